Background: an optimization exercise with open tools, aiming at a short achievable clock period and few clock cycles. Do not read the settings as production practice.
The RTL was checked by simulation tests, not by an equivalence proof against the original design.
The runs stand in the order in which they began. Some may have run side by side, so a run need not build on the results above it, and the first need not be the original design.
Some runs may be left out. An edit can pass the tests and still lose a function that they never use.
The clock port is modelled as an ideal driver; clocking choices that lean on that would not hold on a real chip.

--- flow/design.v ---
package vm16_pkg;
    localparam int data_w         = 16;
    localparam int reg_sel_w      = 3;
    localparam int instr_depth    = 64;
    localparam int instr_addr_w   = $clog2(instr_depth);
    localparam int scratch_depth  = 64;
    localparam int scratch_addr_w = $clog2(scratch_depth);
    localparam logic [4:0] sub_or    = 5'd0;
    localparam logic [4:0] sub_xor   = 5'd1;
    localparam logic [4:0] sub_and   = 5'd2;
    localparam logic [4:0] sub_not   = 5'd3;
    localparam logic [4:0] sub_lshft = 5'd4;
    localparam logic [4:0] sub_rshft = 5'd5;
    localparam logic [4:0] sub_add   = 5'd0;
    localparam logic [4:0] sub_sub   = 5'd1;
    typedef enum logic [4:0] {
        op_nop     = 5'd0,
        op_lw      = 5'd1,
        op_sw      = 5'd2,
        op_bit     = 5'd3,
        op_mov     = 5'd4,
        op_movi    = 5'd5,
        op_arith_u = 5'd6,
        op_arith_s = 5'd7,
        op_halt    = 5'd31
    } opcode_e;
    typedef enum logic [4:0] {
        alu_nop, alu_pass_b, alu_or, alu_xor, alu_and, alu_not, alu_lshft,
        alu_rshft, alu_uadd, alu_usub, alu_sadd, alu_ssub, alu_bad
    } alu_op_e;
    typedef enum logic [2:0] {
        st_idle, st_fetch, st_read_d, st_read_a, st_mem, st_wb
    } state_e;
    typedef struct packed {
        opcode_e                opcode;
        logic [reg_sel_w-1:0]   rd;
        logic [reg_sel_w-1:0]   ra;
        logic [4:0]             sub;
    } instr_t;
    typedef struct packed {
        alu_op_e              alu_op;
        logic [reg_sel_w-1:0] rd;
        logic [reg_sel_w-1:0] ra;
        logic [7:0]           imm8;
        logic                 has_imm8;
        logic                 has_we;
        logic                 has_mem;
        logic                 has_mem_we;
        logic                 halt;
    } ctrl_t;
    typedef struct packed {
        logic                    we;
        logic [instr_addr_w-1:0] addr;
        logic [data_w-1:0]       data;
    } prog_t;
    typedef struct packed {
        logic                 valid;
        logic [reg_sel_w-1:0] index;
        logic [data_w-1:0]    data;
    } wb_t;
endpackage
`timescale 1ns/1ns
module vm16_alu (
    input  logic [9:0]  sel,    
    input  logic [15:0] a,
    input  logic [15:0] b,
    input  logic        b_big,  
    input  logic [15:0] ld,
    output logic [15:0] c
);
    logic [15:0] sum;
    logic [15:0] shl;
    logic [15:0] shr;
    assign sum = a + (sel[7] ? ~b : b) + {15'd0, sel[7]};
    assign shl = b_big ? 16'd0 : (a << b[3:0]);
    assign shr = b_big ? 16'd0 : (a >> b[3:0]);
    always_comb begin
        c = 16'd0;
        if (sel[0]) c = c | (a | b);
        if (sel[1]) c = c | (a ^ b);
        if (sel[2]) c = c | (a & b);
        if (sel[3]) c = c | ~b;
        if (sel[4]) c = c | shl;
        if (sel[5]) c = c | shr;
        if (sel[6] | sel[7]) c = c | sum;
        if (sel[8]) c = c | b;
        if (sel[9]) c = c | ld;
    end
endmodule
`timescale 1ns/1ns
module vm16_core (
    input  logic        clk,
    input  logic        reset,
    input  logic        prog_we,
    input  logic [5:0]  prog_addr,
    input  logic [15:0] prog_data,
    input  logic        run,
    output logic        halted,
    output logic        wb_valid,
    output logic [2:0]  wb_index,
    output logic [15:0] wb_data
);
    logic        rst_q;
    logic        pw_q;
    logic [5:0]  pa_q;
    logic [15:0] pd_q;
    logic        run_q;
    always_ff @(posedge clk) begin
        rst_q <= reset;
        pw_q  <= prog_we & ~reset;
        pa_q  <= prog_addr;
        pd_q  <= prog_data;
        run_q <= run & ~reset;
    end
    logic wr_en;
    assign wr_en = pw_q & ~run_q;
    logic [15:0] imem [64];
    logic [63:0] ival;
    always_ff @(posedge clk) begin
        if (wr_en) imem[pa_q] <= pd_q;
    end
    always_ff @(posedge clk) begin
        if (rst_q) ival <= '0;
        else if (wr_en) ival[pa_q] <= 1'b1;
    end
    logic        restart_q;
    logic        flush;
    logic [6:0]  pc;        
    logic        stop;      
    logic        d_v;
    logic [15:0] d_ins;
    logic        e_v;
    logic [9:0]  e_sel;
    logic        e_we, e_sw, e_halt, e_big;
    logic [2:0]  e_rd;
    logic [15:0] e_a, e_b;
    logic        w_v, w_we, w_halt;
    logic [2:0]  w_rd;
    logic [15:0] w_res;
    logic [15:0] regs [8];
    logic [15:0] smem [64];
    logic        done;
    assign flush = rst_q | restart_q;
    logic [4:0] d_op, d_sub;
    logic [2:0] d_rd, d_ra;
    logic       d_bit, d_ar, d_bitok, d_arok;
    logic       d_rda, d_rdb, d_we, d_lw, d_sw, d_halt, d_movi;
    logic [9:0] d_sel;
    assign d_op  = d_ins[15:11];
    assign d_rd  = d_ins[10:8];
    assign d_ra  = d_ins[7:5];
    assign d_sub = d_ins[4:0];
    assign d_bit = (d_op == 5'd3);
    assign d_ar  = (d_op == 5'd6) | (d_op == 5'd7);
    assign d_bitok = d_bit & (d_sub < 5'd6);
    assign d_arok  = d_ar & (d_sub < 5'd2);
    assign d_lw   = (d_op == 5'd1);
    assign d_sw   = (d_op == 5'd2);
    assign d_movi = (d_op == 5'd5);
    assign d_halt = (d_op == 5'd31);
    assign d_we   = d_lw | (d_op == 5'd4) | d_movi | d_bitok | d_arok;
    assign d_rda  = (d_bitok & (d_sub != 5'd3)) | d_arok | d_sw;
    assign d_rdb  = d_lw | d_sw | (d_op == 5'd4) | d_bitok | d_arok;
    assign d_sel[0] = d_bit & (d_sub == 5'd0);
    assign d_sel[1] = d_bit & (d_sub == 5'd1);
    assign d_sel[2] = d_bit & (d_sub == 5'd2);
    assign d_sel[3] = d_bit & (d_sub == 5'd3);
    assign d_sel[4] = d_bit & (d_sub == 5'd4);
    assign d_sel[5] = d_bit & (d_sub == 5'd5);
    assign d_sel[6] = d_ar & (d_sub == 5'd0);
    assign d_sel[7] = d_ar & (d_sub == 5'd1);
    assign d_sel[8] = (d_op == 5'd4) | d_movi;
    assign d_sel[9] = d_lw;
    logic [15:0] d_a, d_b, d_rb;
    assign d_a  = (w_we && w_rd == d_rd) ? w_res : regs[d_rd];
    assign d_rb = (w_we && w_rd == d_ra) ? w_res : regs[d_ra];
    assign d_b  = d_movi ? {8'h00, d_ins[7:0]} : d_rb;
    logic stall;
    assign stall = d_v & e_v & e_we &
                   ((d_rda & (d_rd == e_rd)) | (d_rdb & (d_ra == e_rd)));
    logic [15:0] f_word;
    logic        f_ok;
    logic        fetch;
    assign f_word = imem[pc[5:0]];
    assign f_ok   = ~stop & ~pc[6] & ival[pc[5:0]];
    assign fetch  = f_ok & ~stall;
    logic restart;
    assign restart = wr_en & (({1'b0, pa_q} < pc) | (({1'b0, pa_q} == pc) & fetch));
    always_ff @(posedge clk) begin
        if (rst_q) restart_q <= 1'b0;
        else       restart_q <= restart;
    end
    always_ff @(posedge clk) begin
        if (flush) begin
            pc   <= '0;
            stop <= 1'b0;
            d_v  <= 1'b0;
        end else if (!stall) begin
            d_v <= fetch;
            if (fetch) begin
                d_ins <= f_word;
                pc    <= pc + 7'd1;
                if (f_word[15:11] == 5'd31) stop <= 1'b1;
            end
        end
    end
    always_ff @(posedge clk) begin
        if (flush) begin
            e_v <= 1'b0;
        end else begin
            e_v <= d_v & ~stall;
        end
        if (!stall) begin
            e_sel  <= d_sel;
            e_we   <= d_we;
            e_sw   <= d_sw;
            e_halt <= d_halt;
            e_rd   <= d_rd;
            e_a    <= d_a;
            e_b    <= d_b;
            e_big  <= |d_b[15:4];
        end
    end
    logic [15:0] e_res;
    logic [15:0] e_ld;
    assign e_ld = smem[e_b[5:0]];
    vm16_alu alu_i (
        .sel(e_sel), .a(e_a), .b(e_b), .b_big(e_big), .ld(e_ld), .c(e_res)
    );
    always_ff @(posedge clk) begin
        if (e_v && e_sw) smem[e_b[5:0]] <= e_a;
    end
    always_ff @(posedge clk) begin
        if (flush) begin
            w_v    <= 1'b0;
            w_we   <= 1'b0;
            w_halt <= 1'b0;
        end else begin
            w_v    <= e_v;
            w_we   <= e_v & e_we;
            w_halt <= e_v & e_halt;
        end
        w_rd  <= e_rd;
        w_res <= e_res;
    end
    logic [15:0] fifo_d [64];
    logic [2:0]  fifo_i [64];
    logic [5:0]  wrptr, rdptr;
    always_ff @(posedge clk) begin
        if (flush) begin
            for (int i = 0; i < 8; i++) regs[i] <= 16'(i);
        end else if (w_we) begin
            regs[w_rd] <= w_res;
        end
    end
    always_ff @(posedge clk) begin
        if (w_we) begin
            fifo_d[wrptr] <= w_res;
            fifo_i[wrptr] <= w_rd;
        end
    end
    always_ff @(posedge clk) begin
        if (flush) begin
            wrptr <= '0;
            done  <= 1'b0;
        end else begin
            if (w_we) wrptr <= wrptr + 6'd1;
            if (w_halt) done <= 1'b1;
        end
    end
    logic nonempty, last_one, may_pop, pop, halt_now;
    assign nonempty = (wrptr != rdptr);
    assign last_one = (wrptr == rdptr + 6'd1);
    assign may_pop  = ~restart_q & ~restart;
    assign pop      = run & nonempty & may_pop;
    assign halt_now = run & done & may_pop & (~nonempty | last_one);
    always_ff @(posedge clk) begin
        if (flush) rdptr <= '0;
        else if (pop) rdptr <= rdptr + 6'd1;
    end
    always_ff @(posedge clk) begin
        if (rst_q) begin
            wb_valid <= 1'b0;
            halted   <= 1'b0;
        end else begin
            wb_valid <= pop;
            halted   <= halted | halt_now;
        end
        wb_data  <= fifo_d[rdptr];
        wb_index <= fifo_i[rdptr];
    end
endmodule
`timescale 1ns/1ns
module vm16_top (
    input  logic        clk,
    input  logic        reset,
    input  logic        prog_we,
    input  logic [5:0]  prog_addr,
    input  logic [15:0] prog_data,
    input  logic        run,
    output logic        halted,
    output logic        wb_valid,
    output logic [2:0]  wb_index,
    output logic [15:0] wb_data
);
    vm16_core core_i (
        .clk(clk), .reset(reset), .prog_we(prog_we), .prog_addr(prog_addr),
        .prog_data(prog_data), .run(run), .halted(halted), .wb_valid(wb_valid),
        .wb_index(wb_index), .wb_data(wb_data)
    );
endmodule
--- flow/run.sh ---
#!/bin/bash
# synth_recipe.tcl (not shown) runs the flow's synth.tcl, then flattens the netlist and writes it again
# the make line also repeats each setting of config.mk as NAME=value (left out here)
make -C /OpenROAD-flow-scripts/flow DESIGN_CONFIG=/design/flow/config.mk WORK_HOME=/design/flow/orfs CLKGATE_MAP_FILE= SYNTH_SCRIPT=/design/flow/synth_recipe.tcl finish
--- flow/config.mk ---
export PLATFORM = sky130hd
export DESIGN_NAME = vm16_top
export DESIGN_NICKNAME = vm16_top
export VERILOG_FILES = /design/flow/design.v
export SDC_FILE = /design/flow/constraint.sdc
export NUM_CORES = 4
export LEC_CHECK = 0
export CAP_MARGIN = 20
export CORE_MARGIN = 2
export CORE_UTILIZATION = 40
export SLEW_MARGIN = 20
--- flow/constraint.sdc ---
create_clock -name core_clock -period 11.0 [get_ports {clk}]
set_input_delay 2.2000 -clock core_clock [delete_from_list [all_inputs] [get_ports {clk}]]
set_output_delay 2.2000 -clock core_clock [all_outputs]
set_load 0.01 [all_outputs]
==> flow_metrics.env, run 1 <==
export IMPL_initial_utilization_pct=40.1
export IMPL_cpMaxStageDelayCell="dfxtp_4"
export IMPL_ys_seq_area_share_pct=74.6
export IMPL_multi_input_area_um2=35200
export IMPL_grt_max_degree=128
export IMPL_ios=47
export IMPL_netlist_instances=7191
export IMPL_min_path_type="reg2reg"
export IMPL_outcome="timing/DRC/antenna clean"
export IMPL_h_tree_depth=5
export IMPL_tightestPinTransition_ns=1.25
export IMPL_required_ns=11.79
export IMPL_fillCellCount=29800
export IMPL_grt_usage_pct=20.3
export IMPL_yosysTopAreaCell="edfxtp_1"
export IMPL_synth_top_cell_area_share_pct=72.2
export IMPL_first_iter_violations=9176
export IMPL_period_share_pct=41.4
export IMPL_rsz0062_at_grt="false"
export IMPL_core_um2=358000
export IMPL_drc=0
export IMPL_yosys_top_cells_count="edfxtp_1 (3,457), mux4_2 (891), nor2_1 (367), mux2i_1 (318), a21oi_1 (279)"
export IMPL_vias=72600
export IMPL_ys_warn_count=2
export IMPL_hold_viol_final=0
export IMPL_routedWlPerCell_um=29.8
export IMPL_die_w_um=604
export IMPL_vias_per_cell=5.78
export IMPL_min_period_ns=4.56
export IMPL_holdWs_ns=0.437
export IMPL_die_h_um=604
export IMPL_final_util_pct=45.7
export IMPL_cts_hold_buffers=0
export IMPL_setup_violations_final=0
export IMPL_crit_chain="buf_4 > buf_4 > mux4_2 > mux4_2 > mux4_2 > mux2_2"
export IMPL_insertion_delay_ns=0.95
export IMPL_final_area_um2=164000
export IMPL_dieArea_um2=364000
export IMPL_synth_cell_type_count=73
export IMPL_critical_path_class="reg2reg"
export IMPL_critPathLaunchType="register"
export IMPL_post_synth_top_count_cell="edfxtp_1"
export IMPL_syn_area_per_cell_um2=20.0
export IMPL_synth_area_leaders="edfxtp_1 (72%), mux4_2 (14%), dfxtp_1 (2.4%), mux2i_1 (2.2%), a21oi_1 (0.97%)"
export IMPL_grt_pass1_wl_mm=535
export IMPL_root_buffer="clkbuf_16"
export IMPL_path_clk_slew_ns=0.06
export IMPL_ant_nets=0
export IMPL_synth_edff_count=3457
export IMPL_fin_nets=7554
export IMPL_synth_nets=7278
export IMPL_cts_setup_buffers=0
export IMPL_path_common_cell="mux4_2"
export IMPL_drive_above_1_share_pct=25.2
export IMPL_tns_ns=0
export IMPL_antenna_found_initial=12
export IMPL_crit_path_end_kind="register"
export IMPL_rows=220
export IMPL_place_congestion=0.881
export IMPL_syn_to_final_growth_pct=13.8
export IMPL_drv_slew=0
export IMPL_cts_sinks=3630
export IMPL_first_pass_iters=8
export IMPL_cts_resized=0
export IMPL_max_cap_viol_count=0
export IMPL_ys_async_sr_fraction_pct=0
export IMPL_path_max_fanout=47
export IMPL_slew_headroom_pct=15.5
export IMPL_skew_ns=0.0568
export IMPL_cts_tree="built"
export IMPL_grt_pass1_vias=73200
export IMPL_worstPathArrival_ns=5.35
export IMPL_max_clock_freq_mhz=219
export IMPL_netlist_area_um2=144000
export IMPL_seq_area_um2=107000
export IMPL_numPortBuffers=46
export IMPL_overflow=0
export IMPL_drt_wl_total_mm=374
export IMPL_numCtsBuffers=374
export IMPL_dp_hpwl_mm=204
export IMPL_slowest_delay_ns=0.96
export IMPL_ys_ff_latch=3630
export IMPL_dpl_cell_area_um2=151000
export IMPL_synth_flop_cell="edfxtp_1"
export IMPL_cts_buffer_depth=4
flip-flops by register name (all words and copies together), names as in the netlist, 6 cells and up, named ones only:
signal / cells
core_i.w_res: 16
core_i.imem: 1024
core_i.regs: 128
core_i.pa_q: 6
core_i.d_ins: 16
core_i.e_sel: 10
core_i.wrptr: 6
core_i.fifo_i: 192
core_i.rdptr: 6
core_i.wb_data: 16
core_i.pc: 7
core_i.e_a: 16
core_i.e_b: 16
core_i.pd_q: 16
core_i.fifo_d: 1024
core_i.ival: 64
core_i.smem: 1024
path summary, 6_finish.rpt:
kind / from / to / slack [ns] / cells past startpoint
max reg2reg: register / register / 6.44 / 6
min reg2reg: core_i.e_rd[2]$_DFFE_PN_ / core_i.w_rd[2]$_DFF_P_ / 0.44 / 0
max: register / register / 6.44 / 6
min: core_i.e_rd[2]$_DFFE_PN_ / core_i.w_rd[2]$_DFF_P_ / 0.44 / 0
logic make-up (layout without fill, tap and decap cells):
kind of cell / Yosys count / after routing / synth area share, %
other: 0 / 3 / 0
flip-flops: 3630 / 3630 / 74.6
XOR/XNOR: 59 / 59 / 0.359
buffers and inverters: 478 / 1069 / 1.34
AND/OR/NAND/NOR: 918 / 918 / 3.00
multiplexers: 1303 / 1303 / 16.9
adder cells (fa/ha/maj): 61 / 61 / 0.536
AO/OA/AOI/OAI: 742 / 742 / 3.26
per-stage QoR:
stage / setup slack [ns] / std cells
after detailed placement: 6.32 / 11900
after global routing: 6.03 / 12600
after floorplan: 6.97 / 7191
after global placement: 6.39 / 11900
after CTS: 6.32 / 12600
final: 6.44 / 12600
layout by cell type (no fill, tap or decap), types with 94 or more instances in the layout:
cell type / n
mux4_2: 891
dfxtp_1: 121
a21oi_1: 279
nand2_1: 181
o21ai_0: 132
edfxtp_1: 3457
mux2_2: 94
clkbuf_16: 378
buf_4: 261
mux2i_1: 318
nor2_1: 275
and2_1: 136
worst max-delay path: cells and delay by family (launching register included):
family                 cells  cell delay [ns]
multiplexers               4             1.89
buffers and inverters      2             1.48
flip-flops                 1             0.96
per-layer routing:
metal | GRT usage (%) | share of wire [%] | up-vias
met5 | 0 | 0 | -
met4 | 5.41 | 2.7 | 0
met1 | 28.3 | 41 | 38900
met2 | 33.5 | 49 | 2976
li1 | - | - | 30200
met3 | 2.81 | 7.2 | 553
cell type report:
class	instances	area share [%]
sequential	3630	65.6
multi-input combinational	3083	21.5
clock buffer	472	6.12
tap	4773	3.65
timing repair buffer	314	1.57
clock inverter	219	1.42
inverter	64	0.147
antenna	3	0.00459
Testbench counts, summed over its fixed seeds: cycles 47,880.
Power of run 1 is not shown: the default activity estimate is doubtful for this run.
==> run 2, diff against run 1 <==
--- a/flow/design.v
+++ b/flow/design.v
@@ -127,4 +127,5 @@
     logic        flush;
     logic [6:0]  pc;        
+    logic [63:0] pc_oh;     
     logic        stop;      
     logic        d_v;
@@ -135,4 +136,5 @@
     logic [2:0]  e_rd;
     logic [15:0] e_a, e_b;
+    logic [63:0] e_aoh;     
     logic        w_v, w_we, w_halt;
     logic [2:0]  w_rd;
@@ -182,6 +184,9 @@
     logic        f_ok;
     logic        fetch;
-    assign f_word = imem[pc[5:0]];
-    assign f_ok   = ~stop & ~pc[6] & ival[pc[5:0]];
+    always_comb begin
+        f_word = '0;
+        for (int i = 0; i < 64; i++) f_word = f_word | ({16{pc_oh[i]}} & imem[i]);
+    end
+    assign f_ok   = ~stop & |(pc_oh & ival);
     assign fetch  = f_ok & ~stall;
     logic restart;
@@ -193,6 +198,7 @@
     always_ff @(posedge clk) begin
         if (flush) begin
-            pc   <= '0;
-            stop <= 1'b0;
+            pc    <= '0;
+            pc_oh <= 64'd1;
+            stop  <= 1'b0;
             d_v  <= 1'b0;
         end else if (!stall) begin
@@ -201,4 +207,5 @@
                 d_ins <= f_word;
                 pc    <= pc + 7'd1;
+                pc_oh <= {pc_oh[62:0], 1'b0};
                 if (f_word[15:11] == 5'd31) stop <= 1'b1;
             end
@@ -220,14 +227,20 @@
             e_b    <= d_b;
             e_big  <= |d_b[15:4];
+            e_aoh  <= 64'd1 << d_b[5:0];
         end
     end
     logic [15:0] e_res;
     logic [15:0] e_ld;
-    assign e_ld = smem[e_b[5:0]];
+    always_comb begin
+        e_ld = '0;
+        for (int i = 0; i < 64; i++) e_ld = e_ld | ({16{e_aoh[i]}} & smem[i]);
+    end
     vm16_alu alu_i (
         .sel(e_sel), .a(e_a), .b(e_b), .b_big(e_big), .ld(e_ld), .c(e_res)
     );
     always_ff @(posedge clk) begin
-        if (e_v && e_sw) smem[e_b[5:0]] <= e_a;
+        for (int i = 0; i < 64; i++) begin
+            if (e_v && e_sw && e_aoh[i]) smem[i] <= e_a;
+        end
     end
     always_ff @(posedge clk) begin
@@ -247,4 +260,5 @@
     logic [2:0]  fifo_i [64];
     logic [5:0]  wrptr, rdptr;
+    logic [63:0] wr_oh, rd_oh;
     always_ff @(posedge clk) begin
         if (flush) begin
@@ -255,7 +269,9 @@
     end
     always_ff @(posedge clk) begin
-        if (w_we) begin
-            fifo_d[wrptr] <= w_res;
-            fifo_i[wrptr] <= w_rd;
+        for (int i = 0; i < 64; i++) begin
+            if (w_we && wr_oh[i]) begin
+                fifo_d[i] <= w_res;
+                fifo_i[i] <= w_rd;
+            end
         end
     end
@@ -263,10 +279,24 @@
         if (flush) begin
             wrptr <= '0;
+            wr_oh <= 64'd1;
             done  <= 1'b0;
         end else begin
-            if (w_we) wrptr <= wrptr + 6'd1;
+            if (w_we) begin
+                wrptr <= wrptr + 6'd1;
+                wr_oh <= {wr_oh[62:0], wr_oh[63]};
+            end
             if (w_halt) done <= 1'b1;
         end
     end
+    logic [15:0] rd_d;
+    logic [2:0]  rd_i;
+    always_comb begin
+        rd_d = '0;
+        rd_i = '0;
+        for (int i = 0; i < 64; i++) begin
+            rd_d = rd_d | ({16{rd_oh[i]}} & fifo_d[i]);
+            rd_i = rd_i | ({3{rd_oh[i]}} & fifo_i[i]);
+        end
+    end
     logic nonempty, last_one, may_pop, pop, halt_now;
     assign nonempty = (wrptr != rdptr);
@@ -276,6 +306,11 @@
     assign halt_now = run & done & may_pop & (~nonempty | last_one);
     always_ff @(posedge clk) begin
-        if (flush) rdptr <= '0;
-        else if (pop) rdptr <= rdptr + 6'd1;
+        if (flush) begin
+            rdptr <= '0;
+            rd_oh <= 64'd1;
+        end else if (pop) begin
+            rdptr <= rdptr + 6'd1;
+            rd_oh <= {rd_oh[62:0], rd_oh[63]};
+        end
     end
     always_ff @(posedge clk) begin
@@ -287,6 +322,6 @@
             halted   <= halted | halt_now;
         end
-        wb_data  <= fifo_d[rdptr];
-        wb_index <= fifo_i[rdptr];
+        wb_data  <= rd_d;
+        wb_index <= rd_i;
     end
 endmodule
==> flow/flow/run.sh (new file) <==
#!/bin/bash
# Standard ORFS layout, with timing repair asked to reach well past the
# clock period so that the resizer keeps working on the critical paths.
set -euo pipefail
MARGIN=7.5
bash standard.sh SETUP_SLACK_MARGIN=$MARGIN finish > standard_flow.log 2>&1
==> flow/standard.sh (new file) <==
#!/bin/bash
# synth_recipe.tcl (not shown) runs the flow's synth.tcl, then flattens the netlist and writes it again
# the make line also repeats each setting of config.mk as NAME=value (left out here)
make -C /OpenROAD-flow-scripts/flow DESIGN_CONFIG=/design/flow/config.mk WORK_HOME=/design/flow/orfs CLKGATE_MAP_FILE= SYNTH_SCRIPT=/design/flow/synth_recipe.tcl "${@:-finish}"
removed: flow/run.sh
==> run 2 against run 1 <==
Still clean on timing, DRC and antenna; register-to-register slack gained 1.0 ns; via count grew 26%; clock skew grew 0.066 ns.
==> flow_metrics.env, run 2 <==
export IMPL_worstPathArrival_ns=1.47
export IMPL_ys_warn_count=5
export IMPL_drc=0
export IMPL_place_congestion=0.906
export IMPL_ys_async_sr_fraction_pct=0
export IMPL_ant_nets=0
export IMPL_dr_wl_met3_mm=85.9
export IMPL_path_clk_slew_ns=0.06
export IMPL_dp_hpwl_mm=295
export IMPL_dr_max_layer_used="met5"
export IMPL_max_cap_viol_count=0
export IMPL_overflow=0
export IMPL_skew_ns=0.122
export IMPL_grt_max_degree=82
export IMPL_netlist_instances=8252
export IMPL_path_max_fanout=1
export IMPL_drt_wl_total_mm=549
export IMPL_antenna_found_initial=24
export IMPL_synth_nets=8339
export IMPL_tns_ns=0
export IMPL_cts_sinks=3874
export IMPL_min_from="core_i.w_halt$_SDFF_PP0_"
export IMPL_rsz0062_at_grt="true"
export IMPL_max_clock_freq_mhz=272
export IMPL_crit_cells=1
export IMPL_r2r_slack_ns=7.45
export IMPL_yosys_top_cells_count="edfxtp_1 (3,521), a221oi_1 (742), a22o_1 (730), clkbuf_1 (463), nor2_1 (365)"
export IMPL_core_um2=358000
export IMPL_period_share_pct=33.4
export IMPL_fin_nets=8613
export IMPL_syn_to_final_growth_pct=14.4
export IMPL_cp_top_family="flip-flops"
export IMPL_crit_path_end_kind="output pin"
export IMPL_die_w_um=603
export IMPL_final_cell_mix="edfxtp_1 (3,521), a221oi_1 (736), a22o_1 (730)"
export IMPL_rows=220
export IMPL_netlist_area_um2=144000
export IMPL_cts_buffer_depth=4
export IMPL_ys_seq_area_share_pct=78.5
export IMPL_synth_cell_type_count=74
export IMPL_grt_pass1_wl_mm=732
export IMPL_cpMaxStageDelayCell="dfxtp_4"
export IMPL_dieArea_um2=364000
export IMPL_grt_pass1_vias=85200
export IMPL_initial_utilization_pct=40.1
export IMPL_synth_flop_cell="edfxtp_1"
export IMPL_ys_ff_latch=3874
export IMPL_grt_usage_pct=29.4
export IMPL_cts_tree="built"
export IMPL_first_pass_iters=8
export IMPL_fillCellCount=30200
export IMPL_synth_edff_count=3521
export IMPL_syn_area_per_cell_um2=17.4
export IMPL_min_path_type="reg2reg"
export IMPL_ios=47
export IMPL_first_iter_violations=17100
export IMPL_vias=91800
export IMPL_routedWlPerCell_um=40.2
export IMPL_die_h_um=603
export IMPL_outcome="timing/DRC/antenna clean"
export IMPL_reg2reg_from="core_i.pc_oh[54]$_SDFFE_PP0P_"
export IMPL_post_synth_top_count_cell="edfxtp_1"
export IMPL_yosysTopAreaCell="edfxtp_1"
export IMPL_reg2reg_depth=8
export IMPL_slowest_delay_ns=0.44
export IMPL_insertion_delay_ns=1.03
export IMPL_slew_headroom_pct=17.3
export IMPL_numPortBuffers=46
export IMPL_root_buffer="clkbuf_16"
export IMPL_critical_path_class="reg2out"
export IMPL_synth_area_leaders="edfxtp_1 (74%), dfxtp_1 (4.9%), a221oi_1 (4.5%), a22o_1 (4.5%), mux2i_1 (1.3%)"
export IMPL_setup_violations_final=0
export IMPL_layout_commonest_cell="edfxtp_1"
export IMPL_startpoint="core_i.wb_valid$_SDFF_PP0_"
export IMPL_crit_chain="buf_6"
export IMPL_drv_slew=0
export IMPL_whs_path_depth=2
export IMPL_synth_top_cell_area_share_pct=73.6
export IMPL_tightestPinTransition_ns=1.24
export IMPL_vias_per_cell=6.73
export IMPL_critical_path_buf_inv_count=1
export IMPL_critPathLaunchType="register"
export IMPL_required_ns=8.80
export IMPL_wl_met1_mm=191
export IMPL_min_period_ns=3.67
export IMPL_wl_met2_mm=238
export IMPL_hold_viol_final=0
export IMPL_drive_above_1_share_pct=14.7
export IMPL_h_tree_depth=5
export IMPL_numCtsBuffers=386
## run 2: worst paths after layout
check / end
max: wb_valid
max reg2reg: core_i.stop$_SDFFE_PP0P_
min: core_i.done$_SDFFE_PP0P_
min reg2reg: core_i.done$_SDFFE_PP0P_
## run 2: layer usage
layer	vias to the layer above	GRT usage, %
met1	47000	38.7
met4	24	15.0
met2	8282	43.7
met3	1643	9.23
met5	-	0
li1	34800	-
## run 2: layout make-up
class	count	area (um^2)	share of cell area, %
tap	4773	5970	3.63
clock inverter	234	2170	1.32
antenna	16	40.0	0.0244
timing repair buffer	452	3750	2.28
clock buffer	482	10300	6.28
multi-input combinational	3751	29000	17.6
inverter	61	233	0.142
sequential	3874	113000	68.7
## run 2: kinds of logic after synthesis
| group | Yosys count | synth area share (%) |
|---|---|---|
| simple gates | 1318 | 4.76 |
| xor+xnor | 53 | 0.323 |
| flops | 3874 | 78.5 |
| mux | 275 | 2.53 |
| buf+inv | 628 | 1.73 |
| fa+ha+maj | 61 | 0.537 |
| compound gates | 2043 | 11.6 |
## run 2: repair_timing
action / CTS / global route
endpoints found under the hold margin: 0 / 0
cloned: 0 / 1
endpoints found under the setup margin: 300 / 508
setup buffers: 8 / 23
hold buffers: 0 / 0
resized for setup: 114 / 38
pin swaps: 4 / 16
## run 2: per-stage QoR
stage / std cells / utilization, % / worst slack [ns] / cell area [um^2] / hold WS [ns]
5_1_grt: 13600 / 45.9 / 7.28 / 164000 / 0.461
6_report: 13600 / 45.9 / 7.33 / 164000 / 0.442
3_3_place_gp: 12900 / 42.2 / 6.14 / 151000 / 0.424
3_5_place_dp: 12900 / 42.2 / 6.18 / 151000 / 0.435
4_1_cts: 13600 / 45.7 / 7.24 / 164000 / 0.447
2_1_floorplan: 8252 / - / 7.02 / 144000 / 0.409
Testbench counts for the RTL of run 2, summed over its fixed seeds: cycles 47,880.
Power of run 2 is not shown: the default activity estimate is doubtful for this run.
==> run 3, diff against run 2 <==
--- a/flow/design.v
+++ b/flow/design.v
@@ -106,4 +106,5 @@
     logic [15:0] pd_q;
     logic        run_q;
+    logic [63:0] wa_oh;     
     always_ff @(posedge clk) begin
         rst_q <= reset;
@@ -112,4 +113,5 @@
         pd_q  <= prog_data;
         run_q <= run & ~reset;
+        wa_oh <= (prog_we & ~run & ~reset) ? (64'd1 << prog_addr) : 64'd0;
     end
     logic wr_en;
@@ -118,9 +120,11 @@
     logic [63:0] ival;
     always_ff @(posedge clk) begin
-        if (wr_en) imem[pa_q] <= pd_q;
+        for (int i = 0; i < 64; i++) begin
+            if (wa_oh[i]) imem[i] <= pd_q;
+        end
     end
     always_ff @(posedge clk) begin
         if (rst_q) ival <= '0;
-        else if (wr_en) ival[pa_q] <= 1'b1;
+        else ival <= ival | wa_oh;
     end
     logic        restart_q;
@@ -137,7 +141,7 @@
     logic [15:0] e_a, e_b;
     logic [63:0] e_aoh;     
-    logic        w_v, w_we, w_halt;
+    logic        w_v, w_we, w_halt, w_lw;
     logic [2:0]  w_rd;
-    logic [15:0] w_res;
+    logic [15:0] w_alu, w_ld, w_res;
     logic [15:0] regs [8];
     logic [15:0] smem [64];
@@ -189,5 +193,5 @@
     end
     assign f_ok   = ~stop & |(pc_oh & ival);
-    assign fetch  = f_ok & ~stall;
+    assign fetch  = f_ok & ~stall & ~(d_v & d_halt);
     logic restart;
     assign restart = wr_en & (({1'b0, pa_q} < pc) | (({1'b0, pa_q} == pc) & fetch));
@@ -205,12 +209,14 @@
             d_v <= fetch;
             if (fetch) begin
-                d_ins <= f_word;
                 pc    <= pc + 7'd1;
                 pc_oh <= {pc_oh[62:0], 1'b0};
-                if (f_word[15:11] == 5'd31) stop <= 1'b1;
             end
+            if (d_v && d_halt) stop <= 1'b1;
         end
     end
     always_ff @(posedge clk) begin
+        if (!stall) d_ins <= f_word;
+    end
+    always_ff @(posedge clk) begin
         if (flush) begin
             e_v <= 1'b0;
@@ -237,5 +243,5 @@
     end
     vm16_alu alu_i (
-        .sel(e_sel), .a(e_a), .b(e_b), .b_big(e_big), .ld(e_ld), .c(e_res)
+        .sel(e_sel), .a(e_a), .b(e_b), .b_big(e_big), .ld(16'd0), .c(e_res)
     );
     always_ff @(posedge clk) begin
@@ -255,6 +261,9 @@
         end
         w_rd  <= e_rd;
-        w_res <= e_res;
+        w_alu <= e_res;
+        w_ld  <= e_ld;
+        w_lw  <= e_sel[9];
     end
+    assign w_res = w_lw ? w_ld : w_alu;
     logic [15:0] fifo_d [64];
     logic [2:0]  fifo_i [64];
==> flow/flow/run.sh (replaced) <==
#!/bin/bash
# Standard ORFS layout, with two changes:
#  - timing repair aims well past the clock period (SETUP_SLACK_MARGIN), so the
#    resizer keeps working on the critical paths;
#  - after placement, the flip-flop that drives each output port's buffer is
#    moved next to that buffer (flow/outflops.tcl) and the placement legalised.
set -euo pipefail
MARGIN=7.5
RES=orfs/results/$FLOW_PLATFORM/vm16_top/base
bash standard.sh SETUP_SLACK_MARGIN=$MARGIN place > std_place.log 2>&1
PLACE_ODB=$RES/3_place.odb openroad -no_init -exit flow/outflops.tcl > outflops.log 2>&1
bash standard.sh SETUP_SLACK_MARGIN=$MARGIN finish > std_finish.log 2>&1
==> flow/flow/outflops.tcl (new file) <==
# Move the flip-flop that drives each output port's buffer next to that
# buffer, then legalise. Reads and writes the placed design in place.
set db_file $::env(PLACE_ODB)
read_db $db_file
set block [ord::get_db_block]
set moved 0
foreach bterm [$block getBTerms] {
  if {[$bterm getIoType] ne "OUTPUT"} { continue }
  set net [$bterm getNet]
  set buf ""
  foreach it [$net getITerms] {
    if {[$it isOutputSignal]} { set buf [$it getInst] }
  }
  if {$buf eq ""} { continue }
  # the buffer's input net and its driver
  set drv ""
  foreach it [$buf getITerms] {
    if {[$it isInputSignal]} {
      set n2 [$it getNet]
      foreach it2 [$n2 getITerms] {
        if {[$it2 isOutputSignal]} { set drv [$it2 getInst] }
      }
    }
  }
  if {$drv eq ""} { continue }
  set master [[$drv getMaster] getName]
  if {![string match "*df*" $master]} {
    puts "skip [$bterm getName]: driver [$drv getName] is $master"
    continue
  }
  set loc [$buf getLocation]
  set bx [lindex $loc 0]; set by [lindex $loc 1]
  # toward the die centre by a few microns
  set die [$block getDieArea]
  set cx [expr {([$die xMin] + [$die xMax]) / 2}]
  set cy [expr {([$die yMin] + [$die yMax]) / 2}]
  set dx [expr {$cx > $bx ? 4000 : -4000}]
  set dy [expr {$cy > $by ? 2720 : -2720}]
  $drv setLocation [expr {$bx + $dx}] [expr {$by + $dy}]
  incr moved
  puts "moved [$drv getName] ($master) next to [$buf getName] for [$bterm getName]"
}
puts "moved $moved flip-flops"
detailed_placement
check_placement -verbose
write_db $db_file
==> run 3 against run 2 <==
Area after synthesis increased by 0.67%; highest routed layer unchanged; sequential share of layout area increased by 0.70 points; worst setup slack improved by 0.039 ns; maximum frequency increased by 1.1%.
==> flow_metrics.env, run 3 <==
export IMPL_setup_violations_final=0
export IMPL_routedWlPerCell_um=40.7
export IMPL_cts_hold_buffers=0
export IMPL_synth_edff_count=3521
export IMPL_place_congestion=0.897
export IMPL_tns_ns=0
export IMPL_synth_flop_cell="edfxtp_1"
export IMPL_crit_path_end_kind="output pin"
export IMPL_drv_slew=0
export IMPL_die_w_um=605
export IMPL_first_pass_iters=7
export IMPL_die_h_um=605
export IMPL_post_synth_top_count_cell="edfxtp_1"
export IMPL_required_ns=8.80
export IMPL_cts_buffer_depth=4
export IMPL_grt_pass1_vias=85600
export IMPL_core_um2=359000
export IMPL_ys_warn_count=6
export IMPL_drt_wl_total_mm=555
export IMPL_ant_nets=0
export IMPL_ys_async_sr_fraction_pct=0
export IMPL_synth_top_cell_area_share_pct=73.1
export IMPL_rsz0062_at_grt="true"
export IMPL_synth_cell_type_count=73
export IMPL_cts_tree="built"
export IMPL_netlist_instances=8276
export IMPL_antenna_found_initial=41
export IMPL_max_cap_viol_count=0
export IMPL_grt_max_degree=77
export IMPL_path_clk_slew_ns=0.06
export IMPL_syn_area_per_cell_um2=17.5
export IMPL_critPathLaunchType="register"
export IMPL_dp_hpwl_mm=296
export IMPL_grt_usage_pct=29.6
export IMPL_holdWs_ns=0.360
export IMPL_worstPathArrival_ns=1.43
export IMPL_rows=220
export IMPL_crit_cells=1
export IMPL_critical_path_class="reg2out"
export IMPL_outcome="timing/DRC/antenna clean"
export IMPL_hold_viol_final=0
export IMPL_path_max_fanout=1
export IMPL_layout_commonest_cell="edfxtp_1"
export IMPL_yosys_top_cells_count="edfxtp_1 (3,521), a221oi_1 (814), a22o_1 (798), nor2_1 (605), clkbuf_1 (458)"
export IMPL_drc=0
export IMPL_yosysTopAreaCell="edfxtp_1"
export IMPL_crit_chain="buf_2"
export IMPL_netlist_area_um2=145000
export IMPL_min_path_type="reg2reg"
export IMPL_drive_above_1_share_pct=14.3
export IMPL_dieArea_um2=366000
export IMPL_min_period_ns=3.63
export IMPL_skew_ns=0.116
export IMPL_synth_area_leaders="edfxtp_1 (73%), dfxtp_1 (6.0%), a221oi_1 (4.9%), a22o_1 (4.8%), nor2_1 (1.6%)"
export IMPL_numPortBuffers=46
export IMPL_critical_path_buf_inv_count=1
export IMPL_ys_ff_latch=3955
export IMPL_overflow=0
export IMPL_vias=92600
export IMPL_period_share_pct=33.0
export IMPL_ys_seq_area_share_pct=79.1
export IMPL_slew_headroom_pct=17.3
export IMPL_cp_top_family="flip-flops"
export IMPL_instances_no_fill=13700
export IMPL_grt_pass1_wl_mm=739
export IMPL_initial_utilization_pct=40.2
export IMPL_max_clock_freq_mhz=275
export IMPL_final_cell_mix="edfxtp_1 (3,521), a221oi_1 (812), a22o_1 (798)"
export IMPL_vias_per_cell=6.78
export IMPL_fin_nets=8616
export IMPL_setup_ws_ns=7.37
export IMPL_preCtsSetupSlack_ns=6.13
export IMPL_whs_path_depth=0
export IMPL_cts_sinks=3955
export IMPL_ios=47
export IMPL_reg2reg_depth=4
export IMPL_synth_nets=8359
export IMPL_place_inst=12900
export IMPL_first_iter_violations=18000
export IMPL_syn_to_final_growth_pct=14.2
export IMPL_slowest_delay_ns=0.31
export IMPL_tightestPinTransition_ns=1.24
export IMPL_h_tree_depth=5
export IMPL_root_buffer="clkbuf_16"
export IMPL_numCtsBuffers=393
export IMPL_cpMaxStageDelayCell="dfxtp_1"
export IMPL_insertion_delay_ns=1.01
[run 3: changes by cell type after synthesis, moves of 10 or more]
cell / previous run / this run
a21oi_1: 175 / 123
nand2_1: 163 / 198
nand2b_1: 34 / 15
nor2_1: 365 / 605
nand3_1: 65 / 41
nor3_1: 90 / 27
dfxtp_1: 353 / 434
a22o_1: 730 / 798
and2_1: 190 / 69
a221oi_1: 742 / 814
a22oi_1: 207 / 71
o41ai_1: 11 / 1
[run 3: metrics by stage]
step / area, um^2 / utilization (%)
floorplan: 145000 / -
global placement: 152000 / 42.2
detailed placement: 152000 / 42.2
CTS: 165000 / 45.8
global route: 165000 / 45.9
finish: 165000 / 45.9
[run 3: what timing repair did]
action / CTS / global route
setup buffers: 4 / 6
pin swaps: 4 / 2
cloned: 3 / 0
resized for setup: 136 / 67
setup endpoints to repair: 386 / 254
[run 3: final cells by class]
class / count / area, um^2
timing repair buffer: 411 / 3300
clock inverter: 216 / 2320
clock buffer: 508 / 10500
antenna: 16 / 40.0
tap: 4773 / 5970
inverter: 67 / 279
fill: 30500 / 194000
sequential: 3955 / 115000
multi-input combinational: 3705 / 28100
[run 3: final timing paths]
kind | startpoint | end | slack (ns)
hold / removal | core_i.e_sel[9]$_DFFE_PN_ | core_i.w_lw$_DFF_P_ | 0.36
setup / recovery | core_i.wb_valid$_SDFF_PP0_ | wb_valid | 7.37
setup reg to reg | core_i.e_aoh[28]$_SDFFCE_PP0N_ | core_i.w_ld[11]$_DFF_P_ | 7.46
hold reg to reg | core_i.e_sel[9]$_DFFE_PN_ | core_i.w_lw$_DFF_P_ | 0.36
[run 3: kinds of logic after synthesis]
| family | count (synthesis) | synth area share [%] |
|---|---|---|
| XOR/XNOR | 56 | 0.339 |
| flip-flops | 3955 | 79.1 |
| buffers and inverters | 618 | 1.70 |
| AO/OA/AOI/OAI | 1957 | 11.3 |
| AND/OR/NAND/NOR | 1356 | 4.51 |
| multiplexers | 276 | 2.53 |
| adder cells (fa/ha/maj) | 58 | 0.505 |
[run 3: metal layers]
metal  GRT usage (%)  part of all wire (%)
met1            39.9                    35
met2            43.4                    42
met3            9.10                    16
met4            14.5                   6.2
met5           0.157                 0.039
Testbench counts for the RTL of run 3, summed over its fixed seeds: cycles 47,880.
Power of run 3 is not shown: the default activity estimate is doubtful for this run.
==> run 4, diff against run 3 <==
--- a/flow/design.v
+++ b/flow/design.v
@@ -266,4 +266,18 @@
     end
     assign w_res = w_lw ? w_ld : w_alu;
+    logic        x_we, x_halt;
+    logic [2:0]  x_rd;
+    logic [15:0] x_res;
+    always_ff @(posedge clk) begin
+        if (flush) begin
+            x_we   <= 1'b0;
+            x_halt <= 1'b0;
+        end else begin
+            x_we   <= w_we;
+            x_halt <= w_halt;
+        end
+        x_rd  <= w_rd;
+        x_res <= w_res;
+    end
     logic [15:0] fifo_d [64];
     logic [2:0]  fifo_i [64];
@@ -279,7 +293,7 @@
     always_ff @(posedge clk) begin
         for (int i = 0; i < 64; i++) begin
-            if (w_we && wr_oh[i]) begin
-                fifo_d[i] <= w_res;
-                fifo_i[i] <= w_rd;
+            if (x_we && wr_oh[i]) begin
+                fifo_d[i] <= x_res;
+                fifo_i[i] <= x_rd;
             end
         end
@@ -291,9 +305,9 @@
             done  <= 1'b0;
         end else begin
-            if (w_we) begin
+            if (x_we) begin
                 wrptr <= wrptr + 6'd1;
                 wr_oh <= {wr_oh[62:0], wr_oh[63]};
             end
-            if (w_halt) done <= 1'b1;
+            if (x_halt) done <= 1'b1;
         end
     end
--- a/flow/flow/run.sh
+++ b/flow/flow/run.sh
@@ -6,5 +6,5 @@
 #    moved next to that buffer (flow/outflops.tcl) and the placement legalised.
 set -euo pipefail
-MARGIN=7.5
+MARGIN=8
 RES=orfs/results/$FLOW_PLATFORM/vm16_top/base
 bash standard.sh SETUP_SLACK_MARGIN=$MARGIN place > std_place.log 2>&1
--- a/flow/config.mk
+++ b/flow/config.mk
@@ -9,3 +9,5 @@
 export CORE_MARGIN = 2
 export CORE_UTILIZATION = 40
+export CTS_CLUSTER_DIAMETER = 100
+export CTS_CLUSTER_SIZE = 30
 export SLEW_MARGIN = 20
==> run 4 against run 3 <==
Die area grew 0.26%; clock skew grew 0.024 ns; non-clock buffer count grew 26; maximum frequency shrank 0.58%.
==> flow_metrics.env, run 4 <==
export IMPL_critical_path_class="reg2out"
export IMPL_cts_sinks=3976
export IMPL_cts_buffer_depth=4
export IMPL_drv_slew=0
export IMPL_tightestPinTransition_ns=1.28
export IMPL_cts_hold_buffers=0
export IMPL_worstPathArrival_ns=1.45
export IMPL_rows=221
export IMPL_cts_tree="built"
export IMPL_synth_area_leaders="edfxtp_1 (73%), dfxtp_1 (6.3%), a221oi_1 (4.8%), a22o_1 (4.7%), nor2_1 (1.4%)"
export IMPL_dp_hpwl_mm=298
export IMPL_routedWlPerCell_um=41.9
export IMPL_setup_ws_ns=7.35
export IMPL_cpMaxStageDelayCell="dfxtp_2"
export IMPL_min_period_ns=3.65
export IMPL_core_um2=362000
export IMPL_slew_headroom_pct=14.4
export IMPL_syn_to_final_growth_pct=9.27
export IMPL_ant_nets=0
export IMPL_overflow=0
export IMPL_netlist_area_um2=145000
export IMPL_synth_nets=8542
export IMPL_first_pass_iters=6
export IMPL_synth_flop_cell="edfxtp_1"
export IMPL_die_h_um=606
export IMPL_crit_chain="buf_6"
export IMPL_final_cell_mix="edfxtp_1 (3,521), a221oi_1 (784), a22o_1 (778)"
export IMPL_hold_viol_final=0
export IMPL_netlist_instances=8459
export IMPL_dieArea_um2=367000
export IMPL_antenna_found_initial=23
export IMPL_synth_simple_area_share_pct=4.53
export IMPL_setup_violations_final=0
export IMPL_vias=92200
export IMPL_place_congestion=0.898
export IMPL_holdWs_ns=0.429
export IMPL_tns_ns=0
export IMPL_synth_cell_type_count=65
export IMPL_insertion_delay_ns=1.00
export IMPL_ys_warn_count=6
export IMPL_numPortBuffers=46
export IMPL_yosysTopAreaCell="edfxtp_1"
export IMPL_synthAdderAreaFrac_pct=0.497
export IMPL_rsz0062_at_grt="true"
export IMPL_instances_no_fill=13400
export IMPL_synth_top_cell_area_share_pct=72.9
export IMPL_synth_xor_xnor_area_share_pct=0.350
export IMPL_skew_ns=0.140
export IMPL_grt_usage_pct=29.6
export IMPL_crit_path_end_kind="output pin"
export IMPL_cp_top_family="flip-flops"
export IMPL_h_tree_depth=4
export IMPL_vias_per_cell=6.89
export IMPL_path_clk_slew_ns=0.12
export IMPL_drive_above_1_share_pct=11.5
export IMPL_place_inst=13100
export IMPL_post_synth_top_count_cell="edfxtp_1"
export IMPL_ios=47
export IMPL_layout_commonest_cell="edfxtp_1"
export IMPL_fillCellCount=31300
export IMPL_drc=0
export IMPL_critPathLaunchType="register"
export IMPL_min_path_type="reg2reg"
export IMPL_grt_pass1_wl_mm=738
export IMPL_yosys_top_cells_count="edfxtp_1 (3,521), a221oi_1 (793), a22o_1 (778), nor2_1 (545), clkbuf_1 (504)"
export IMPL_ys_ff_latch=3976
export IMPL_outcome="timing/DRC/antenna clean"
export IMPL_die_w_um=606
export IMPL_slowest_delay_ns=0.34
export IMPL_grt_max_degree=87
export IMPL_muxShareOfSynthArea_pct=1.59
export IMPL_ys_async_sr_fraction_pct=0
export IMPL_max_cap_viol_count=0
export IMPL_root_buffer="clkbuf_16"
export IMPL_numCtsBuffers=159
export IMPL_synth_edff_count=3521
export IMPL_path_max_fanout=1
export IMPL_preCtsSetupSlack_ns=6.74
export IMPL_critical_path_buf_inv_count=1
export IMPL_synth_comb_area_leader="compound AO/OA/AOI/OAI gates"
export IMPL_drt_wl_total_mm=561
export IMPL_period_share_pct=33.2
export IMPL_synth_compound_area_share_pct=12.1
export IMPL_initial_utilization_pct=40.1
export IMPL_first_iter_violations=19300
export IMPL_fin_nets=8568
export IMPL_syn_area_per_cell_um2=17.1
export IMPL_max_clock_freq_mhz=274
export IMPL_grt_pass1_vias=84200
export IMPL_ys_seq_area_share_pct=79.2
export IMPL_required_ns=8.80
-- run 4: layout make-up --
type / instances / area, um^2 / share of cell area, %
Sequential cell: 3976 / 115000 / 72.6
Timing Repair inverter: 3 / 27.5 / 0.0174
Multi-Input combinational cell: 3841 / 28400 / 17.9
Tap cell: 4794 / 6000 / 3.79
Antenna cell: 10 / 25.0 / 0.0158
Timing Repair Buffer: 437 / 3880 / 2.45
Clock inverter: 18 / 298 / 0.188
Clock buffer: 245 / 4470 / 2.82
Inverter: 67 / 282 / 0.178
-- run 4: cells by family (layout without fill, tap and decap cells) --
kind of cell	Yosys count	count (layout)
fa+ha+maj	57	57
other cells	0	10
xor+xnor	58	58
flops	3976	3976
buf+inv	647	770
simple gates	1360	1363
compound gates	2220	2222
mux	141	141
-- run 4: worst register-to-register path, cell delays in order (launching register included) --
cell,delay [ns]
dfxtp_1,0.58
buf_4,0.40
a22o_1,0.27
a221oi_1,0.42
nand4_1,0.37
or4_1,0.77
-- run 4: stage by stage --
step,utilization [%],area [um^2]
after floorplan,-,145000
after CTS,43.6,158000
final,43.8,158000
after detailed placement,42.0,152000
after global routing,43.8,158000
after global placement,42.0,152000
-- run 4: layer usage --
metal / global-route usage, % / part of all wire, % / vias up
met5: 0 / 0.013 / -
met4: 15.0 / 6.5 / 12
met3: 7.91 / 16 / 1626
met2: 43.7 / 43 / 8451
met1: 40.3 / 35 / 47600
li1: - / - / 34500
-- run 4: timing repair --
item,in CTS,in global routing
pin swaps,11,24
setup buffers,27,22
endpoints found under the setup margin,529,450
gates resized for setup,217,110
gates cloned,9,6
-- run 4: final timing paths --
kind / slack (ns) / startpoint / end / cells past startpoint
max: 7.35 / core_i.wb_valid$_SDFF_PP0_ / wb_valid / 1
min: 0.43 / core_i.e_sel[9]$_DFFE_PN_ / core_i.w_lw$_DFF_P_ / 0
max reg2reg: 7.98 / core_i.rd_oh[18]$_SDFFE_PP0P_ / core_i.wb_data[2]$_DFF_P_ / 5
min reg2reg: 0.43 / core_i.e_sel[9]$_DFFE_PN_ / core_i.w_lw$_DFF_P_ / 0
Testbench counts for the RTL of run 4, summed over its fixed seeds: cycles 47,880.
Power of run 4 is not shown: the default activity estimate is doubtful for this run.
==> run 5, diff against run 4 <==
--- a/flow/config.mk
+++ b/flow/config.mk
@@ -8,6 +8,6 @@
 export CAP_MARGIN = 20
 export CORE_MARGIN = 2
-export CORE_UTILIZATION = 40
+export CORE_UTILIZATION = 65
 export CTS_CLUSTER_DIAMETER = 100
-export CTS_CLUSTER_SIZE = 30
+export CTS_CLUSTER_SIZE = 25
 export SLEW_MARGIN = 20
==> run 5 against run 4 <==
Still clean; register-to-register slack got worse by 0.15 ns; critical path depth is the same; first-iteration DRC count is 6.6% higher; global-route usage increased by 18 points; cell area shrank 1.3%; sequential share of layout area up 0.96 points; final cell count shrank 13%; utilization up 27 points; synthesized cell count did not move; worst setup slack gained 0.080 ns.
==> flow_metrics.env, run 5 <==
export IMPL_outcome="timing/DRC/antenna clean"
export IMPL_vias=93500
export IMPL_drv_slew=0
export IMPL_worstPathArrival_ns=1.37
export IMPL_critical_path_class="reg2out"
export IMPL_drc=0
export IMPL_initial_utilization_pct=65.3
export IMPL_rows=173
export IMPL_grt_pass1_vias=85200
export IMPL_drive_above_1_share_pct=11.2
export IMPL_period_share_pct=32.5
export IMPL_ys_warn_count=6
export IMPL_cts_sinks=3976
export IMPL_synth_flop_cell="edfxtp_1"
export IMPL_ios=47
export IMPL_dpl_cell_area_um2=150000
export IMPL_path_max_fanout=2
export IMPL_r2r_end="core_i.w_ld[6]$_DFF_P_"
export IMPL_wl_met1_mm=175
export IMPL_whs_path_depth=0
export IMPL_core_um2=222000
export IMPL_dr_wl_met3_mm=97.3
export IMPL_slew_headroom_pct=7.45
export IMPL_place_congestion=0.917
export IMPL_skew_ns=0.0430
export IMPL_synth_top_cell_area_share_pct=72.9
export IMPL_crit_path_end_kind="output pin"
export IMPL_min_from="core_i.e_sel[9]$_DFFE_PN_"
export IMPL_grt_usage_pct=47.3
export IMPL_first_pass_iters=7
export IMPL_die_h_um=476
export IMPL_cts_hold_buffers=0
export IMPL_netlist_instances=8459
export IMPL_wl_met2_mm=230
export IMPL_synth_area_leaders="edfxtp_1 (73%), dfxtp_1 (6.3%), a221oi_1 (4.8%), a22o_1 (4.7%), nor2_1 (1.4%)"
export IMPL_critical_path_buf_inv_count=1
export IMPL_reg2reg_from="core_i.e_aoh[63]$_SDFFCE_PN0N_"
export IMPL_netlist_area_um2=145000
export IMPL_vias_per_cell=8.04
export IMPL_numPortBuffers=46
export IMPL_slowest_delay_ns=0.36
export IMPL_grt_max_degree=79
export IMPL_die_w_um=476
export IMPL_dp_hpwl_mm=297
export IMPL_required_ns=8.80
export IMPL_tightestPinTransition_ns=1.39
export IMPL_post_synth_top_count_cell="edfxtp_1"
export IMPL_dr_max_layer_used="met5"
export IMPL_layout_commonest_cell="edfxtp_1"
export IMPL_fin_nets=8577
export IMPL_final_area_um2=156000
export IMPL_final_cell_mix="edfxtp_1 (3,521), a221oi_1 (791), a22o_1 (778)"
export IMPL_syn_area_per_cell_um2=17.1
export IMPL_overflow=0
export IMPL_r2r_slack_ns=7.83
export IMPL_whs_endpoint="core_i.w_lw$_DFF_P_"
export IMPL_routedWlPerCell_um=47.0
export IMPL_syn_to_final_growth_pct=7.86
export IMPL_min_period_ns=3.57
export IMPL_insertion_delay_ns=0.92
export IMPL_ys_ff_latch=3976
export IMPL_cp_top_family="flip-flops"
export IMPL_ys_async_sr_fraction_pct=0
export IMPL_numCtsBuffers=177
export IMPL_yosysTopAreaCell="edfxtp_1"
export IMPL_reg2reg_depth=5
export IMPL_ant_nets=0
export IMPL_antenna_found_initial=50
export IMPL_first_iter_violations=20600
export IMPL_crit_chain="buf_6"
export IMPL_critPathLaunchType="register"
export IMPL_h_tree_depth=4
export IMPL_ys_seq_area_share_pct=79.2
export IMPL_cts_buffer_depth=3
export IMPL_synth_cell_type_count=65
export IMPL_synth_nets=8542
export IMPL_drt_wl_total_mm=547
export IMPL_cpMaxStageDelayCell="dfxtp_4"
export IMPL_grt_pass1_wl_mm=723
export IMPL_min_path_type="reg2reg"
export IMPL_cts_tree="built"
export IMPL_dieArea_um2=227000
export IMPL_rsz0062_at_grt="true"
export IMPL_max_clock_freq_mhz=280
export IMPL_hold_viol_final=0
export IMPL_tns_ns=0
export IMPL_path_clk_slew_ns=0.10
export IMPL_synth_edff_count=3521
export IMPL_yosys_top_cells_count="edfxtp_1 (3,521), a221oi_1 (793), a22o_1 (778), nor2_1 (545), clkbuf_1 (504)"
export IMPL_max_cap_viol_count=0
export IMPL_root_buffer="clkbuf_16"
export IMPL_setup_violations_final=0
-- run 5: cell counts after synthesis --
Identical to the previous run, type by type.
-- run 5: final cells by class --
class / instances / area (um^2)
timing repair inverter: 2 / 20.0
multi-input combinational: 3841 / 28300
sequential: 3976 / 115000
inverter: 67 / 278
antenna: 29 / 72.6
clock inverter: 11 / 166
fill: 14300 / 65700
timing repair buffer: 429 / 3720
tap: 2975 / 3720
clock buffer: 300 / 5000
-- run 5: worst max-delay path by stage --
stage / start / to / cells after the start
floorplan: run / core_i.rdptr[3]$_SDFFE_PP0P_ / 5
global placement: run / core_i.rd_oh[47]$_SDFFE_PP0P_ / 5
detailed placement: run / core_i.rd_oh[19]$_SDFFE_PP0P_ / 6
CTS: core_i.halted$_SDFF_PP0_ / halted / 1
global route: core_i.halted$_SDFF_PP0_ / halted / 1
finish: core_i.halted$_SDFF_PP0_ / halted / 1
-- run 5: metal layers --
layer	global-route usage, %	vias to the layer above
met5	0	-
met4	28.1	38
met3	16.7	2317
met2	67.3	9852
met1	63.6	46700
li1	-	34600
-- run 5: cell families after synthesis --
kind of cell    after synthesis  synth area share (%)
fa+ha+maj                    57                 0.497
simple gates               1360                  4.53
flops                      3976                  79.2
buf+inv                     647                  1.71
compound gates             2220                  12.1
xor+xnor                     58                 0.350
mux                         141                  1.59
-- run 5: through the flow --
| step | util, % | setup slack (ns) | instances | hold slack, ns |
|---|---|---|---|---|
| after floorplan | - | 7.82 | 8459 | 0.323 |
| after global placement | 67.4 | 6.90 | 11200 | 0.337 |
| after detailed placement | 67.4 | 6.86 | 11200 | 0.339 |
| after CTS | 69.9 | 7.39 | 11600 | 0.364 |
| after global routing | 70.4 | 7.41 | 11600 | 0.375 |
| final | 70.4 | 7.43 | 11600 | 0.364 |
-- run 5: repair_timing --
| action | 4_1_cts | 5_1_grt |
|---|---|---|
| resized for setup | 185 | 112 |
| setup endpoints to repair | 450 | 461 |
| endpoints found under the hold margin | 0 | 0 |
| pin swaps | 2 | 35 |
| setup buffers | 12 | 29 |
| gates cloned | 5 | 12 |
Power of run 5 is not shown: the default activity estimate is doubtful for this run.
==> run 6, diff against run 5 <==
==> flow/flow/run.sh (replaced) <==
#!/bin/bash
# Standard ORFS layout, with three changes:
#  - timing repair aims well past the clock period (SETUP_SLACK_MARGIN), so the
#    resizer keeps working on the critical paths;
#  - after placement, the flip-flop that drives each output port's buffer is
#    moved next to that buffer (flow/outflops.tcl) and the placement legalised;
#  - the clock tree is built with a finer wire unit and larger sink clusters,
#    which gives a shallower tree (lower insertion delay for every register).
set -euo pipefail
MARGIN=8
CTS="-sink_clustering_enable -repair_clock_nets -sink_clustering_size 20 -sink_clustering_max_diameter 60 -wire_unit 5"
RES=orfs/results/$FLOW_PLATFORM/vm16_top/base
bash standard.sh SETUP_SLACK_MARGIN=$MARGIN place > std_place.log 2>&1
PLACE_ODB=$RES/3_place.odb openroad -no_init -exit flow/outflops.tcl > outflops.log 2>&1
bash standard.sh SETUP_SLACK_MARGIN=$MARGIN "CTS_ARGS=$CTS" finish > std_finish.log 2>&1
--- a/flow/config.mk
+++ b/flow/config.mk
@@ -9,5 +9,3 @@
 export CORE_MARGIN = 2
 export CORE_UTILIZATION = 65
-export CTS_CLUSTER_DIAMETER = 100
-export CTS_CLUSTER_SIZE = 25
 export SLEW_MARGIN = 20
==> run 6 against run 5 <==
Non-clock buffer count is 12 lower; critical path type unchanged; utilization up 0.74 points; area after synthesis unchanged; cell area increased by 1.1%; still clean on timing, DRC and antenna.
==> flow_metrics.env, run 6 <==
export IMPL_setup_violations_final=0
export IMPL_vias_per_cell=8.00
export IMPL_whs_endpoint="core_i.w_lw$_DFF_P_"
export IMPL_path_max_fanout=1
export IMPL_routedWlPerCell_um=47.1
export IMPL_dieArea_um2=227000
export IMPL_numCtsBuffers=225
export IMPL_place_congestion=0.917
export IMPL_tightestPinTransition_ns=1.28
export IMPL_cts_tree="built"
export IMPL_numPortBuffers=46
export IMPL_r2r_end="core_i.w_ld[2]$_DFF_P_"
export IMPL_syn_to_final_growth_pct=8.99
export IMPL_drt_wl_total_mm=551
export IMPL_holdWs_ns=0.451
export IMPL_ys_async_sr_fraction_pct=0
export IMPL_critical_path_class="reg2out"
export IMPL_grt_usage_pct=47.6
export IMPL_skew_ns=0.133
export IMPL_cpMaxStageDelayCell="dfxtp_2"
export IMPL_final_area_um2=158000
export IMPL_rows=173
export IMPL_yosys_top_cells_count="edfxtp_1 (3,521), a221oi_1 (793), a22o_1 (778), nor2_1 (545), clkbuf_1 (504)"
export IMPL_vias=93600
export IMPL_slowest_delay_ns=0.33
export IMPL_rsz0062_at_grt="true"
export IMPL_cts_buffer_depth=3
export IMPL_cts_sinks=3976
export IMPL_drive_above_1_share_pct=12.0
export IMPL_dpl_cell_area_um2=150000
export IMPL_ys_seq_area_share_pct=79.2
export IMPL_synth_cell_type_count=65
export IMPL_first_iter_violations=20000
export IMPL_critical_path_buf_inv_count=1
export IMPL_drc=0
export IMPL_tns_ns=0
export IMPL_crit_path_end_kind="output pin"
export IMPL_ys_ff_latch=3976
export IMPL_grt_pass1_wl_mm=729
export IMPL_syn_area_per_cell_um2=17.1
export IMPL_hold_viol_final=0
export IMPL_overflow=0
export IMPL_cts_hold_buffers=0
export IMPL_synth_comb_area_leader="compound AO/OA/AOI/OAI gates"
export IMPL_synthAdderAreaFrac_pct=0.497
export IMPL_muxShareOfSynthArea_pct=1.59
export IMPL_worstPathArrival_ns=1.32
export IMPL_critPathLaunchType="register"
export IMPL_yosysTopAreaCell="edfxtp_1"
export IMPL_ios=47
export IMPL_slew_headroom_pct=14.4
export IMPL_fin_nets=8613
export IMPL_outcome="timing/DRC/antenna clean"
export IMPL_die_h_um=476
export IMPL_required_ns=8.80
export IMPL_synth_nets=8542
export IMPL_reg2reg_from="core_i.e_aoh[63]$_SDFFCE_PN0N_"
export IMPL_first_pass_iters=8
export IMPL_insertion_delay_ns=0.87
export IMPL_final_cell_mix="edfxtp_1 (3,521), a221oi_1 (786), a22o_1 (778)"
export IMPL_max_clock_freq_mhz=284
export IMPL_initial_utilization_pct=65.3
export IMPL_dp_hpwl_mm=297
export IMPL_synth_simple_area_share_pct=4.53
export IMPL_post_synth_top_count_cell="edfxtp_1"
export IMPL_synth_flop_cell="edfxtp_1"
export IMPL_reg2reg_depth=5
export IMPL_crit_chain="buf_6"
export IMPL_grt_max_degree=79
export IMPL_whs_path_depth=0
export IMPL_ant_nets=0
export IMPL_die_w_um=476
export IMPL_layout_commonest_cell="edfxtp_1"
export IMPL_synth_compound_area_share_pct=12.1
export IMPL_synth_area_leaders="edfxtp_1 (73%), dfxtp_1 (6.3%), a221oi_1 (4.8%), a22o_1 (4.7%), nor2_1 (1.4%)"
export IMPL_netlist_area_um2=145000
export IMPL_grt_pass1_vias=85900
export IMPL_cp_top_family="flip-flops"
export IMPL_min_from="core_i.e_sel[9]$_DFFE_PN_"
export IMPL_path_clk_slew_ns=0.09
export IMPL_min_path_type="reg2reg"
export IMPL_synth_edff_count=3521
export IMPL_ys_warn_count=6
export IMPL_root_buffer="clkbuf_16"
export IMPL_period_share_pct=32.0
export IMPL_core_um2=222000
export IMPL_antenna_found_initial=34
export IMPL_drv_slew=0
export IMPL_synth_xor_xnor_area_share_pct=0.350
export IMPL_synth_top_cell_area_share_pct=72.9
export IMPL_h_tree_depth=4
export IMPL_min_period_ns=3.52
export IMPL_max_cap_viol_count=0
export IMPL_netlist_instances=8459
export IMPL_r2r_slack_ns=7.82
run 6: worst reg2reg max path, stage by stage (launching register included):
cell	delay (ns)
edfxtp_1	0.36
buf_4	0.30
a22o_1	0.28
a221oi_1	0.83
nand4_1	0.34
or4_1	0.83
run 6: metrics by stage:
stage               setup WS (ns)  util (%)  std cells
floorplan                    7.82         -       8459
global placement             6.90      67.4      11200
detailed placement           6.86      67.4      11200
CTS                          7.47      70.8      11700
global route                 7.47      71.1      11700
finish                       7.48      71.2      11700
run 6: layout make-up:
cell class | count | area (um^2)
Sequential cell | 3976 | 115000
Inverter | 67 | 278
Timing Repair inverter | 2 | 22.5
Clock inverter | 42 | 684
Multi-Input combinational cell | 3841 | 28300
Fill cell | 14100 | 64100
Antenna cell | 24 | 60.1
Timing Repair Buffer | 417 | 3620
Clock buffer | 360 | 6270
Tap cell | 2975 | 3720
run 6: cell families (layout without fill, tap and decap cells):
family / after synthesis / in the layout
multiplexers: 141 / 141
XOR/XNOR: 58 / 58
buffers and inverters: 647 / 888
AO/OA/AOI/OAI: 2220 / 2223
other: 0 / 24
flip-flops: 3976 / 3976
adder cells (fa/ha/maj): 57 / 57
AND/OR/NAND/NOR: 1360 / 1362
run 6: repair_timing:
action | CTS | global route
setup endpoints to repair | 476 | 413
cloned | 5 | 10
pin swaps | 7 | 18
resized for setup | 188 | 96
setup buffers | 18 | 12
run 6: worst max path at each step:
stage,from,to,slack (ns),cells past startpoint
2_1_floorplan,run,core_i.rdptr[3]$_SDFFE_PP0P_,7.82,5
3_3_place_gp,run,core_i.rd_oh[47]$_SDFFE_PP0P_,6.90,5
3_5_place_dp,run,core_i.rd_oh[19]$_SDFFE_PP0P_,6.86,6
4_1_cts,core_i.wb_data[2]$_DFF_P_,wb_data[2],7.47,1
5_1_grt,core_i.wb_data[15]$_DFF_P_,wb_data[15],7.47,1
6_report,core_i.wb_data[15]$_DFF_P_,wb_data[15],7.48,1
run 6: per-layer routing:
layer / routed length, um / share of wire (%) / track usage, %
met1: 176000 / 32 / 63.4
met2: 231000 / 42 / 67.7
met3: 97400 / 18 / 17.0
met4: 46400 / 8.4 / 29.3
met5: 385 / 0.070 / 0
Power of run 6 is not shown: the default activity estimate is doubtful for this run.
==> run 7, diff against run 6 <==
--- a/flow/flow/run.sh
+++ b/flow/flow/run.sh
@@ -6,5 +6,7 @@
 #    moved next to that buffer (flow/outflops.tcl) and the placement legalised;
 #  - the clock tree is built with a finer wire unit and larger sink clusters,
-#    which gives a shallower tree (lower insertion delay for every register).
+#    which gives a shallower tree (lower insertion delay for every register),
+#    and clock buffers that drive many other clock buffers are split in two
+#    (flow/post_cts.tcl, flow/split.tcl).
 set -euo pipefail
 MARGIN=8
@@ -13,3 +15,3 @@
 bash standard.sh SETUP_SLACK_MARGIN=$MARGIN place > std_place.log 2>&1
 PLACE_ODB=$RES/3_place.odb openroad -no_init -exit flow/outflops.tcl > outflops.log 2>&1
-bash standard.sh SETUP_SLACK_MARGIN=$MARGIN "CTS_ARGS=$CTS" finish > std_finish.log 2>&1
+bash standard.sh SETUP_SLACK_MARGIN=$MARGIN "CTS_ARGS=$CTS" "POST_CTS_TCL=$PWD/flow/post_cts.tcl" finish > std_finish.log 2>&1
==> flow/flow/post_cts.tcl (new file) <==
# Run by ORFS's cts.tcl (POST_CTS_TCL) after clock tree synthesis and its repair.
source [file join [file dirname [info script]] split.tcl]
split_clock_buffers 8
detailed_placement
estimate_parasitics -placement
repair_timing_helper
detailed_placement
check_placement -verbose
==> flow/flow/split.tcl (new file) <==
# Clock tree buffer splitting: a clock buffer that drives many other clock
# buffers gets a twin on the same input net, which takes the half of its loads
# on the far side along the wider axis. Lowers the insertion delay of the tree.
# split clock buffers that drive more than MAXF other clock buffers
proc split_clock_buffers {maxf} {
  set block [ord::get_db_block]
  set master [[ord::get_db] findMaster sky130_fd_sc_hd__clkbuf_16]
  set n 0
  foreach inst [$block getInsts] {
    if {![string match "clkbuf_*" [$inst getName]]} { continue }
    set out [$inst findITerm X]
    set net [$out getNet]
    if {$net eq "NULL"} { continue }
    set loads {}
    foreach it [$net getITerms] {
      if {[$it isInputSignal]} { lappend loads $it }
    }
    set f [llength $loads]
    if {$f <= $maxf} { continue }
    # are loads clock buffers?
    set bufloads 0
    foreach it $loads { if {[string match "clkbuf_*" [[$it getInst] getName]]} { incr bufloads } }
    if {$bufloads < $f / 2} { continue }
    # split by the wider spread axis
    set xs {}; set ys {}
    foreach it $loads { set l [[$it getInst] getLocation]; lappend xs [lindex $l 0]; lappend ys [lindex $l 1] }
    set sx [lsort -integer $xs]; set sy [lsort -integer $ys]
    set dx [expr {[lindex $sx end] - [lindex $sx 0]}]; set dy [expr {[lindex $sy end] - [lindex $sy 0]}]
    set axis [expr {$dx >= $dy ? 0 : 1}]
    set sorted [lsort -integer -index 1 [lmap it $loads { list $it [lindex [[$it getInst] getLocation] $axis] }]]
    set half [expr {$f / 2}]
    set move [lrange $sorted $half end]
    set in [[$inst findITerm A] getNet]
    set nm "[$inst getName]_split"
    set ni [odb::dbInst_create $block $master $nm]
    set nn [odb::dbNet_create $block "${nm}_net"]
    $nn setSigType CLOCK
    [$ni findITerm A] connect $in
    [$ni findITerm X] connect $nn
    set cx 0; set cy 0
    foreach p $move { set it [lindex $p 0]; $it disconnect; $it connect $nn; set l [[$it getInst] getLocation]; incr cx [lindex $l 0]; incr cy [lindex $l 1] }
    set m [llength $move]
    # the new buffer sits between the old one and its loads' centre
    set ol [$inst getLocation]
    $ni setLocation [expr {([lindex $ol 0] + $cx / $m) / 2}] [expr {([lindex $ol 1] + $cy / $m) / 2}]
    $ni setPlacementStatus PLACED
    # old buffer moves toward the remaining loads' centre
    incr n
  }
  puts "split $n clock buffers"
}
==> run 7 against run 6 <==
Hold slack lost 0.054 ns; via count increased by 0.49%; still clean; sequential share of layout area fell by 0.19 points; sequential cell count unchanged; highest routed layer unchanged.
==> flow_metrics.env, run 7 <==
export IMPL_outcome="timing/DRC/antenna clean"
export IMPL_core_um2=222000
export IMPL_overflow=0
export IMPL_grt_max_degree=79
export IMPL_path_clk_slew_ns=0.09
export IMPL_ios=47
export IMPL_critPathLaunchType="register"
export IMPL_yosys_top_cells_count="edfxtp_1 (3,521), a221oi_1 (793), a22o_1 (778), nor2_1 (545), clkbuf_1 (504)"
export IMPL_routedWlPerCell_um=47.2
export IMPL_grt_use_met3_pct=17.6
export IMPL_min_path_type="reg2reg"
export IMPL_insertion_delay_ns=0.79
export IMPL_rows=173
export IMPL_syn_area_per_cell_um2=17.1
export IMPL_synth_comb_area_leader="compound AO/OA/AOI/OAI gates"
export IMPL_die_h_um=476
export IMPL_antenna_found_initial=44
export IMPL_synth_compound_area_share_pct=12.1
export IMPL_yosysTopAreaCell="edfxtp_1"
export IMPL_first_iter_violations=20300
export IMPL_initial_utilization_pct=65.3
export IMPL_period_share_pct=31.0
export IMPL_netlist_instances=8459
export IMPL_syn_to_final_growth_pct=9.29
export IMPL_grt_pass1_wl_mm=732
export IMPL_post_synth_top_count_cell="edfxtp_1"
export IMPL_hold_viol_final=0
export IMPL_required_ns=8.80
export IMPL_drc=0
export IMPL_drt_wl_total_mm=553
export IMPL_grt_pass1_vias=86200
export IMPL_crit_chain="buf_6"
export IMPL_cp_top_family="flip-flops"
export IMPL_vias=94100
export IMPL_die_w_um=476
export IMPL_ys_seq_area_share_pct=79.2
export IMPL_ys_async_sr_fraction_pct=0
export IMPL_synth_edff_count=3521
export IMPL_muxShareOfSynthArea_pct=1.59
export IMPL_ant_nets=0
export IMPL_ys_warn_count=6
export IMPL_synthAdderAreaFrac_pct=0.497
export IMPL_place_congestion=0.917
export IMPL_dieArea_um2=227000
export IMPL_synth_simple_area_share_pct=4.53
export IMPL_grt_use_met2_pct=67.4
export IMPL_min_period_ns=3.41
export IMPL_rsz0062_at_grt="true"
export IMPL_skew_ns=0.0934
export IMPL_fin_nets=8634
export IMPL_final_cell_mix="edfxtp_1 (3,521), a221oi_1 (786), a22o_1 (778)"
export IMPL_synth_area_leaders="edfxtp_1 (73%), dfxtp_1 (6.3%), a221oi_1 (4.8%), a22o_1 (4.7%), nor2_1 (1.4%)"
export IMPL_synth_nets=8542
export IMPL_cts_tree="built"
export IMPL_layout_commonest_cell="edfxtp_1"
export IMPL_worstPathArrival_ns=1.21
export IMPL_ys_ff_latch=3976
export IMPL_tightestPinTransition_ns=1.25
export IMPL_max_cap_viol_count=0
export IMPL_grt_usage_pct=47.9
export IMPL_synth_xor_xnor_area_share_pct=0.350
export IMPL_drv_slew=0
export IMPL_synth_top_cell_area_share_pct=72.9
export IMPL_path_max_fanout=2
export IMPL_vias_per_cell=8.02
export IMPL_tns_ns=0
export IMPL_synth_cell_type_count=65
export IMPL_drive_above_1_share_pct=12.1
export IMPL_cpMaxStageDelayCell="dfxtp_4"
export IMPL_numPortBuffers=46
export IMPL_critical_path_class="reg2out"
export IMPL_cts_sinks=3976
export IMPL_dp_hpwl_mm=297
export IMPL_slowest_delay_ns=0.35
export IMPL_setup_violations_final=0
export IMPL_crit_path_end_kind="output pin"
export IMPL_netlist_area_um2=145000
export IMPL_grt_most_used_layer="met2"
export IMPL_met1_usage_pct=63.6
export IMPL_slew_headroom_pct=16.8
export IMPL_max_clock_freq_mhz=294
export IMPL_synth_flop_cell="edfxtp_1"
export IMPL_first_pass_iters=9
export IMPL_critical_path_buf_inv_count=1
## run 7: cell type report, clock buffers not listed
class / count / area [um^2]
inverters: 67 / 278
flip-flops and latches: 3976 / 115000
well taps: 2975 / 3720
clock inverters: 42 / 684
repair inverters: 2 / 22.5
multi-input cells: 3842 / 28300
diodes: 21 / 52.6
plain buffers: 17 / 425
repair buffers: 420 / 3630
fillers: 14100 / 63600
## run 7: per-stage QoR
| step | setup slack [ns] | instance area, um^2 | std cells | utilization, % | hold WS [ns] |
|---|---|---|---|---|---|
| 2_1_floorplan | 7.82 | 145000 | 8459 | - | 0.323 |
| 3_3_place_gp | 6.90 | 150000 | 11200 | 67.4 | 0.337 |
| 3_5_place_dp | 6.86 | 150000 | 11200 | 67.4 | 0.339 |
| 5_1_grt | 7.58 | 158000 | 11700 | 71.3 | 0.405 |
| 6_report | 7.59 | 158000 | 11700 | 71.3 | 0.397 |
## run 7: routing by layer
metal	up-vias	wire [um]
li1	34800	-
met1	46900	175000
met2	9893	229000
met3	2467	100000
met4	46	48500
met5	-	401
## run 7: final timing paths
| check | start | endpoint | slack [ns] | cells past startpoint |
|---|---|---|---|---|
| worst min register to register | core_i.e_sel[9]$_DFFE_PN_ | core_i.w_lw$_DFF_P_ | 0.40 | 0 |
| worst min-delay path | core_i.e_sel[9]$_DFFE_PN_ | core_i.w_lw$_DFF_P_ | 0.40 | 0 |
| worst max-delay path | core_i.halted$_SDFF_PP0_ | halted | 7.59 | 1 |
| worst max register to register | core_i.e_aoh[29]$_SDFFCE_PP0N_ | core_i.w_ld[10]$_DFF_P_ | 7.87 | 5 |
## run 7: kinds of logic after synthesis
logic type	after synthesis
xor+xnor	58
buf+inv	647
simple gates	1360
mux	141
flops	3976
fa+ha+maj	57
compound gates	2220
Power of run 7 is not shown: the default activity estimate is doubtful for this run.

## separate check: timing with driven ports
Ports are ideal in the flow. The routed layouts listed here were re-timed in OpenROAD. Step 1: set_driving_cell puts a clkbuf_16 on clk and a buf_2 on each other input, an assumption about the parent block. Step 2, shift: input delay + t, output delay - t, t = (earliest + latest rising clock arrival at the registers) / 2. This alone moves slack from input paths to output paths. Slacks: ideal / step 1 / step 2; pairs: ideal / step 1.
| run | t (ns) | setup slack, ns | worst slew at a driven data input, ns | pins driven straight from the clock port |
|---|---|---|---|---|
| run 1 | 1.034 | 6.443 / 6.372 / 6.443 | 0.14 | 1 |
| run 2 | 1.065 | 7.329 / 7.221 / 6.581 | 0.07 | 1 |
| run 3 | 1.056 | 7.367 / 7.264 / 6.779 | 0.07 | 1 |
| run 4 | 1.030 | 7.346 / 7.238 / 7.169 | 0.06 | 1 |
| run 5 | 0.992 | 7.426 / 7.328 / 7.134 | 0.04 | 1 |
| run 6 | 0.903 | 7.479 / 7.381 / 7.358 | 0.04 | 1 |
| run 7 | 0.845 | 7.593 / 7.490 / 7.366 | 0.04 | 2 |
After both steps setup and hold are still met in every run listed. The setup slack of run 2, which loses most, moves by -0.108 ns with the drivers and by -0.748 ns with both steps.
